Source: an optimization exercise on an open RTL-to-GDS flow (aim: small area). Production flows keep margins and buffers that such runs may drop. Where RTL was checked, it was by simulation tests only, not by an equivalence proof against the original. Order is by start time. A run may have started before the one above it ended, and the first run may already hold edits. Not every run is shown, and edits may drop behaviour that the tests do not exercise. The RTL of runs 1 to 3, 5, 6 and 8 to 10 was laid out without a check of its function. No activity file was given, so power comes from the tool's default toggle rates.

$ cat flow/run.sh
#!/bin/bash
# synth_recipe.tcl (not shown) runs the flow's synth.tcl, then flattens the netlist and writes it again
# the make line also repeats each setting of config.mk as NAME=value (left out here)
make -C /OpenROAD-flow-scripts/flow DESIGN_CONFIG=/design/flow/config.mk WORK_HOME=/design/flow/orfs CLKGATE_MAP_FILE= SYNTH_SCRIPT=/design/flow/synth_recipe.tcl finish
$ cat flow/design.v
module ker_mem_loader #(
  parameter int KER_NUM        = 3,
  parameter int KER_WIDTH      = 75,
  parameter int KER_ADDR_BITS  = 11,
  parameter int DRAM_DATA_BITS = 512,
  parameter int DRAM_ADDR_BITS = 29
) (
  input  logic                                i_clk,
  input  logic                                i_rst,
  input  logic                                i_start,
  input  logic [$clog2(KER_NUM)-1:0]          i_ker_sel,
  input  logic [KER_ADDR_BITS:0]              i_ker_height,
  input  logic [DRAM_ADDR_BITS-1:0]           i_dram_base,
  output logic                                o_busy,
  output logic                                o_done,
  output logic                                o_err,
  output logic                                o_dram_rd_req,
  output logic [DRAM_ADDR_BITS-1:0]           o_dram_rd_addr,
  output logic [KER_ADDR_BITS:0]              o_dram_rd_len,
  input  logic                                i_dram_rd_gnt,
  input  logic [DRAM_DATA_BITS-1:0]           i_dram_rd_data,
  input  logic                                i_dram_rd_valid,
  output logic                                o_dram_rd_ready,
  output logic [KER_NUM-1:0]                  o_ker_wr_en,
  output logic [KER_ADDR_BITS-1:0]            o_ker_wr_addr,
  output logic [KER_WIDTH-1:0]                o_ker_wr_data,
  output logic [KER_WIDTH-1:0]                o_ker_checksum
);
  localparam int WPB = DRAM_DATA_BITS / KER_WIDTH;    
  localparam int HW  = KER_ADDR_BITS + 1;             
  localparam int LW  = $clog2(((1 << KER_ADDR_BITS) + WPB - 1) / WPB + 1);   
  localparam int CW  = $clog2(WPB + 1);               
  localparam int SW  = $clog2(KER_NUM);
  logic                 r_req, r_stream, r_fin;
  logic [SW-1:0]        r_sel;
  logic [LW-1:0]        r_len;         
  logic [CW-1:0]        r_rem;         
  logic [CW-1:0]        r_cnt;         
  logic [KER_ADDR_BITS-1:0] r_addr;
  logic [KER_WIDTH-1:0] r_slot [WPB];
  logic                 r_rst_seen;    
  logic                 w_idle, w_wr, w_more, w_last, w_ready, w_acc, w_len_one;
  logic [HW:0]          w_len_full;
  logic [CW-1:0]        w_rem;
  logic [CW-1:0]        w_load_n;
  assign w_idle     = !(r_req | r_stream | r_fin);
  assign w_wr       = (r_cnt != '0);
  assign w_more     = (r_cnt > CW'(1));                
  assign w_len_one  = (r_len == LW'(1));
  assign w_last     = (r_cnt == CW'(1)) && (r_len == '0);
  assign w_ready    = r_stream && (r_len != '0) && !w_more;
  assign w_acc      = w_ready && i_dram_rd_valid;
  assign w_len_full = ({1'b0, i_ker_height} + (HW+1)'(WPB - 1)) / (HW+1)'(WPB);
  assign w_rem      = CW'((i_ker_height - HW'(1)) % HW'(WPB)) + CW'(1);
  assign w_load_n   = w_len_one ? r_rem : CW'(WPB);
  assign o_busy          = !w_idle;
  assign o_done          = r_fin;
  assign o_err           = r_fin && (int'(r_sel) >= KER_NUM);
  assign o_dram_rd_req   = r_req;
  assign o_dram_rd_addr  = r_slot[5][DRAM_ADDR_BITS-1:0];
  assign o_dram_rd_len   = HW'(r_len);
  assign o_dram_rd_ready = w_ready;
  assign o_ker_wr_en     = w_wr ? (KER_NUM'(1) << r_sel) : '0;
  assign o_ker_wr_addr   = r_addr;
  assign o_ker_wr_data   = r_slot[0];
  always_ff @(posedge i_clk or posedge i_rst) begin
    if (i_rst) begin
      r_req    <= 1'b0;
      r_stream <= 1'b0;
      r_fin    <= 1'b0;
      r_cnt    <= '0;
    end else begin
      r_fin <= 1'b0;
      if (w_idle) begin
        if (i_start) begin
          if (int'(i_ker_sel) >= KER_NUM || i_ker_height == '0) r_fin <= 1'b1;
          else                                                  r_req <= 1'b1;
        end
      end
      if (r_req && i_dram_rd_gnt) begin
        r_req    <= 1'b0;
        r_stream <= 1'b1;
      end
      if (w_wr && w_last) begin
        r_stream <= 1'b0;
        r_fin    <= 1'b1;
      end
      if (w_acc)     r_cnt <= w_load_n;
      else if (w_wr) r_cnt <= r_cnt - CW'(1);
    end
  end
  always_ff @(posedge i_clk) begin
    if (w_idle) begin
      r_sel  <= i_ker_sel;
      r_len  <= w_len_full[LW-1:0];
      r_rem  <= w_rem;
      r_addr <= '0;
    end else begin
      if (w_acc) r_len <= r_len - LW'(1);
      if (w_wr)  r_addr <= r_addr + KER_ADDR_BITS'(1);
    end
  end
  logic [KER_WIDTH-1:0] w_d [WPB];
  for (genvar k = 0; k < WPB; k++) begin : g_d
    assign w_d[k] = i_dram_rd_data[k*KER_WIDTH +: KER_WIDTH];
  end
  always_ff @(posedge i_clk) begin
    r_slot[5][DRAM_ADDR_BITS-1:0] <= w_idle ? i_dram_base :
                                     r_req  ? r_slot[5][DRAM_ADDR_BITS-1:0] :
                                              w_d[5][DRAM_ADDR_BITS-1:0];
    r_slot[5][KER_WIDTH-1:DRAM_ADDR_BITS] <= w_d[5][KER_WIDTH-1:DRAM_ADDR_BITS];
    r_slot[4] <= ~(({KER_WIDTH{w_acc}} | r_slot[5]) & ({KER_WIDTH{w_more}} | w_d[4]));
    r_slot[3] <= w_acc ? w_d[3] : ~r_slot[4];
    r_slot[2] <= ~(({KER_WIDTH{w_acc}} | r_slot[3]) & ({KER_WIDTH{w_more}} | w_d[2]));
    r_slot[1] <= w_acc ? w_d[1] : ~r_slot[2];
    r_slot[0] <= ({KER_WIDTH{w_acc}} & w_d[0]) | ({KER_WIDTH{w_more}} & r_slot[1]);
  end
  logic [KER_WIDTH-1:0] r_csum;
  always_ff @(posedge i_clk or posedge i_rst) begin
    if (i_rst)                                 r_rst_seen <= 1'b1;
    else                                       r_rst_seen <= 1'b0;
  end
  always_ff @(posedge i_clk or posedge i_rst) begin
    if (i_rst)                                r_csum <= '0;
    else if ((w_idle && i_start) || r_rst_seen) r_csum <= '0;
    else                                      r_csum <= r_csum ^ r_slot[0];
  end
  assign o_ker_checksum = r_csum;
endmodule
$ cat flow/constraint.sdc
create_clock -name core_clock -period 6.0 [get_ports {i_clk}]
set_input_delay 1.2000 -clock core_clock [delete_from_list [all_inputs] [get_ports {i_clk}]]
set_output_delay 1.2000 -clock core_clock [all_outputs]
set_load 0.01 [all_outputs]
$ cat flow/config.mk
export PLATFORM = sky130hd
export DESIGN_NAME = ker_mem_loader
export DESIGN_NICKNAME = ker_mem_loader
export VERILOG_FILES = /design/flow/design.v
export SDC_FILE = /design/flow/constraint.sdc
export NUM_CORES = 4
export LEC_CHECK = 0
export ABC_AREA = 1
export CAP_MARGIN = 20
export CORE_MARGIN = 2
export CORE_UTILIZATION = 40
export SLEW_MARGIN = 20
==> summary.txt, run 1 <==
Max clock buf depth 3; routed len/inst 21.7 µm; post_cts resized 0; Final Slew Violations 0; Reg-to-Reg End r_slot[1][53]; period utilization 84.4%; critical path startpoint i_ker_height[1]; pre-CTS setup slack 0.405 ns; Starting Density 40.7%; Via density 4.85; Max FO, Critical Path 5; Combinational Power Share 33.5%; Final WS setup 0.935 ns; Leak Pwr 11.4 nW; Clock power frac 24.2%; status timing/DRC/antenna clean; Crit path required time 6.37 ns; R2R Path Start r_len[0]; crit path capture r_rem[2]; post-synthesis sequential area ratio 63.1%; Final Util 60.4%; die area 49,300 µm²; Detail Placement HPWL 52.8 mm; power per cell area 518 nW/µm²; drt total wl 69.2 mm; total gr overflow 0; PortBufs 704; Max-slew headroom 25.6%; initial antenna violation count 13; skew final 0.0175 ns; largest net degree at the start of global routing 164; internal power 10.0 mW; peak supply drop 288 µV; Switching Fraction 31.6%; CTS tree done; Synth Warn # 3; Clk pin slew, worst setup/hold paths 0.06 ns; CTS buffer count 57; Reg2Reg Setup Slack 3.02 ns; clk root buf clkbuf_16; first-pass GRT wire length 100 mm; Rows 79; Pre-antenna DRT Iters 5; Tightest Pin Transition 1.12 ns; area overhead of the layout relative to synthesis 48.4%; via count 15,500; worst r2r path cells 9; CTS sink cnt 557; P_sw 4.63 mW; design area 28,200 µm²; most frequent CP cell nand2_1; hold_ws 0.411 ns; setup violators final 0; CP max stage cell clkdlybuf4s50_1; slowest stage delay, CP 0.50 ns; unrepaired setup endpoints after global routing no; min-delay worst type reg2reg; All-Layer GR Usage 27.3%; share of cells above drive strength 1 6.33%; hold wc startpoint r_slot[2][74]; Final Hold Vio Count 0; Die X 222 µm; core area 46,800 µm²; crit path time final 5.06 ns; NumNets Final 3,099; Syn Area/Cell 10.1 µm²; Worst setup EP type flip-flop; max-capacitance violation count 0; vias in the first global route 15,200; Final TNS setup 0 ns; die height 222 µm; DRC viols 0; Clk Latency, worst-skew pair 0.62 ns; fillers 4,057; Cell variety after synth 44; synthesized area 19,000 µm²; Post-DP Area 26,300 µm²; Starting DRT DRC Count 867; # IOs 770; CP Launch Type primary input; Worst Path Arrival 5.44 ns; fmax 197 MHz; antenna viol nets, final 0; routability congestion estimate 0.951; Post-CTS Setup Bufs 0; Post-Syn Instances 1,888; Sequential Power Share 42.3%; post-synthesis register bit count 557; WS Path Type in2reg; H-tree depth 2; CTS Hold Bufs 0
[critical path: cells and delay by family]
family | cells | cell delay, ns
AO/OA/AOI/OAI | 4 | 0.65
XOR/XNOR | 1 | 0.27
adder cells (fa/ha/maj) | 2 | 0.51
buffers and inverters | 7 | 0.90
AND/OR/NAND/NOR | 20 | 1.90
[layout by cell type, fill, tap and decap left out, types with 13 or more instances in the layout]
cell type        count
clkdlybuf4s50_1    704
dfxtp_1            432
nand2_1            361
o21ai_0            162
o22ai_1            150
nor2_1             117
dfrtp_1             81
xnor2_1             79
a22o_1              75
inv_1               65
clkbuf_16           59
edfxtp_1            43
nand3_1             35
clkbuf_1            22
a21oi_1             20
clkbuf_8            17
nand2_2             16
nor3_1              13
[synth_stat cells (all sizes together)]
| library cell | count | area, µm² |
|---|---|---|
| dfxtp | 432 | 8650 |
| nand2 | 379 | 1470 |
| o21ai | 173 | 881 |
| o22ai | 150 | 938 |
| nor2 | 126 | 510 |
| clkbuf | 98 | 368 |
| dfrtp | 81 | 2030 |
| inv | 79 | 297 |
| xnor2 | 79 | 692 |
| a22o | 75 | 657 |
| nand3 | 45 | 283 |
| edfxtp | 43 | 1290 |
| buf | 41 | 298 |
| a21oi | 21 | 109 |
| nor3 | 15 | 80.1 |
| ha | 12 | 150 |
| xor2 | 12 | 113 |
| nand4 | 7 | 43.8 |
| a31oi | 5 | 31.3 |
| and3 | 3 | 18.8 |
| o21bai | 3 | 33.8 |
| or2 | 2 | 12.5 |
| a21o | 1 | 7.51 |
| a32oi | 1 | 8.76 |
| clkinv | 1 | 3.75 |
| conb | 1 | 3.75 |
| dfstp | 1 | 26.3 |
| nand3b | 1 | 7.51 |
| o311ai | 1 | 8.76 |
[flip-flops by register name (all words and copies together) (netlist names)]
| name | flops |
|---|---|
| r_len | 9 |
| r_rst_seen | 1 |
| r_cnt | 3 |
| r_addr | 11 |
| r_sel | 2 |
| r_rem | 3 |
| r_csum | 75 |
| r_req | 1 |
| r_stream | 1 |
| r_slot | 450 |
| r_fin | 1 |
[layout make-up]
type	count	area (µm²)	share of cell area, %
tap	607	759	2.69
multi-input combinational	1115	6080	21.5
clock inverter	10	106	0.377
clock buffer	98	1790	6.35
antenna	6	15.0	0.0532
inverter	80	318	1.13
timing repair buffer	716	7160	25.4
sequential	557	12000	42.5
[power groups by stage]
stage	registers, mW	clock network, mW	logic [mW]
2_1_floorplan	6.37	0	2.26
3_3_place_gp	6.21	0	4.87
3_5_place_dp	6.26	0	4.91
4_1_cts	6.19	3.61	4.95
5_1_grt	6.37	3.76	5.29
6_report	6.19	3.54	4.90
[routing by layer]
metal / vias up / track usage (%) / wire length [µm]
met2: 564 / 48.7 / 34700
met1: 7184 / 30.6 / 26300
met4: 14 / 6.45 / 1520
li1: 7607 / - / -
met3: 88 / 10.6 / 6530
met5: - / 0 / 90
[metrics by stage]
step                      power (mW)  cells
final                           14.6   3189
after global routing            15.4   3185
after CTS                       14.7   3183
after detailed placement        11.2   3075
after global placement          11.1   3075
after floorplan                 8.63   1891
[how the worst min path moves through the flow]
stage | cells after the start | to | slack, ns
CTS | 1 | r_slot[1][9] | 0.41
detailed placement | 1 | r_slot[2][66] | 0.41
global placement | 1 | r_slot[4][38] | 0.40
global route | 1 | r_slot[4][50] | 0.42
finish | 1 | r_slot[1][74] | 0.41
floorplan | 1 | r_slot[2][0] | 0.40
[logic make-up after synthesis]
family	count (synthesis)	share of synthesized area (%)
AO/OA/AOI/OAI	430	14.1
buffers and inverters	219	5.08
adder cells (fa/ha/maj)	12	0.789
other	1	0.0197
XOR/XNOR	91	4.23
AND/OR/NAND/NOR	578	12.8
flip-flops	557	63.1
==> run 2: changes to the inputs <==
--- a/flow/design.v
+++ b/flow/design.v
@@ -51,7 +51,18 @@
   assign w_ready    = r_stream && (r_len != '0) && !w_more;
   assign w_acc      = w_ready && i_dram_rd_valid;
-  assign w_len_full = ({1'b0, i_ker_height} + (HW+1)'(WPB - 1)) / (HW+1)'(WPB);
-  assign w_rem      = CW'((i_ker_height - HW'(1)) % HW'(WPB)) + CW'(1);
-  assign w_load_n   = w_len_one ? r_rem : CW'(WPB);
+  assign w_load_n   = (w_len_one && r_rem != '0) ? r_rem : CW'(WPB);
+  always_comb begin
+    logic [1:0] r;
+    logic [2:0] t;
+    logic [HW-2:0] q;
+    r = '0;
+    for (int i = HW - 1; i >= 1; i--) begin
+      t        = {r, i_ker_height[i]};
+      q[i-1]   = (t >= 3'd3);
+      r        = q[i-1] ? 2'(t - 3'd3) : t[1:0];
+    end
+    w_rem      = {r, i_ker_height[0]};
+    w_len_full = (HW+1)'(q) + (HW+1)'(w_rem != '0);
+  end
   assign o_busy          = !w_idle;
   assign o_done          = r_fin;
==> flow/flow/run.sh (new file) <==
#!/bin/bash
# Layout: the standard flow, with plain buf_1 cells as the port buffers.
set -euo pipefail
export BUFFER_PORTS_ARGS="-buffer_cell sky130_fd_sc_hd__buf_1"
bash standard.sh > standard_flow.log 2>&1
==> flow/standard.sh (new file) <==
#!/bin/bash
# synth_recipe.tcl (not shown) runs the flow's synth.tcl, then flattens the netlist and writes it again
# the make line also repeats each setting of config.mk as NAME=value (left out here)
make -C /OpenROAD-flow-scripts/flow DESIGN_CONFIG=/design/flow/config.mk WORK_HOME=/design/flow/orfs CLKGATE_MAP_FILE= SYNTH_SCRIPT=/design/flow/synth_recipe.tcl "${@:-finish}"
removed: flow/run.sh
==> run 2 against run 1 <==
  * The layout now fails its checks (setup timing)
  * Sequential power barely moved
  * Setup slack worse by 1.6 ns
  * Global-route usage fell by 3.3 points
==> summary.txt, run 2 <==
antenna viol nets, final 0; share of cells above drive strength 1 11.4%; Pre-antenna DRT Iters 5; Final Util 52.7%; Rows 79; cell with the most instances after synthesis dfxtp_1; CP Depth 65; Clk pin slew, worst setup/hold paths 0.06 ns; Leak Pwr 9.73 nW; Starting DRT DRC Count 734; Synth Warn # 3; CP top delay family simple AND/OR/NAND/NOR gates; CTS tree done; Sequential Power Share 44.1%; CTS buffer count 55; period utilization 111%; internal power 9.27 mW; clk root buf clkbuf_16; Detail Placement HPWL 46.5 mm; asr flop ratio synth 14.7%; Die X 220 µm; post-synthesis register bit count 557; routability congestion estimate 0.893; peak supply drop 334 µV; H-tree depth 2; Tightest Pin Transition 1.07 ns; Cell variety after synth 46; die area 48,300 µm²; Via density 4.86; Tot Pwr 14.1 mW; status complete, but fails checks; Combinational Power Share 31.6%; die height 220 µm; Worst setup EP type flip-flop; most common cell after layout, fill and taps aside buf_1; unrepaired setup endpoints after global routing yes; Switching Fraction 34.0%; most frequent CP cell nand2_2; crit path time final 6.66 ns; fillers 4,289; post-synthesis sequential area ratio 64.4%; setup violators final 9; vias in the first global route 15,000; core area 46,300 µm²; Final Slew Violations 0; Post-synth EDFFs 43; Post-DP Area 22,200 µm²; P_sw 4.78 mW; Largest register FFs 450; Metal-1 WL 22.9 mm; Clk Latency, worst-skew pair 0.61 ns; Max FO, Critical Path 3; CTS sink cnt 557; skew final 0.0196 ns; synth cell count leaders 432 x dfxtp_1, 303 x nand2_1, 170 x o21ai_0; DRC viols 0; area share of the largest cell type after synthesis 46.4%; min-delay worst type reg2reg; Reg2Reg Setup Slack 2.65 ns; slowest stage delay, CP 0.18 ns; Primary FF master, synth dfxtp_1; drt total wl 61.2 mm; top post-synthesis cells by area dfxtp_1 46%, dfrtp_1 11%, edfxtp_1 6.9%, nand2_1 6.1%, o22ai_1 5.0%; CP max stage cell o21bai_4; Starting Density 40.2%; Largest Register r_slot; Max clock buf depth 3; routed len/inst 19.3 µm; Crit path required time 6.34 ns; power per cell area 577 nW/µm²; critical path startpoint i_ker_height[10]; design area 24,400 µm²; crit path capture r_len[8]; largest net degree at the start of global routing 175; All-Layer GR Usage 24.0%; Final TNS setup -4.56 ns; CTS Hold Bufs 0; Post-Syn Instances 1,778; Syn Area/Cell 10.5 µm²; area overhead of the layout relative to synthesis 30.8%; highest routing layer actually used met5; met2 wire len 30.8 mm; via count 15,400; # IOs 770; initial antenna violation count 7; NumNets Final 3,082; CP Buf/Inv Count 18; Reg-to-Reg End r_slot[1][23]; most frequent cells in the layout 704 x buf_1, 432 x dfxtp_1, 289 x nand2_1, 164 x o21ai_0, 150 x o22ai_1; Worst Path Arrival 7.00 ns; total gr overflow 0; Final WS setup -0.657 ns; CP Launch Type primary input; SO Faults setup timing; max-capacitance violation count 0; worst r2r path cells 11; WS Path Type in2reg; Yosys top cell by area dfxtp_1; Max-slew headroom 28.4%; routed wl met3 4.53 mm; biggest regs r_slot x450, r_csum x75, r_addr x11; hold_ws 0.414 ns; PortBufs 704; first-pass GRT wire length 87.3 mm; R2R Path Start r_len[0]; Final Hold Vio Count 0; synthesized area 18,600 µm²; Clock power frac 24.3%; fmax 150 MHz
## run 2: logic make-up after synthesis
group,count (synthesis),synth area share [%]
AOI/OAI and AO/OA,429,14.3
xor gates and xnor gates,82,3.86
adders and majority gates,17,1.14
buffers and inverters,199,4.66
DFF,557,64.4
other,1,0.0201
and+or+nand+nor,493,11.6
## run 2: worst reg2reg max path, delay by kind of cell, from the launching register on
kind            cells  cell delay [ns]
buf+inv             5             1.62
flops               1             0.45
simple gates        4             0.64
compound gates      1             0.23
fa+ha+maj           1             0.24
## run 2: per-stage QoR
stage                     worst slack (ns)  instances
after CTS                           -0.508       3151
after detailed placement             -1.56       3029
final                               -0.657       3165
after floorplan                      -1.00       1781
after global routing                 -1.07       3163
after global placement               -1.22       3029
## run 2: final cells by class
class	instances	area, µm²	area share, %
repair buffers	798	3390	13.9
clock buffers	91	1730	7.09
clock inverters	13	91.3	0.375
multi-input cells	1025	6090	25.0
diodes	6	15.0	0.0616
well taps	607	759	3.12
flip-flops and latches	557	12000	49.2
inverters	68	292	1.20
## run 2: timing repair
item                       4_1_cts  5_1_grt
pin swaps                       31        3
resized for setup               26       12
cloned                           0        0
setup endpoints to repair       11       11
setup buffers                   18        9
## run 2: worst min path at each step
stage | from | endpoint | slack [ns] | cells after the start
final | r_slot[3][8] | r_slot[2][8] | 0.41 | 1
after global routing | r_slot[3][74] | r_slot[2][74] | 0.43 | 1
after CTS | r_slot[3][33] | r_slot[2][33] | 0.42 | 1
after detailed placement | r_slot[3][8] | r_slot[2][8] | 0.41 | 1
after global placement | r_slot[5][68] | r_slot[4][68] | 0.41 | 1
after floorplan | r_slot[3][0] | r_slot[2][0] | 0.40 | 1
## run 2: per-layer routing
layer | vias up | global-route usage (%)
li1 | 7465 | -
met1 | 7212 | 26.7
met2 | 572 | 42.1
met3 | 128 | 6.16
met4 | 6 | 12.7
met5 | - | 0
## run 2: power groups by stage
stage                     Combinational (mW)  Sequential (mW)  Clock [mW]
after floorplan                         2.55             6.33           0
after global placement                  4.21             6.23           0
after detailed placement                4.30             6.28           0
after CTS                               4.43             6.20        3.48
after global routing                    4.89             6.36        3.63
final                                   4.44             6.20        3.41
==> run 3: changes to the inputs <==
--- a/flow/config.mk
+++ b/flow/config.mk
@@ -10,3 +10,4 @@
 export CORE_MARGIN = 2
 export CORE_UTILIZATION = 40
+export CTS_BUF_LIST = sky130_fd_sc_hd__clkbuf_4
 export SLEW_MARGIN = 20
==> run 3 against run 2 <==
  * Non-clock buffer count fell by 3
  * Maximum frequency rose by 4.8%
  * The layout still fails its checks (setup timing)
  * Sequential share of layout area fell by 0.31 points
  * Die area did not move
  * Combinational power barely moved
  * Core utilization rose by 0.33 points
  * Power rose by 0.20%
  * Sequential cell count did not move
  * Synthesized cell count did not move
  * Design area rose by 0.63%
==> summary.txt, run 3 <==
SO Faults setup timing; WS Path Type in2reg; grt peak-use layer met2; Syn Area/Cell 10.5 µm²; Final WS setup -0.353 ns; Final Util 53.0%; grt met3 use 8.90%; post-synthesis sequential area ratio 64.4%; biggest regs r_slot x450, r_csum x75, r_addr x11; fillers 4,367; CTS buffer count 147; first-pass GRT wire length 89.3 mm; share of cells above drive strength 1 16.8%; multi-input logic area 6090 µm²; Synth Warn # 3; largest net degree at the start of global routing 175; Starting DRT DRC Count 825; antenna viol nets, final 0; routed len/inst 18.8 µm; Tot Pwr 14.1 mW; NumNets Final 3,171; Via density 4.79; PortBufs 704; core area 46,300 µm²; Final TNS setup -1.61 ns; area overhead of the layout relative to synthesis 31.7%; total gr overflow 0; Final Slew Violations 0; DRC viols 0; CP max stage cell ha_4; synth cell count leaders 432 x dfxtp_1, 303 x nand2_1, 170 x o21ai_0; die area 48,300 µm²; Final Hold Vio Count 0; initial antenna violation count 9; Tightest Pin Transition 1.07 ns; Yosys top cell by area dfxtp_1; period utilization 106%; most frequent cells in the layout 704 x buf_1, 432 x dfxtp_1, 289 x nand2_1, 238 x clkbuf_4, 164 x o21ai_0; Max FO, Critical Path 3; Worst Path Arrival 7.04 ns; vias in the first global route 15,800; setup violators final 8; asr flop ratio synth 14.7%; Post-synth EDFFs 43; skew final 0.0642 ns; crit path time final 6.35 ns; most common cell after layout, fill and taps aside buf_1; CTS tree done; CTS sink cnt 557; Max-slew headroom 28.4%; Max clock buf depth 3; Largest Register r_slot; top post-synthesis cells by area dfxtp_1 46%, dfrtp_1 11%, edfxtp_1 6.9%, nand2_1 6.1%, o22ai_1 5.0%; Worst setup EP type flip-flop; # IOs 770; drt total wl 62.7 mm; Starting Density 40.2%; unrepaired setup endpoints after global routing yes; routability congestion estimate 0.893; Rows 79; H-tree depth 4; Leak Pwr 10.0 nW; Clk Latency, worst-skew pair 0.99 ns; slowest stage delay, CP 0.18 ns; Crit path required time 6.68 ns; clk root buf clkbuf_4; CP Launch Type primary input; Pre-antenna DRT Iters 5; Detail Placement HPWL 46.5 mm; Clk pin slew, worst setup/hold paths 0.07 ns; min-delay worst type in2reg; Post-Syn Instances 1,778; fmax 157 MHz; status complete, but fails checks; Largest register FFs 450; synthesized area 18,600 µm²; met1 usage 26.1%; FF+latch area 12,000 µm²; max-capacitance violation count 0; via count 16,000; All-Layer GR Usage 24.9%; power per cell area 574 nW/µm²; area share of the largest cell type after synthesis 46.4%; Cell variety after synth 46; most frequent CP cell nand2_2; post-synthesis register bit count 557; peak supply drop 290 µV; Die X 220 µm; Primary FF master, synth dfxtp_1; die height 220 µm; met2 Use GR 42.6%; cell with the most instances after synthesis dfxtp_1; pre-CTS setup slack -1.56 ns
-- run 3: cell counts after synthesis --
No cell type changed its count.
-- run 3: timing repair --
item                       4_1_cts  5_1_grt
pin swaps                       24        5
setup endpoints to repair        8        9
hold buffers                     0        0
resized for setup               22        9
setup buffers                   13       10
-- run 3: layout make-up --
class,instances,area share (%)
inverter,68,1.19
multi-input combinational,1025,24.8
antenna,14,0.143
timing repair buffer,795,13.7
tap,607,3.10
clock inverter,30,0.857
sequential,557,48.9
clock buffer,238,7.29
-- run 3: logic make-up (layout without fill, tap and decap cells) --
| kind of cell | Yosys count | in the layout | share of synthesized area, % |
|---|---|---|---|
| and+or+nand+nor | 493 | 493 | 11.6 |
| xor gates and xnor gates | 82 | 82 | 3.86 |
| other | 1 | 18 | 0.0201 |
| AOI/OAI and AO/OA | 429 | 429 | 14.3 |
| adders and majority gates | 17 | 17 | 1.14 |
| buffers and inverters | 199 | 1131 | 4.66 |
| DFF | 557 | 557 | 64.4 |
-- run 3: path summary, 6_finish.rpt --
check	slack, ns	startpoint	cells past startpoint	endpoint
max	-0.35	i_ker_height[10]	64	r_len[6]
min	0.30	i_dram_rd_data[434]	1	r_slot[5][59]
max reg2reg	2.69	r_len[0]	11	r_slot[4][54]
min reg2reg	0.39	r_slot[4][48]	1	r_slot[3][48]
max in group asynchronous	4.43	i_rst	3	r_cnt[0]
min in group asynchronous	0.37	i_rst	2	r_csum[41]
-- run 3: through the flow --
stage                     area (µm²)  instances  hold WS, ns
after floorplan                18800       1781        0.402
after global placement         22200       3029        0.406
after detailed placement       22200       3029        0.407
after CTS                      24400       3310        0.158
after global routing           24500       3328        0.193
final                          24500       3334        0.298
-- run 3: power by group --
group / switching [mW] / total, mW / internal (mW)
clock: 1.56 / 3.46 / 1.89
combinational: 2.60 / 4.42 / 1.82
sequential: 0.757 / 6.20 / 5.44
total: 4.92 / 14.1 / 9.16
-- run 3: per-layer routing --
| layer | vias to the layer above | wire length, µm |
|---|---|---|
| met5 | - | 62 |
| met4 | 8 | 3100 |
| met3 | 146 | 4840 |
| met2 | 620 | 31500 |
| met1 | 7441 | 23200 |
| li1 | 7758 | - |
-- run 3: critical path: cells and delay by family --
kind / cells / cell delay (ns)
AND/OR/NAND/NOR: 31 / 2.39
adder cells (fa/ha/maj): 11 / 1.71
buffers and inverters: 18 / 1.21
AO/OA/AOI/OAI: 3 / 0.38
XOR/XNOR: 1 / 0.14
==> run 4: changes to the inputs <==
==> flow/design.v (replaced) <==
module ker_mem_loader #(
  parameter int KER_NUM        = 3,
  parameter int KER_WIDTH      = 75,
  parameter int KER_ADDR_BITS  = 11,
  parameter int DRAM_DATA_BITS = 512,
  parameter int DRAM_ADDR_BITS = 29
) (
  input  logic                                i_clk,
  input  logic                                i_rst,
  input  logic                                i_start,
  input  logic [$clog2(KER_NUM)-1:0]          i_ker_sel,
  input  logic [KER_ADDR_BITS:0]              i_ker_height,
  input  logic [DRAM_ADDR_BITS-1:0]           i_dram_base,
  output logic                                o_busy,
  output logic                                o_done,
  output logic                                o_err,
  output logic                                o_dram_rd_req,
  output logic [DRAM_ADDR_BITS-1:0]           o_dram_rd_addr,
  output logic [KER_ADDR_BITS:0]              o_dram_rd_len,
  input  logic                                i_dram_rd_gnt,
  input  logic [DRAM_DATA_BITS-1:0]           i_dram_rd_data,
  input  logic                                i_dram_rd_valid,
  output logic                                o_dram_rd_ready,
  output logic [KER_NUM-1:0]                  o_ker_wr_en,
  output logic [KER_ADDR_BITS-1:0]            o_ker_wr_addr,
  output logic [KER_WIDTH-1:0]                o_ker_wr_data,
  output logic [KER_WIDTH-1:0]                o_ker_checksum
);
  localparam int WPB = DRAM_DATA_BITS / KER_WIDTH;    
  localparam int HW  = KER_ADDR_BITS + 1;
  localparam int QW  = $clog2((1 << KER_ADDR_BITS) / WPB + 1);   
  localparam int CW  = $clog2(WPB + 1);
  localparam int SW  = $clog2(KER_NUM);
  localparam int AW  = DRAM_ADDR_BITS;
  logic                 r_req, r_stream, r_fin;
  logic [SW-1:0]        r_sel;
  logic [QW-1:0]        r_q;           
  logic [CW-1:0]        r_rem;         
  logic [CW-1:0]        r_cnt;         
  logic [KER_ADDR_BITS-1:0] r_addr;
  logic [KER_WIDTH-1:0] r_slot [WPB];
  logic                 r_rst_seen;    
  logic                 w_idle, w_wr, w_more, w_part, w_q_zero, w_last, w_ready, w_acc;
  logic [QW-1:0]        w_q;
  logic [CW-1:0]        w_rem;
  logic [KER_WIDTH-1:0] w_d [WPB];
  for (genvar k = 0; k < WPB; k++) begin : g_d
    assign w_d[k] = i_dram_rd_data[k*KER_WIDTH +: KER_WIDTH];
  end
  assign w_idle   = !(r_req | r_stream | r_fin);
  assign w_wr     = (r_cnt != '0);
  assign w_more   = (r_cnt > CW'(1));                  
  assign w_part   = (r_rem != '0);
  assign w_q_zero = (r_q == '0);
  assign w_last   = (r_cnt == CW'(1)) && w_q_zero && !w_part;
  assign w_ready  = r_stream && (!w_q_zero || w_part) && !w_more;
  assign w_acc    = w_ready && i_dram_rd_valid;
  always_comb begin
    logic [1:0]    r;
    logic [2:0]    t;
    logic [HW-2:0] q;
    r = '0;
    for (int i = HW - 1; i >= 1; i--) begin
      t      = {r, i_ker_height[i]};
      q[i-1] = (t >= 3'd3);
      r      = q[i-1] ? 2'(t - 3'd3) : t[1:0];
    end
    w_q   = q[QW-1:0];
    w_rem = {r, i_ker_height[0]};
  end
  assign o_busy          = !w_idle;
  assign o_done          = r_fin;
  assign o_err           = r_fin && (int'(r_sel) >= KER_NUM);
  assign o_dram_rd_req   = r_req;
  assign o_dram_rd_addr  = r_slot[5][AW-1:0];
  assign o_dram_rd_len   = HW'(r_q) + HW'(w_part);
  assign o_dram_rd_ready = w_ready;
  assign o_ker_wr_en     = w_wr ? (KER_NUM'(1) << r_sel) : '0;
  assign o_ker_wr_addr   = r_addr;
  assign o_ker_wr_data   = r_slot[0];
  always_ff @(posedge i_clk or posedge i_rst) begin
    if (i_rst) begin
      r_req    <= 1'b0;
      r_stream <= 1'b0;
      r_fin    <= 1'b0;
      r_cnt    <= '0;
    end else begin
      r_fin <= 1'b0;
      if (w_idle && i_start) begin
        if (int'(i_ker_sel) >= KER_NUM || i_ker_height == '0) r_fin <= 1'b1;
        else                                                  r_req <= 1'b1;
      end
      if (r_req && i_dram_rd_gnt) begin
        r_req    <= 1'b0;
        r_stream <= 1'b1;
      end
      if (w_last) begin
        r_stream <= 1'b0;
        r_fin    <= 1'b1;
      end
      if (w_acc)     r_cnt <= w_q_zero ? r_rem : CW'(WPB);
      else if (w_wr) r_cnt <= r_cnt - CW'(1);
    end
  end
  always_ff @(posedge i_clk) begin
    if (w_idle) begin
      r_sel  <= i_ker_sel;
      r_q    <= w_q;
      r_rem  <= w_rem;
      r_addr <= '0;
    end else begin
      if (w_acc) begin
        if (w_q_zero) r_rem <= '0;
        else          r_q   <= r_q - QW'(1);
      end
      if (w_wr) r_addr <= r_addr + KER_ADDR_BITS'(1);
    end
  end
  always_ff @(posedge i_clk) begin
    r_slot[5][AW-1:0] <= ({AW{r_req}} & r_slot[5][AW-1:0]) | ({AW{w_idle}} & i_dram_base) |
                         ({AW{r_stream}} & w_d[5][AW-1:0]);
    r_slot[5][KER_WIDTH-1:AW] <= w_d[5][KER_WIDTH-1:AW];
    r_slot[4] <= ~(({KER_WIDTH{w_acc}} | r_slot[5]) & ({KER_WIDTH{w_more}} | w_d[4]));
    r_slot[3] <= w_acc ? w_d[3] : ~r_slot[4];
    r_slot[2] <= ~(({KER_WIDTH{w_acc}} | r_slot[3]) & ({KER_WIDTH{w_more}} | w_d[2]));
    r_slot[1] <= w_acc ? w_d[1] : ~r_slot[2];
    r_slot[0] <= ({KER_WIDTH{w_acc}} & w_d[0]) | ({KER_WIDTH{w_more}} & r_slot[1]);
  end
  logic [KER_WIDTH-1:0] r_csum;
  always_ff @(posedge i_clk or posedge i_rst) begin
    if (i_rst) r_rst_seen <= 1'b1;
    else       r_rst_seen <= 1'b0;
  end
  always_ff @(posedge i_clk or posedge i_rst) begin
    if (i_rst)                                  r_csum <= '0;
    else if ((w_idle && i_start) || r_rst_seen) r_csum <= '0;
    else                                        r_csum <= r_csum ^ r_slot[0];
  end
  assign o_ker_checksum = r_csum;
endmodule
--- a/flow/config.mk
+++ b/flow/config.mk
@@ -10,4 +10,3 @@
 export CORE_MARGIN = 2
 export CORE_UTILIZATION = 40
-export CTS_BUF_LIST = sky130_fd_sc_hd__clkbuf_4
 export SLEW_MARGIN = 20
==> run 4 against run 3 <==
  * Setup slack better by 0.65 ns
  * Final cell count down 6.7%
  * Via count down 5.8%
  * The run now finishes clean
  * Critical endpoint is now r_rem[1]
  * Critical path type unchanged
  * Core utilization down 1.2 points
==> summary.txt, run 4 <==
Final Hold Vio Count 0; antenna viol nets, final 0; status timing/DRC/antenna clean; CTS buffer count 56; first-pass GRT wire length 85.6 mm; core area 45,300 µm²; DRC viols 0; fraction of the mapped netlist area in compound gates 14.1%; Worst setup EP type flip-flop; worst r2r path cells 15; CTS tree done; highest routing layer actually used met5; Detail Placement HPWL 45.2 mm; share of cells above drive strength 1 8.02%; largest net degree at the start of global routing 187; met2 wire len 29.6 mm; Metal-1 WL 23.1 mm; via count 15,000; post-synthesis register bit count 557; Pre-antenna DRT Iters 5; simple-gate area share of the yosys netlist 11.8%; Max clock buf depth 3; Via density 4.84; pre-CTS setup slack -0.432 ns; Tot Pwr 13.6 mW; multiplexer area fraction after synthesis 0%; CTS sink cnt 557; Worst Path Arrival 6.05 ns; Starting Density 40.4%; Largest register FFs 450; vias in the first global route 14,600; Reg-to-Reg End r_slot[3][11]; NumNets Final 3,036; largest family of logic cells by synthesized area compound AO/OA/AOI/OAI gates; Yosys top cell by area dfxtp_1; initial antenna violation count 10; period utilization 95.1%; Max-slew headroom 30.9%; area overhead of the layout relative to synthesis 28.3%; Crit path required time 6.34 ns; total gr overflow 0; routed len/inst 19.2 µm; synthesized area 18,300 µm²; routability congestion estimate 0.932; Syn Area/Cell 10.3 µm²; All-Layer GR Usage 23.8%; Final WS setup 0.293 ns; Primary FF master, synth dfxtp_1; die area 47,400 µm²; CP max stage cell ha_2; PortBufs 705; Clk pin slew, worst setup/hold paths 0.06 ns; clk root buf clkbuf_16; Post-Syn Instances 1,782; CP Depth 54; cell with the most instances after synthesis dfxtp_1; fin cells 3,110; critical path startpoint i_ker_height[10]; R2R Path Start r_q[0]; slowest stage delay, CP 0.21 ns; top post-synthesis cells by area dfxtp_1 50%, dfrtp_1 11%, nand2_1 6.1%, o22ai_1 5.1%, xnor2_1 3.7%; fmax 175 MHz; most common cell after layout, fill and taps aside buf_1; max-capacitance violation count 0; Starting DRT DRC Count 884; Cell variety after synth 44; WS Path Type in2reg; area share of the largest cell type after synthesis 50.5%; most frequent CP cell inv_2; crit path time final 5.71 ns; setup violators final 0; drt total wl 59.7 mm; Reg2Reg Setup Slack 2.39 ns; CP Buf/Inv Count 15; Tightest Pin Transition 1.04 ns; Final TNS setup 0 ns; skew final 0.0258 ns; Synth Warn # 3; synth cell count leaders 461 x dfxtp_1, 298 x nand2_1, 150 x o22ai_1; Rows 78; H-tree depth 2; Leak Pwr 9.31 nW; Final Slew Violations 0; crit path capture r_rem[1]; post-synthesis sequential area ratio 64.0%; adder-cell area share of the yosys netlist 1.10%; XOR/XNOR Fraction of Synth Area 4.17%; Post-synth EDFFs 14; # IOs 770; Die X 218 µm; power per cell area 580 nW/µm²; Placed Cells 2,997; min-delay worst type reg2reg; Clk Latency, worst-skew pair 0.61 ns; peak supply drop 292 µV; most frequent cells in the layout 704 x buf_1, 461 x dfxtp_1, 293 x nand2_1, 150 x o22ai_1, 133 x o21ai_0; Largest Register r_slot; CP Launch Type primary input; Max FO, Critical Path 3; asr flop ratio synth 14.7%; biggest regs r_slot x450, r_csum x75, r_addr x11; CP top delay family simple AND/OR/NAND/NOR gates; routed wl met3 4.82 mm; die height 218 µm
run 4: cell types whose count changed after synthesis, sizes merged, moves of 8 or more:
cell and delta:
a21oi -8, edfxtp -29, buf -8, nand3 +35
nand2 -20, clkbuf +11, dfxtp +29
run 4: how the worst min path moves through the flow:
| stage | from | cells after the start | to | slack (ns) |
|---|---|---|---|---|
| 6_report | r_slot[2][26] | 1 | r_slot[1][26] | 0.41 |
| 4_1_cts | r_slot[2][26] | 1 | r_slot[1][26] | 0.41 |
| 5_1_grt | r_slot[2][18] | 1 | r_slot[1][18] | 0.42 |
| 3_5_place_dp | r_slot[2][32] | 1 | r_slot[1][32] | 0.40 |
| 3_3_place_gp | r_slot[2][14] | 1 | r_slot[1][14] | 0.40 |
| 2_1_floorplan | r_slot[2][14] | 1 | r_slot[1][14] | 0.39 |
run 4: per-layer routing:
metal | track usage, % | vias to the layer above
met5 | 0 | -
met4 | 9.12 | 8
met3 | 7.43 | 125
met2 | 41.9 | 564
met1 | 27.0 | 6968
li1 | - | 7374
run 4: cell type report:
cell class              instances  area, µm²
multi-input cells            1025       5790
inverters                      68        268
clock buffers                  87       1730
fillers                      4277      21800
diodes                          5       12.5
clock inverters                16        179
well taps                     600        751
repair buffers                752       3010
flip-flops and latches        557      11700
run 4: cells by family after synthesis:
group,after synthesis
other,1
flip-flops,557
AND/OR/NAND/NOR,504
buffers and inverters,202
adder cells (fa/ha/maj),16
XOR/XNOR,87
AO/OA/AOI/OAI,415
run 4: through the flow:
stage               area, µm²  hold WS [ns]  utilization, %
global route            23400         0.419            51.8
CTS                     23300         0.407            51.5
global placement        21400         0.399            47.3
detailed placement      21400         0.402            47.3
finish                  23500         0.406            51.8
floorplan               18300         0.393               -
run 4: repair_timing:
item,CTS,global route
setup buffers,0,5
resized for setup,0,22
hold buffers,0,0
endpoints found under the setup margin,0,3
run 4: power breakdown:
part           total, mW  switching, mW  internal [mW]  leakage (nW)
sequential          6.07          0.706           5.36          5.08
clock               3.53           1.46           2.08         0.945
combinational       4.00           2.41           1.58          3.29
total               13.6           4.57           9.02          9.31
run 4: worst reg2reg max path, stage by stage (launching register included):
cell,delay (ns)
edfxtp_1,0.43
inv_1,0.13
ha_1,0.20
inv_1,0.05
nor3_1,0.14
inv_1,0.10
nor2_1,0.09
inv_1,0.06
nor2_1,0.16
nand4_1,0.25
o21ai_1,0.19
nor2_1,0.07
nand2_1,0.25
inv_8,0.33
buf_4,0.46
o21ai_0,0.52
==> run 5: changes to the inputs <==
--- a/flow/design.v
+++ b/flow/design.v
@@ -117,12 +117,14 @@
     end
   end
+  logic w_load;    
+  assign w_load = r_stream && !w_more;
   always_ff @(posedge i_clk) begin
     r_slot[5][AW-1:0] <= ({AW{r_req}} & r_slot[5][AW-1:0]) | ({AW{w_idle}} & i_dram_base) |
                          ({AW{r_stream}} & w_d[5][AW-1:0]);
     r_slot[5][KER_WIDTH-1:AW] <= w_d[5][KER_WIDTH-1:AW];
-    r_slot[4] <= ~(({KER_WIDTH{w_acc}} | r_slot[5]) & ({KER_WIDTH{w_more}} | w_d[4]));
-    r_slot[3] <= w_acc ? w_d[3] : ~r_slot[4];
-    r_slot[2] <= ~(({KER_WIDTH{w_acc}} | r_slot[3]) & ({KER_WIDTH{w_more}} | w_d[2]));
-    r_slot[1] <= w_acc ? w_d[1] : ~r_slot[2];
+    r_slot[4] <= ~(({KER_WIDTH{w_load}} | r_slot[5]) & ({KER_WIDTH{w_more}} | w_d[4]));
+    r_slot[3] <= w_more ? ~r_slot[4] : w_d[3];
+    r_slot[2] <= ~(({KER_WIDTH{w_load}} | r_slot[3]) & ({KER_WIDTH{w_more}} | w_d[2]));
+    r_slot[1] <= w_more ? ~r_slot[2] : w_d[1];
     r_slot[0] <= ({KER_WIDTH{w_acc}} & w_d[0]) | ({KER_WIDTH{w_more}} & r_slot[1]);
   end
--- a/flow/config.mk
+++ b/flow/config.mk
@@ -10,3 +10,5 @@
 export CORE_MARGIN = 2
 export CORE_UTILIZATION = 40
+export CTS_CLUSTER_DIAMETER = 100
+export CTS_CLUSTER_SIZE = 30
 export SLEW_MARGIN = 20
==> run 5 against run 4 <==
  * Global-route usage is 1.4 points higher
  * Critical path depth is 2 higher
  * Clock power is 46% lower
  * Synthesized cell count is 0.11% lower
  * Power is 4.1% lower
  * Maximum frequency is 0.22% higher
  * Design area is 5.1% lower
  * Die area hardly changed
  * Register-to-register slack worse by 0.08 ns
  * Largest cell class unchanged
  * Highest routed layer unchanged
==> summary.txt, run 5 <==
status timing/DRC/antenna clean; Max FO, Critical Path 3; die height 218 µm; fmax 176 MHz; CP Buf/Inv Count 16; share of cells above drive strength 1 5.74%; Final Slew Violations 0; Final TNS setup 0 ns; H-tree depth 1; Tightest Pin Transition 1.04 ns; Largest register FFs 450; Worst Path Arrival 6.04 ns; slowest stage delay, CP 0.19 ns; CP top delay family simple AND/OR/NAND/NOR gates; post-synthesis sequential area ratio 64.0%; biggest regs r_slot x450, r_csum x75, r_addr x11; core area 45,300 µm²; Hold EP r_slot[2][16]; routed len/inst 21.0 µm; Max-slew headroom 30.4%; Primary FF master, synth dfxtp_1; Max clock buf depth 3; Hold Crit Depth 1; WS Path Type in2reg; # IOs 770; asr flop ratio synth 14.7%; period utilization 94.9%; Pre-antenna DRT Iters 5; Die X 218 µm; drt total wl 63.8 mm; setup violators final 0; Post-Syn Instances 1,780; Reg-to-Reg End r_cnt[1]; Sequential Power Share 47.9%; skew final 0.0236 ns; Worst setup EP type flip-flop; NumNets Final 3,003; max-capacitance violation count 0; CTS sink cnt 557; Rows 78; via count 15,000; PortBufs 705; antenna viol nets, final 0; routability congestion estimate 0.909; Crit path required time 6.34 ns; Cell variety after synth 44; Synth Warn # 3; min-delay worst type reg2reg; CP Launch Type primary input; most frequent cells in the layout 704 x buf_1, 461 x dfxtp_1, 295 x nand2_1, 165 x o21ai_0, 150 x o22ai_1; post-synthesis register bit count 557; fillers 4,386; Final Hold Vio Count 0; synth cell count leaders 461 x dfxtp_1, 300 x nand2_1, 165 x o21ai_0; internal power 8.00 mW; area share of the largest cell type after synthesis 50.5%; All-Layer GR Usage 25.3%; Starting DRT DRC Count 1,063; Detail Placement HPWL 48.2 mm; Clock power frac 14.7%; Reg2Reg Setup Slack 2.31 ns; CTS tree done; P_sw 5.03 mW; hold_ws 0.417 ns; R2R Path Start r_q[0]; hold wc startpoint r_slot[3][16]; synthesized area 18,300 µm²; cell with the most instances after synthesis dfxtp_1; initial antenna violation count 15; most common cell after layout, fill and taps aside buf_1; Starting Density 40.4%; first-pass GRT wire length 90.3 mm; total gr overflow 0; Post-synth EDFFs 14; largest net degree at the start of global routing 265; DRC viols 0; Final Util 49.2%; Via density 4.94; Clk pin slew, worst setup/hold paths 0.11 ns; top post-synthesis cells by area dfxtp_1 50%, dfrtp_1 11%, nand2_1 6.2%, o22ai_1 5.1%, o21ai_0 4.5%; Largest Register r_slot; clk root buf clkbuf_16; Syn Area/Cell 10.3 µm²; Leak Pwr 8.78 nW; crit path time final 5.70 ns; Clk Latency, worst-skew pair 0.57 ns; Switching Fraction 38.6%; Tot Pwr 13.0 mW; area overhead of the layout relative to synthesis 21.8%; power per cell area 586 nW/µm²; Yosys top cell by area dfxtp_1; die area 47,400 µm²; CTS buffer count 23; peak supply drop 404 µV; CP max stage cell ha_2; worst r2r path cells 13; most frequent CP cell nand2_1; vias in the first global route 14,600; Combinational Power Share 37.3%
## run 5: how the worst max path moves through the flow
stage | startpoint | end | slack [ns] | cells after the start
final | i_ker_height[10] | r_q[0] | 0.30 | 56
after CTS | i_ker_height[10] | r_rem[2] | 0.28 | 54
after floorplan | i_ker_height[10] | r_rem[2] | 0.003 | 53
after global placement | i_ker_height[10] | r_rem[2] | -0.07 | 54
after detailed placement | i_ker_height[10] | r_rem[1] | -0.34 | 54
after global routing | i_ker_height[10] | r_rem[2] | -0.05 | 54
## run 5: layout make-up
| class | count | area, µm² | share of cell area (%) |
|---|---|---|---|
| multi-input combinational | 1023 | 5810 | 26.1 |
| clock buffer | 34 | 617 | 2.77 |
| clock inverter | 4 | 53.8 | 0.242 |
| tap | 600 | 751 | 3.37 |
| sequential | 557 | 11700 | 52.6 |
| timing repair buffer | 752 | 3030 | 13.6 |
| antenna | 6 | 15.0 | 0.0675 |
| inverter | 70 | 278 | 1.25 |
## run 5: stage by stage
stage | cells | instance area [µm²] | setup WS, ns
2_1_floorplan | 1782 | 18300 | 0.00298
3_3_place_gp | 2997 | 21500 | -0.0719
3_5_place_dp | 2997 | 21500 | -0.335
4_1_cts | 3035 | 22200 | 0.276
5_1_grt | 3044 | 22300 | -0.0533
6_report | 3046 | 22300 | 0.305
## run 5: per-layer routing
metal / vias up / global-route usage (%) / routed length [µm]
met5: - / 0 / 108
met4: 18 / 6.83 / 1700
met3: 94 / 7.95 / 5770
met2: 541 / 44.5 / 31300
met1: 7115 / 29.7 / 24900
li1: 7280 / - / -
## run 5: timing repair
| item | in CTS | in global routing |
|---|---|---|
| gates resized for setup | 0 | 12 |
| setup buffers | 0 | 4 |
| setup endpoints to repair | 0 | 3 |
| hold endpoints to repair | 0 | 0 |
| hold buffers | 0 | 0 |
## run 5: cells by family after synthesis
family	Yosys count	share of synthesized area (%)
flip-flops	557	64.0
AND/OR/NAND/NOR	501	11.7
XOR/XNOR	88	4.22
adder cells (fa/ha/maj)	16	1.10
buffers and inverters	202	4.80
other	1	0.0205
AO/OA/AOI/OAI	415	14.1
## run 5: power groups by stage
stage               combinational, mW  sequential [mW]  clock, mW
floorplan                        2.90             6.31          0
global placement                 4.76             6.30          0
detailed placement               4.83             6.34          0
CTS                              4.86             6.25       1.96
global route                     5.37             6.40       2.08
finish                           4.87             6.25       1.92
==> run 6: changes to the inputs <==
--- a/flow/config.mk
+++ b/flow/config.mk
@@ -10,5 +10,5 @@
 export CORE_MARGIN = 2
 export CORE_UTILIZATION = 40
-export CTS_CLUSTER_DIAMETER = 100
-export CTS_CLUSTER_SIZE = 30
+export CTS_CLUSTER_DIAMETER = 80
+export CTS_CLUSTER_SIZE = 20
 export SLEW_MARGIN = 20
==> run 6 against run 5 <==
  * Power grew 4.3%
  * Sequential cell count did not move
  * Final cell count increased by 0.79%
  * Sequential power hardly changed
  * Non-clock buffer count up 1
  * Sequential share of layout area down 0.98 points
  * Clock power up 29%
  * Combinational power about the same
  * Worst hold slack worse by 0.0034 ns
  * Clock-buffer cell count is 19 higher
  * Critical path depth unchanged
  * Design area rose by 1.9%
  * Critical path type unchanged
  * Highest routed layer unchanged
==> summary.txt, run 6 <==
status timing/DRC/antenna clean; biggest regs r_slot x450, r_csum x75, r_addr x11; CTS sink cnt 557; area overhead of the layout relative to synthesis 24.1%; antenna viol nets, final 0; All-Layer GR Usage 25.7%; power per cell area 600 nW/µm²; routed len/inst 20.9 µm; synthesized area 18,300 µm²; CP max stage cell o21bai_2; min-delay worst type reg2reg; setup violators final 0; CTS Hold Bufs 0; Max FO, Critical Path 3; Starting DRT DRC Count 976; H-tree depth 2; post-synthesis register bit count 557; Tightest Pin Transition 1.05 ns; slowest stage delay, CP 0.20 ns; skew final 0.0197 ns; via count 15,200; first-pass GRT wire length 90.9 mm; area share of the largest cell type after synthesis 50.5%; Leak Pwr 8.99 nW; Max-slew headroom 30.2%; Yosys top cell by area dfxtp_1; Via density 4.94; period utilization 95.1%; Die X 218 µm; Largest register FFs 450; Detail Placement HPWL 48.2 mm; CTS tree done; Final Slew Violations 0; Tot Pwr 13.6 mW; share of cells above drive strength 1 6.58%; routability congestion estimate 0.909; vias in the first global route 14,700; CP Launch Type primary input; crit path time final 5.70 ns; Post-Syn Instances 1,780; clk root buf clkbuf_16; Clk pin slew, worst setup/hold paths 0.08 ns; initial antenna violation count 13; drt total wl 64.1 mm; Final Util 50.1%; most frequent cells in the layout 704 x buf_1, 461 x dfxtp_1, 294 x nand2_1, 165 x o21ai_0, 150 x o22ai_1; DRC viols 0; die height 218 µm; die area 47,400 µm²; Crit path required time 6.32 ns; largest net degree at the start of global routing 265; synth cell count leaders 461 x dfxtp_1, 300 x nand2_1, 165 x o21ai_0; fmax 175 MHz; Worst Path Arrival 6.02 ns; top post-synthesis cells by area dfxtp_1 50%, dfrtp_1 11%, nand2_1 6.2%, o22ai_1 5.1%, o21ai_0 4.5%; # IOs 770; peak supply drop 379 µV; WS Path Type in2reg; Syn Area/Cell 10.3 µm²; Primary FF master, synth dfxtp_1; Max clock buf depth 3; Synth Warn # 3; NumNets Final 3,017; max-capacitance violation count 0; Starting Density 40.4%; CTS buffer count 36; Largest Register r_slot; Pre-antenna DRT Iters 5; Post-DP Area 21,500 µm²; Worst setup EP type flip-flop; asr flop ratio synth 14.7%; post-synthesis sequential area ratio 64.0%; Clk Latency, worst-skew pair 0.56 ns; Final Hold Vio Count 0; total gr overflow 0; core area 45,300 µm²; Cell variety after synth 44; Post-synth EDFFs 14; Rows 78; cell with the most instances after synthesis dfxtp_1; most common cell after layout, fill and taps aside buf_1; design area 22,700 µm²; PortBufs 705
run 6: logic make-up (layout without fill, tap and decap cells):
family / count (synthesis) / count (layout) / share of synthesized area, %
other: 1 / 10 / 0.0205
and+or+nand+nor: 501 / 501 / 11.7
buffers and inverters: 202 / 883 / 4.80
adders and majority gates: 16 / 16 / 1.10
xor gates and xnor gates: 88 / 88 / 4.22
AOI/OAI and AO/OA: 415 / 415 / 14.1
DFF: 557 / 557 / 64.0
run 6: worst max-delay path, delay by kind of cell:
| kind | cells | cell delay [ns] |
|---|---|---|
| AO/OA/AOI/OAI | 1 | 0.20 |
| buffers and inverters | 15 | 0.87 |
| adder cells (fa/ha/maj) | 9 | 1.46 |
| AND/OR/NAND/NOR | 31 | 2.25 |
run 6: cell type report:
type	instances	area, µm²
tap	600	751
antenna	7	17.5
clock buffer	53	996
fill	4353	22600
inverter	70	278
clock inverter	7	76.3
multi-input combinational	1023	5820
sequential	557	11700
timing repair buffer	753	3040
run 6: worst paths after layout:
| path | start | to | slack [ns] | cells after the start |
|---|---|---|---|---|
| worst max-delay path | i_ker_height[10] | r_rem[1] | 0.30 | 56 |
| worst min-delay path | r_slot[3][16] | r_slot[2][16] | 0.41 | 1 |
| worst max register to register | r_q[0] | r_cnt[1] | 2.31 | 13 |
| worst min register to register | r_slot[3][16] | r_slot[2][16] | 0.41 | 1 |
| max in group asynchronous | i_rst | r_cnt[1] | 4.14 | 3 |
| min in group asynchronous | i_rst | r_csum[57] | 0.65 | 2 |
run 6: what timing repair did:
action / CTS / global route
setup buffers: 0 / 5
endpoints found under the setup margin: 0 / 3
gates resized for setup: 0 / 15
run 6: stage by stage:
step	instances	TNS, ns	setup WS, ns	hold WS (ns)
after CTS	3057	0	0.259	0.412
after floorplan	1782	0	0.00298	0.402
after global placement	2997	-0.180	-0.0719	0.405
final	3070	0	0.296	0.413
after detailed placement	2997	-0.987	-0.335	0.407
after global routing	3066	-0.0239	-0.0188	0.423
run 6: per-layer routing:
metal | vias up | wire (µm) | global-route usage (%) | part of all wire, %
met5 | - | 94 | 0 | 0.15
met4 | 14 | 1710 | 8.12 | 2.7
met3 | 95 | 6120 | 9.14 | 9.5
met2 | 560 | 31600 | 44.6 | 49
met1 | 7174 | 24600 | 29.5 | 38
li1 | 7324 | - | - | -
run 6: power breakdown:
part / internal, mW / switching, mW
sequential: 5.47 / 0.783
clock: 1.18 / 1.29
combinational: 1.80 / 3.07
total: 8.45 / 5.14
==> run 7: changes to the inputs <==
--- a/flow/design.v
+++ b/flow/design.v
@@ -117,14 +117,12 @@
     end
   end
-  logic w_load;    
-  assign w_load = r_stream && !w_more;
   always_ff @(posedge i_clk) begin
     r_slot[5][AW-1:0] <= ({AW{r_req}} & r_slot[5][AW-1:0]) | ({AW{w_idle}} & i_dram_base) |
                          ({AW{r_stream}} & w_d[5][AW-1:0]);
     r_slot[5][KER_WIDTH-1:AW] <= w_d[5][KER_WIDTH-1:AW];
-    r_slot[4] <= ~(({KER_WIDTH{w_load}} | r_slot[5]) & ({KER_WIDTH{w_more}} | w_d[4]));
-    r_slot[3] <= w_more ? ~r_slot[4] : w_d[3];
-    r_slot[2] <= ~(({KER_WIDTH{w_load}} | r_slot[3]) & ({KER_WIDTH{w_more}} | w_d[2]));
-    r_slot[1] <= w_more ? ~r_slot[2] : w_d[1];
+    r_slot[4] <= ~(({KER_WIDTH{w_acc}} | r_slot[5]) & ({KER_WIDTH{w_more}} | w_d[4]));
+    r_slot[3] <= w_acc ? w_d[3] : ~r_slot[4];
+    r_slot[2] <= ~(({KER_WIDTH{w_acc}} | r_slot[3]) & ({KER_WIDTH{w_more}} | w_d[2]));
+    r_slot[1] <= w_acc ? w_d[1] : ~r_slot[2];
     r_slot[0] <= ({KER_WIDTH{w_acc}} & w_d[0]) | ({KER_WIDTH{w_more}} & r_slot[1]);
   end
--- a/flow/config.mk
+++ b/flow/config.mk
@@ -10,5 +10,5 @@
 export CORE_MARGIN = 2
 export CORE_UTILIZATION = 40
-export CTS_CLUSTER_DIAMETER = 80
-export CTS_CLUSTER_SIZE = 20
+export CTS_CLUSTER_DIAMETER = 100
+export CTS_CLUSTER_SIZE = 30
 export SLEW_MARGIN = 20
==> run 7 against run 6 <==
  * Clock power shrank 23%
  * Critical path depth is 2 lower
  * Power fell by 12%
  * Maximum frequency hardly changed
  * Global-route usage shrank 2.4 points
  * Worst hold slack worse by 0.0049 ns
  * Largest cell class unchanged
  * Highest routed layer unchanged
==> summary.txt, run 7 <==
Crit path required time 6.35 ns; Max FO, Critical Path 3; die height 218 µm; core area 45,300 µm²; slowest stage delay, CP 0.21 ns; routed len/inst 19.3 µm; Tot Pwr 11.9 mW; Final Slew Violations 0; Clk Latency, worst-skew pair 0.58 ns; asr flop ratio synth 14.7%; DRC viols 0; Largest register FFs 450; Cell variety after synth 44; skew final 0.0171 ns; vias in the first global route 14,200; P_sw 4.28 mW; setup violators final 0; post-synthesis sequential area ratio 64.0%; # IOs 770; largest net degree at the start of global routing 187; biggest regs r_slot x450, r_csum x75, r_addr x11; Rows 78; Die X 218 µm; CTS Hold Bufs 0; Via density 4.83; Combinational Power Share 33.4%; first-pass GRT wire length 83.9 mm; period utilization 95.0%; fmax 175 MHz; Tightest Pin Transition 1.05 ns; min-delay worst type reg2reg; clk root buf clkbuf_16; power per cell area 538 nW/µm²; Final Hold Vio Count 0; antenna viol nets, final 0; top post-synthesis cells by area dfxtp_1 50%, dfrtp_1 11%, nand2_1 6.1%, o22ai_1 5.1%, xnor2_1 3.7%; Final Util 49.1%; post-synthesis register bit count 557; Sequential Power Share 50.6%; Largest Register r_slot; NumNets Final 3,003; Starting DRT DRC Count 1,037; drt total wl 58.9 mm; Leak Pwr 8.69 nW; area overhead of the layout relative to synthesis 21.6%; crit path time final 5.70 ns; Worst Path Arrival 6.05 ns; H-tree depth 1; Yosys top cell by area dfxtp_1; synthesized area 18,300 µm²; max-capacitance violation count 0; Worst setup EP type flip-flop; synth cell count leaders 461 x dfxtp_1, 298 x nand2_1, 150 x o22ai_1; cell with the most instances after synthesis dfxtp_1; total gr overflow 0; fillers 4,409; peak supply drop 277 µV; All-Layer GR Usage 23.3%; area share of the largest cell type after synthesis 50.5%; most frequent cells in the layout 704 x buf_1, 461 x dfxtp_1, 293 x nand2_1, 150 x o22ai_1, 133 x o21ai_0; Clock power frac 16.0%; Switching Fraction 35.8%; routability congestion estimate 0.932; CTS tree done; Syn Area/Cell 10.3 µm²; Max clock buf depth 3; Final TNS setup 0 ns; hold_ws 0.409 ns; Clk pin slew, worst setup/hold paths 0.12 ns; CP max stage cell ha_2; Primary FF master, synth dfxtp_1; CTS buffer count 23; Detail Placement HPWL 45.2 mm; Pre-antenna DRT Iters 5; WS Path Type in2reg; CTS sink cnt 557; share of cells above drive strength 1 5.69%; status timing/DRC/antenna clean; via count 14,700; Max-slew headroom 30.3%; CP Launch Type primary input; PortBufs 705; most frequent CP cell inv_2; Post-Syn Instances 1,782; internal power 7.67 mW; Synth Warn # 3; most common cell after layout, fill and taps aside buf_1; die area 47,400 µm²; Post-synth EDFFs 14; Starting Density 40.4%; initial antenna violation count 10
run 7: cell types whose count changed after synthesis, sizes merged, moves of 2 or more:
cell / delta
buf: -10
clkbuf: +12
inv: -2
nand2: -2
nor2: +6
o21a: -2
o21ai: +3
xor2: -2
run 7: kinds of logic (layout without fill, tap and decap cells):
logic type / after synthesis / after routing / synth area share, %
adders and majority gates: 16 / 16 / 1.10
AOI/OAI and AO/OA: 415 / 415 / 14.1
xor gates and xnor gates: 87 / 87 / 4.17
and+or+nand+nor: 504 / 504 / 11.8
buffers and inverters: 202 / 860 / 4.81
other: 1 / 9 / 0.0205
DFF: 557 / 557 / 64.0
run 7: layer usage:
metal | vias up | track usage (%) | routed length (µm)
li1 | 7275 | - | -
met4 | 8 | 8.07 | 2120
met3 | 101 | 6.51 | 4480
met1 | 6848 | 26.8 | 23000
met5 | - | 0 | 53
met2 | 492 | 41.4 | 29300
run 7: area by class of cell:
class / instances / area, µm² / share of cell area, %
repair buffers: 752 / 3010 / 13.6
inverters: 68 / 268 / 1.20
clock inverters: 6 / 61.3 / 0.276
well taps: 600 / 751 / 3.38
diodes: 6 / 15.0 / 0.0676
multi-input cells: 1025 / 5790 / 26.1
clock buffers: 34 / 617 / 2.78
flip-flops and latches: 557 / 11700 / 52.7
run 7: power by group through the flow:
| stage | Sequential [mW] | Clock (mW) | Combinational, mW |
|---|---|---|---|
| CTS | 6.05 | 1.98 | 3.99 |
| global placement | 6.10 | 0 | 3.89 |
| global route | 6.20 | 2.09 | 4.38 |
| finish | 6.05 | 1.91 | 3.99 |
| floorplan | 6.17 | 0 | 2.36 |
| detailed placement | 6.14 | 0 | 3.97 |
run 7: worst paths after layout:
path | cells after the start | slack, ns | startpoint | to
max | 54 | 0.30 | i_ker_height[10] | r_rem[1]
min | 1 | 0.41 | r_slot[3][30] | r_slot[2][30]
max reg2reg | 15 | 2.40 | r_q[0] | r_slot[3][11]
min reg2reg | 1 | 0.41 | r_slot[3][30] | r_slot[2][30]
max in group asynchronous | 3 | 4.22 | i_rst | r_csum[57]
min in group asynchronous | 2 | 0.65 | i_rst | r_csum[1]
run 7: what timing repair did:
action	CTS	global route
setup endpoints to repair	0	3
setup buffers	0	5
resized for setup	0	22
run 7: through the flow:
step / std cells / cell area [µm²] / worst slack, ns
floorplan: 1784 / 18300 / 0.0102
global placement: 2997 / 21400 / -0.116
detailed placement: 2997 / 21400 / -0.432
CTS: 3037 / 22100 / 0.190
global route: 3047 / 22200 / -0.0130
finish: 3048 / 22200 / 0.300
run 7: worst max-delay path: cells and delay by family:
| family | cells | cell delay [ns] |
|---|---|---|
| AND/OR/NAND/NOR | 29 | 2.30 |
| AO/OA/AOI/OAI | 1 | 0.19 |
| adder cells (fa/ha/maj) | 9 | 1.55 |
| buffers and inverters | 15 | 0.76 |
==> run 8: changes to the inputs <==
--- a/flow/design.v
+++ b/flow/design.v
@@ -117,12 +117,14 @@
     end
   end
+  logic w_load;    
+  assign w_load = r_stream && !w_more;
   always_ff @(posedge i_clk) begin
     r_slot[5][AW-1:0] <= ({AW{r_req}} & r_slot[5][AW-1:0]) | ({AW{w_idle}} & i_dram_base) |
                          ({AW{r_stream}} & w_d[5][AW-1:0]);
     r_slot[5][KER_WIDTH-1:AW] <= w_d[5][KER_WIDTH-1:AW];
-    r_slot[4] <= ~(({KER_WIDTH{w_acc}} | r_slot[5]) & ({KER_WIDTH{w_more}} | w_d[4]));
-    r_slot[3] <= w_acc ? w_d[3] : ~r_slot[4];
-    r_slot[2] <= ~(({KER_WIDTH{w_acc}} | r_slot[3]) & ({KER_WIDTH{w_more}} | w_d[2]));
-    r_slot[1] <= w_acc ? w_d[1] : ~r_slot[2];
+    r_slot[4] <= ~(({KER_WIDTH{w_load}} | r_slot[5]) & ({KER_WIDTH{w_more}} | w_d[4]));
+    r_slot[3] <= w_more ? ~r_slot[4] : w_d[3];
+    r_slot[2] <= ~(({KER_WIDTH{w_load}} | r_slot[3]) & ({KER_WIDTH{w_more}} | w_d[2]));
+    r_slot[1] <= w_more ? ~r_slot[2] : w_d[1];
     r_slot[0] <= ({KER_WIDTH{w_acc}} & w_d[0]) | ({KER_WIDTH{w_more}} & r_slot[1]);
   end
==> flow/flow/run.sh (replaced) <==
#!/bin/bash
# Layout: the standard flow, with plain buf_1 cells as the port buffers and ORFS's
# power recovery (downsizing gates off the critical paths) after global routing.
set -euo pipefail
export BUFFER_PORTS_ARGS="-buffer_cell sky130_fd_sc_hd__buf_1"
export RECOVER_POWER=100
bash standard.sh > standard_flow.log 2>&1
==> run 8 against run 7 <==
  * Now fails the layout checks on capacitance limit, slew limit
  * Core utilization barely moved
  * Sequential power rose by 3.3%
  * Wire length rose by 8.4%
  * Largest power group unchanged
  * Via count rose by 2.1%
  * Die area barely moved
  * Final cell count barely moved
  * Largest cell class unchanged
==> summary.txt, run 8 <==
status complete, but fails checks; SO Faults capacitance limit, slew limit; CTS Hold Bufs 0; clk root buf clkbuf_16; Max clock buf depth 3; min-delay worst type reg2reg; Combinational Power Share 37.3%; routability congestion estimate 0.909; Largest Register r_slot; Hold EP r_slot[2][16]; Primary FF master, synth dfxtp_1; fraction of the mapped netlist area in compound gates 14.1%; synthesized area 18,300 µm²; peak supply drop 410 µV; antenna viol nets, final 0; CTS tree done; adder-cell area share of the yosys netlist 1.10%; hold wc startpoint r_slot[3][16]; Crit path required time 6.34 ns; Starting Density 40.4%; slowest stage delay, CP 0.19 ns; Worst setup EP type flip-flop; initial antenna violation count 15; most frequent cells in the layout 679 x buf_1, 461 x dfxtp_1, 295 x nand2_1, 166 x o21ai_0, 150 x o22ai_1; Clock power frac 14.7%; Final Slew Violations 309; post-synthesis sequential area ratio 64.0%; P_sw 5.01 mW; max-capacitance violation count 6; Placed Cells 2,997; R2R Path Start r_cnt[1]; worst r2r path cells 8; PortBufs 705; biggest regs r_slot x450, r_csum x75, r_addr x11; XOR/XNOR Fraction of Synth Area 4.22%; NumNets Final 3,003; CP max stage cell ha_2; design area 22,200 µm²; Die X 218 µm; skew final 0.0237 ns; top post-synthesis cells by area dfxtp_1 50%, dfrtp_1 11%, nand2_1 6.2%, o22ai_1 5.1%, o21ai_0 4.5%; synth cell count leaders 461 x dfxtp_1, 300 x nand2_1, 165 x o21ai_0; CP Buf/Inv Count 16; largest family of logic cells by synthesized area compound AO/OA/AOI/OAI gates; CP Launch Type primary input; Leak Pwr 8.75 nW; Reg2Reg Setup Slack 0.46 ns; Tightest Pin Transition 3.29 ns; Pre-antenna DRT Iters 5; Rows 78; most common cell after layout, fill and taps aside buf_1; Clk Latency, worst-skew pair 0.57 ns; share of cells above drive strength 1 5.41%; Max-slew headroom -119%; largest net degree at the start of global routing 265; core area 45,300 µm²; first-pass GRT wire length 90.3 mm; internal power 8.02 mW; post-synthesis register bit count 557; # IOs 770; Final TNS setup 0 ns; Worst Path Arrival 6.04 ns; drt total wl 63.8 mm; WS Path Type in2reg; Cell variety after synth 44; period utilization 95.0%; Starting DRT DRC Count 1,021; most frequent CP cell nand2_1; All-Layer GR Usage 25.3%; Final Hold Vio Count 0; via count 15,000; vias in the first global route 14,600; Sequential Power Share 48.0%; DRC viols 0; fillers 4,397; Syn Area/Cell 10.3 µm²; Post-synth EDFFs 14; total gr overflow 0; Detail Placement HPWL 48.2 mm; Switching Fraction 38.5%; die area 47,400 µm²; area overhead of the layout relative to synthesis 21.5%; simple-gate area share of the yosys netlist 11.7%; hold_ws 0.416 ns; routed len/inst 21.0 µm; asr flop ratio synth 14.7%; Post-Syn Instances 1,780; Largest register FFs 450; CTS buffer count 23; setup violators final 0; H-tree depth 1; crit path time final 5.70 ns; cell with the most instances after synthesis dfxtp_1; Reg-to-Reg End r_slot[3][7]; die height 218 µm; Yosys top cell by area dfxtp_1; power per cell area 587 nW/µm²; CTS sink cnt 557; multiplexer area fraction after synthesis 0%; Max FO, Critical Path 3; Tot Pwr 13.0 mW; Via density 4.94; area share of the largest cell type after synthesis 50.5%; Clk pin slew, worst setup/hold paths 0.11 ns; fin cells 3,046; CP top delay family simple AND/OR/NAND/NOR gates; Post-DP Area 21,500 µm²; Synth Warn # 3; Hold Crit Depth 1; fmax 175 MHz
run 8: what timing repair did:
action | CTS | global route
setup buffers | 0 | 4
gates resized for setup | 0 | 12
endpoints found under the setup margin | 0 | 3
run 8: layer usage:
metal,global-route usage [%],share of wire [%]
met3,7.95,9.1
met2,44.5,49
met5,0,0.17
met1,29.7,39
met4,6.83,2.7
run 8: worst max-delay path by stage:
stage | startpoint | end | slack (ns) | cells past startpoint
final | i_ker_height[10] | r_q[0] | 0.30 | 56
after global routing | i_ker_height[10] | r_rem[2] | -0.05 | 54
after CTS | i_ker_height[10] | r_rem[2] | 0.28 | 54
after detailed placement | i_ker_height[10] | r_rem[1] | -0.34 | 54
after global placement | i_ker_height[10] | r_rem[2] | -0.07 | 54
after floorplan | i_ker_height[10] | r_rem[2] | 0.003 | 53
run 8: power groups by stage:
| stage | Clock [mW] | Combinational [mW] | Sequential [mW] |
|---|---|---|---|
| after floorplan | 0 | 2.90 | 6.31 |
| after global placement | 0 | 4.76 | 6.30 |
| after detailed placement | 0 | 4.83 | 6.34 |
| after CTS | 1.96 | 4.86 | 6.25 |
| after global routing | 2.08 | 5.37 | 6.40 |
| final | 1.92 | 4.86 | 6.25 |
run 8: layout make-up:
cell class / instances / area [µm²] / share of cell area, %
Antenna cell: 6 / 15.0 / 0.0676
Clock buffer: 34 / 617 / 2.78
Clock inverter: 4 / 53.8 / 0.242
Inverter: 70 / 269 / 1.21
Multi-Input combinational cell: 1023 / 5790 / 26.1
Sequential cell: 557 / 11700 / 52.7
Tap cell: 600 / 751 / 3.38
Timing Repair Buffer: 752 / 3000 / 13.5
run 8: cells by family after synthesis:
group                      Yosys count
and+or+nand+nor                    501
adders and majority gates           16
other                                1
DFF                                557
buffers and inverters              202
xor gates and xnor gates            88
AOI/OAI and AO/OA                  415
run 8: through the flow:
stage,setup slack (ns),utilization (%)
finish,0.302,49.0
global route,-0.0533,49.0
CTS,0.276,48.9
detailed placement,-0.335,47.4
global placement,-0.0719,47.4
floorplan,0.00298,-
==> run 9: changes to the inputs <==
==> flow/flow/run.sh (replaced) <==
#!/bin/bash
# Layout: the standard flow (standard.sh), with two changes:
#  - synthesis maps the logic with an area-oriented ABC script (flow/area.abc) through
#    flow/my_synth.tcl, which otherwise runs synth_recipe.tcl unchanged;
#  - the port buffers are plain buf_1 cells.
# The whole ORFS output goes to standard_flow.log; ORFS's per-step logs are under orfs/logs.
set -euo pipefail
here=$(pwd)
export BUFFER_PORTS_ARGS="-buffer_cell sky130_fd_sc_hd__buf_1"
export MY_ABC_SCRIPT="$here/flow/area.abc"
export FLOW_SYNTH_TCL="$here/synth_recipe.tcl"
sed -E "s#SYNTH_SCRIPT=[^ ]*synth_recipe\.tcl#SYNTH_SCRIPT=$here/flow/my_synth.tcl#" standard.sh > my_standard.sh
grep -q "SYNTH_SCRIPT=$here/flow/my_synth.tcl" my_standard.sh
bash my_standard.sh > standard_flow.log 2>&1
==> flow/flow/area.abc (new file) <==
strash
&get -n
&dch
&nf -a
&put
==> flow/flow/my_synth.tcl (new file) <==
# The standard synthesis (synth_recipe.tcl, unchanged), with only ABC's combinational
# mapping script replaced by $::env(MY_ABC_SCRIPT). Registers are mapped before ABC runs,
# so they are the standard synthesis's, with the same names and cell types.
proc abc {args} {
  set i [lsearch -exact $args -script]
  if {$i >= 0} {
    lset args [expr {$i + 1}] $::env(MY_ABC_SCRIPT)
  }
  puts "abc (area script) $args"
  yosys abc {*}$args
}
source $::env(FLOW_SYNTH_TCL)
==> run 9 against run 8 <==
  * The flow now stops in 3_2_place_iop
  * Synthesized area shrank 4.2%
  * Synthesized cell count shrank 14%
==> summary.txt, run 9 <==
status did not finish; Failed at 3_2_place_iop; first error [ERROR PPL-0024] Number of IO pins (770) exceeds maximum number of available positions (766). Increase the die perimeter from 853.02um to 1047.20um.; multiplexer area fraction after synthesis 0.0571%; Yosys top cell by area dfxtp_1; Rows 76; synth cell count leaders 461 x dfxtp_1, 249 x nor2_1, 167 x a21oi_1; Starting Density 40.6%; XOR/XNOR Fraction of Synth Area 4.60%; adder-cell area share of the yosys netlist 1.14%; post-synthesis sequential area ratio 66.8%; Cell variety after synth 41; die height 213 µm; post-synthesis register bit count 557; Die X 213 µm; cell with the most instances after synthesis dfxtp_1; synthesized area 17,500 µm²; Post-Syn Instances 1,532; simple-gate area share of the yosys netlist 7.45%; Primary FF master, synth dfxtp_1; largest family of logic cells by synthesized area compound AO/OA/AOI/OAI gates; Syn Area/Cell 11.4 µm²; Post-synth EDFFs 14; area share of the largest cell type after synthesis 52.7%; fraction of the mapped netlist area in compound gates 17.7%; top post-synthesis cells by area dfxtp_1 53%, dfrtp_1 12%, o22ai_1 5.5%, nor2_1 5.3%, a21oi_1 4.8%; asr flop ratio synth 14.7%; Synth Warn # 3
run 9: logic make-up after synthesis:
kind of cell / after synthesis
xor+xnor: 92
fa+ha+maj: 16
buf+inv: 73
simple gates: 319
flops: 557
mux: 1
other cells: 1
compound gates: 473
==> run 10: changes to the inputs <==
--- a/flow/config.mk
+++ b/flow/config.mk
@@ -8,7 +8,7 @@
 export ABC_AREA = 1
 export CAP_MARGIN = 20
-export CORE_MARGIN = 2
-export CORE_UTILIZATION = 40
+export CORE_AREA = 5 5 265 265
 export CTS_CLUSTER_DIAMETER = 100
 export CTS_CLUSTER_SIZE = 30
+export DIE_AREA = 0 0 270 270
 export SLEW_MARGIN = 20
==> run 10 against run 9 <==
  * Synthesized area is the same
  * Synthesized cell count is the same
  * The layout now fails its checks (setup timing)
==> summary.txt, run 10 <==
R2R Path Start r_stream; initial antenna violation count 8; biggest regs r_slot x450, r_csum x75, r_addr x11; All-Layer GR Usage 15.1%; Post-synth EDFFs 14; Max FO, Critical Path 5; area share of the largest cell type after synthesis 52.7%; total gr overflow 0; grt met3 use 2.49%; CTS buffer count 25; Synth Warn # 3; Cell variety after synth 41; Rows 95; drt total wl 58.9 mm; max-capacitance violation count 0; H-tree depth 1; Worst Path Arrival 6.76 ns; unrepaired setup endpoints after global routing yes; Placed Cells 3,124; fillers 6,930; Die X 270 µm; post-synthesis register bit count 557; first-pass GRT wire length 86.2 mm; CTS sink cnt 557; post-synthesis sequential area ratio 66.8%; largest net degree at the start of global routing 224; asr flop ratio synth 14.7%; CP top delay family compound AO/OA/AOI/OAI gates; Syn Area/Cell 11.4 µm²; vias in the first global route 13,800; power per cell area 583 nW/µm²; Detail Placement HPWL 43.4 mm; die height 270 µm; Final WS setup -0.414 ns; share of cells above drive strength 1 5.68%; Post-Syn Instances 1,532; Clk pin slew, worst setup/hold paths 0.11 ns; Hold Crit Depth 1; Largest Register r_slot; setup violators final 3; Final Hold Vio Count 0; Yosys top cell by area dfxtp_1; Tightest Pin Transition 1.15 ns; area overhead of the layout relative to synthesis 28.5%; Via density 4.48; peak supply drop 437 µV; Largest register FFs 450; Leak Pwr 8.60 nW; CP Launch Type primary input; fin cells 3,184; synthesized area 17,500 µm²; SO Faults setup timing; Hold EP r_slot[3][46]; via count 14,300; cell with the most instances after synthesis dfxtp_1; core area 67,200 µm²; WS Path Type in2reg; Clk Latency, worst-skew pair 0.60 ns; hold wc startpoint r_slot[4][46]; CTS Hold Bufs 0; crit path time final 6.41 ns; fmax 156 MHz; Final Slew Violations 0; routed len/inst 18.5 µm; synth cell count leaders 461 x dfxtp_1, 249 x nor2_1, 167 x a21oi_1; Reg-to-Reg End r_rem[2]; status complete, but fails checks; most common cell after layout, fill and taps aside buf_1; Worst setup EP type flip-flop; top post-synthesis cells by area dfxtp_1 53%, dfrtp_1 12%, o22ai_1 5.5%, nor2_1 5.3%, a21oi_1 4.8%; routability congestion estimate 0.861; Crit path required time 6.35 ns; DRC viols 0; worst r2r path cells 7; grt peak-use layer met2; PortBufs 705; skew final 0.0471 ns; clk root buf clkbuf_16; CP Buf/Inv Count 1; Max-slew headroom 23.3%; most frequent CP cell ha_2; Reg2Reg Setup Slack 2.09 ns; period utilization 107%; die area 72,900 µm²; met1 usage 19.5%; Starting DRT DRC Count 1,086; min-delay worst type reg2reg; Max clock buf depth 3; antenna viol nets, final 0; NumNets Final 2,864; most frequent cells in the layout 703 x buf_1, 461 x dfxtp_1, 246 x nor2_1, 162 x a21oi_1, 154 x o22ai_1; Final Util 33.5%; CP max stage cell a2111o_1; met2 Use GR 26.1%; Pre-antenna DRT Iters 5; # IOs 770; CTS tree done; pre-CTS setup slack -1.18 ns; Starting Density 26.1%; Tot Pwr 13.1 mW; Primary FF master, synth dfxtp_1; slowest stage delay, CP 0.33 ns
-- run 10: cell counts after synthesis --
No cell type changed its count.
-- run 10: area by class of cell --
| class | count | area (µm²) | area share [%] |
|---|---|---|---|
| inverters | 42 | 161 | 0.717 |
| well taps | 873 | 1090 | 4.85 |
| clock inverters | 7 | 130 | 0.578 |
| repair buffers | 758 | 3080 | 13.7 |
| multi-input cells | 904 | 5650 | 25.1 |
| diodes | 5 | 12.5 | 0.0556 |
| clock buffers | 38 | 674 | 3.00 |
| flip-flops and latches | 557 | 11700 | 52.0 |
-- run 10: power by group --
group | switching (mW) | leakage (nW) | internal [mW]
combinational | 2.82 | 3.16 | 1.93
clock | 1.25 | 0.380 | 0.836
sequential | 0.815 | 5.07 | 5.46
total | 4.88 | 8.60 | 8.23
-- run 10: logic make-up after synthesis --
family                   synth area share [%]
AO/OA/AOI/OAI                            17.7
XOR/XNOR                                 4.60
adder cells (fa/ha/maj)                  1.14
buffers and inverters                    2.23
flip-flops                               66.8
multiplexers                           0.0571
other                                  0.0214
AND/OR/NAND/NOR                          7.45
-- run 10: metal layers --
layer | vias up | part of all wire (%)
met4 | 2 | 2.4
met5 | - | 0.022
met1 | 6689 | 42
met2 | 500 | 49
li1 | 7002 | -
met3 | 69 | 6.2
-- run 10: worst max path at each step --
| stage | from | to | cells after the start |
|---|---|---|---|
| after global routing | i_ker_height[10] | r_rem[2] | 36 |
| after floorplan | r_cnt[1] | o_dram_rd_ready | 6 |
| after detailed placement | i_ker_height[11] | r_q[0] | 35 |
| after CTS | i_ker_height[10] | r_rem[2] | 36 |
| after global placement | i_ker_height[11] | r_q[0] | 35 |
| final | i_ker_height[10] | r_rem[2] | 36 |
-- run 10: metrics by stage --
| step | area [µm²] | hold slack [ns] | setup TNS [ns] |
|---|---|---|---|
| after floorplan | 17700 | 0.383 | -646.72 |
| after global placement | 21500 | 0.386 | -3.41 |
| after detailed placement | 21500 | 0.389 | -4.10 |
| after CTS | 22500 | 0.385 | -1.08 |
| after global routing | 22500 | 0.404 | -2.57 |
| final | 22500 | 0.385 | -1.14 |
-- run 10: what timing repair did --
item                                   4_1_cts  5_1_grt
pin swaps                                    4        3
endpoints found under the hold margin        0        0
gates resized for setup                     13        6
setup endpoints to repair                    3        4
setup buffers                                8        2
==> run 11: changes to the inputs <==
--- a/flow/design.v
+++ b/flow/design.v
@@ -57,15 +57,18 @@
   assign w_acc    = w_ready && i_dram_rd_valid;
   always_comb begin
-    logic [1:0]    r;
-    logic [2:0]    t;
+    logic          r1, r0, n1, n0, b;
     logic [HW-2:0] q;
-    r = '0;
+    r1 = 1'b0;
+    r0 = 1'b0;
     for (int i = HW - 1; i >= 1; i--) begin
-      t      = {r, i_ker_height[i]};
-      q[i-1] = (t >= 3'd3);
-      r      = q[i-1] ? 2'(t - 3'd3) : t[1:0];
+      b      = i_ker_height[i];
+      q[i-1] = r1 | (r0 & b);                       
+      n1     = (r0 & ~b) | (r1 & b);                
+      n0     = (~r1 & ~r0 & b) | (r1 & ~b);         
+      r1     = n1;
+      r0     = n0;
     end
     w_q   = q[QW-1:0];
-    w_rem = {r, i_ker_height[0]};
+    w_rem = {r1, r0, i_ker_height[0]};
   end
   assign o_busy          = !w_idle;
==> run 11 against run 10 <==
  * Sequential power is 0.6% higher
  * Combinational power is 4% lower
  * Clock skew is 0.0088 ns lower
  * Register-to-register slack worse by 0.09 ns
  * Largest cell class unchanged
  * Design area is 2.3% lower
  * Non-clock buffer count is 38 lower
  * The run now finishes clean
  * Critical path type unchanged
  * Clock-buffer cell count is 1 lower
  * Global-route usage is 0.56 points higher
  * Clock power hardly changed
  * Power is 1.4% lower
  * Die area stayed put
  * Synthesized cell count is 0.46% higher
==> summary.txt, run 11 <==
top post-synthesis cells by area dfxtp_1 53%, dfrtp_1 12%, o22ai_1 5.4%, o21ai_0 4.7%, xnor2_1 4.2%; CTS buffer count 24; Tightest Pin Transition 1.03 ns; Pre-antenna DRT Iters 6; FF+latch area 11,700 µm²; Max clock buf depth 3; post-synthesis register bit count 557; CP Buf/Inv Count 2; DRC viols 0; total gr overflow 0; fraction of the mapped netlist area in compound gates 17.5%; Starting Density 26.1%; core area 67,200 µm²; Post-CTS Setup Bufs 0; adder-cell area share of the yosys netlist 0.856%; PortBufs 705; asr flop ratio synth 14.7%; NumNets Final 2,828; fin cells 3,150; setup violators final 0; multi-input logic area 5490 µm²; initial antenna violation count 8; Cell variety after synth 51; peak supply drop 286 µV; Sequential Power Share 48.9%; Switching Fraction 37.7%; Final Slew Violations 0; area share of the largest cell type after synthesis 52.6%; Final Hold Vio Count 0; via count 14,200; Tot Pwr 12.9 mW; Clk Latency, worst-skew pair 0.61 ns; Clock power frac 15.8%; Largest Register r_slot; post_cts resized 0; Largest register FFs 450; largest family of logic cells by synthesized area compound AO/OA/AOI/OAI gates; routability congestion estimate 0.847; Leak Pwr 8.21 nW; status timing/DRC/antenna clean; Hold Crit Depth 1; Yosys top cell by area dfxtp_1; cell with the most instances after synthesis dfxtp_1; Via density 4.51; Primary FF master, synth dfxtp_1; All-Layer GR Usage 15.6%; CP Depth 13; die height 270 µm; max-capacitance violation count 0; Die X 270 µm; CTS sink cnt 557; Starting DRT DRC Count 1,053; crit path time final 4.65 ns; Placed Cells 3,103; WS Path Type in2reg; crit path cell chain buf_1, clkinv_1, ha_1, and2_0, or3b_1, a31o_1, a221oi_1, a221oi_1, a2111oi_0, nor3_1, nor3b_1, o21ai_0, and3b_1; fillers 7,045; synthesized area 17,500 µm²; fmax 215 MHz; Synth Warn # 3; simple-gate area share of the yosys netlist 7.81%; XOR/XNOR Fraction of Synth Area 4.54%; Max-slew headroom 31.6%; drt total wl 61.0 mm; Post-Syn Instances 1,539; Max FO, Critical Path 4; skew final 0.0383 ns; power per cell area 588 nW/µm²; most frequent cells in the layout 705 x buf_1, 461 x dfxtp_1, 166 x nand2_1, 165 x o21ai_0, 152 x o22ai_1; Final TNS setup 0 ns; CTS Hold Bufs 0; Rows 95; clk root buf clkbuf_16; # IOs 770; CP max stage cell a2111oi_0; first-pass GRT wire length 88.9 mm; share of cells above drive strength 1 2.55%; area overhead of the layout relative to synthesis 25.4%; slowest stage delay, CP 0.68 ns; internal power 8.06 mW; Worst Path Arrival 5.01 ns; antenna viol nets, final 0; biggest regs r_slot x450, r_csum x75, r_addr x11; most common cell after layout, fill and taps aside buf_1; CP top delay family compound AO/OA/AOI/OAI gates; period utilization 77.6%; vias in the first global route 14,100; Combinational Power Share 35.3%; H-tree depth 1; multiplexer area fraction after synthesis 0.307%; synth cell count leaders 461 x dfxtp_1, 166 x nand2_1, 165 x o21ai_0; Worst setup EP type flip-flop; CP Launch Type primary input; Crit path required time 6.35 ns; P_sw 4.88 mW; unrepaired setup endpoints after global routing no; min-delay worst type reg2reg; die area 72,900 µm²; Post-synth EDFFs 14; worst r2r path cells 9; CTS tree done; routed len/inst 19.4 µm; Detail Placement HPWL 44.5 mm; largest net degree at the start of global routing 126; post-synthesis sequential area ratio 66.7%; Syn Area/Cell 11.4 µm²; Clk pin slew, worst setup/hold paths 0.11 ns; most frequent CP cell a221oi_1
==> run 11: layer usage <==
layer  track usage, %  part of all wire [%]  wire length [µm]  vias to the layer above
met3             4.15                   7.6              4620                       91
met4             4.81                   3.3              2010                        6
met5                0                 0.061                37                        -
met1             18.8                    40             24400                     6662
met2             27.4                    49             29900                      485
li1                 -                     -                 -                     6949
==> run 11: metrics by stage <==
stage	util [%]	cell area, µm²	worst slack [ns]	hold slack, ns
2_1_floorplan	-	17600	0.116	0.388
3_3_place_gp	31.6	21200	0.894	0.389
3_5_place_dp	31.6	21200	0.804	0.394
4_1_cts	32.7	22000	1.40	0.373
5_1_grt	32.7	22000	0.887	0.391
6_report	32.8	22000	1.35	0.383
==> run 11: worst register-to-register path: stages (launching register included) <==
cell,delay (ns)
dfrtp_1,0.42
clkinv_1,0.08
ha_1,0.13
nor2b_1,0.39
a21o_4,0.52
and2_4,0.51
a21boi_0,0.42
and2_4,0.65
buf_4,0.60
a22o_1,0.25
==> run 11: layout make-up <==
cell class | count | area share (%)
Antenna cell | 4 | 0.0455
Clock buffer | 37 | 3.04
Clock inverter | 6 | 0.415
Inverter | 44 | 0.762
Multi-Input combinational cell | 909 | 25.0
Sequential cell | 557 | 53.2
Tap cell | 873 | 4.97
Timing Repair Buffer | 720 | 12.6
==> run 11: path summary, 6_finish.rpt <==
check                                  from             to  slack [ns]
max                        i_ker_height[10]       r_rem[1]        1.35
min                           r_slot[3][27]  r_slot[2][27]        0.38
max reg2reg                        r_cnt[1]  r_slot[0][37]        2.00
min reg2reg                   r_slot[3][27]  r_slot[2][27]        0.38
max in group asynchronous             i_rst     r_csum[60]        4.08
min in group asynchronous             i_rst      r_csum[4]        0.67
==> run 11: cells by family (layout without fill, tap and decap cells) <==
logic type                 Yosys count  in the layout
DFF                                557            557
AOI/OAI and AO/OA                  470            470
and+or+nand+nor                    329            329
xor gates and xnor gates            91             91
buffers and inverters               75            807
adders and majority gates           12             12
muxes                                4              4
other                                1              7
==> run 11: power groups by stage <==
stage / clock network [mW] / logic, mW / registers (mW)
final: 2.05 / 4.57 / 6.32
after global routing: 2.25 / 5.10 / 6.49
after CTS: 2.13 / 4.65 / 6.32
after detailed placement: 0 / 4.63 / 6.40
after global placement: 0 / 4.56 / 6.37
after floorplan: 0 / 2.82 / 6.40
==> run 12: changes to the inputs <==
--- a/flow/design.v
+++ b/flow/design.v
@@ -41,5 +41,7 @@
   logic [KER_WIDTH-1:0] r_slot [WPB];
   logic                 r_rst_seen;    
+  logic [KER_WIDTH-1:0] r_csum;        
   logic                 w_idle, w_wr, w_more, w_part, w_q_zero, w_last, w_ready, w_acc;
+  logic                 w_start, w_empty, w_clr;
   logic [QW-1:0]        w_q;
   logic [CW-1:0]        w_rem;
@@ -56,4 +58,6 @@
   assign w_ready  = r_stream && (!w_q_zero || w_part) && !w_more;
   assign w_acc    = w_ready && i_dram_rd_valid;
+  assign w_start  = w_idle && i_start;
+  assign w_empty  = (int'(i_ker_sel) >= KER_NUM) || (i_ker_height == '0);   
   always_comb begin
     logic          r1, r0, n1, n0, b;
@@ -76,5 +80,5 @@
   assign o_err           = r_fin && (int'(r_sel) >= KER_NUM);
   assign o_dram_rd_req   = r_req;
-  assign o_dram_rd_addr  = r_slot[5][AW-1:0];
+  assign o_dram_rd_addr  = r_csum[AW-1:0];
   assign o_dram_rd_len   = HW'(r_q) + HW'(w_part);
   assign o_dram_rd_ready = w_ready;
@@ -90,7 +94,7 @@
     end else begin
       r_fin <= 1'b0;
-      if (w_idle && i_start) begin
-        if (int'(i_ker_sel) >= KER_NUM || i_ker_height == '0) r_fin <= 1'b1;
-        else                                                  r_req <= 1'b1;
+      if (w_start) begin
+        if (w_empty) r_fin <= 1'b1;
+        else         r_req <= 1'b1;
       end
       if (r_req && i_dram_rd_gnt) begin
@@ -123,7 +127,5 @@
   assign w_load = r_stream && !w_more;
   always_ff @(posedge i_clk) begin
-    r_slot[5][AW-1:0] <= ({AW{r_req}} & r_slot[5][AW-1:0]) | ({AW{w_idle}} & i_dram_base) |
-                         ({AW{r_stream}} & w_d[5][AW-1:0]);
-    r_slot[5][KER_WIDTH-1:AW] <= w_d[5][KER_WIDTH-1:AW];
+    r_slot[5] <= w_d[5];
     r_slot[4] <= ~(({KER_WIDTH{w_load}} | r_slot[5]) & ({KER_WIDTH{w_more}} | w_d[4]));
     r_slot[3] <= w_more ? ~r_slot[4] : w_d[3];
@@ -132,13 +134,13 @@
     r_slot[0] <= ({KER_WIDTH{w_acc}} & w_d[0]) | ({KER_WIDTH{w_more}} & r_slot[1]);
   end
-  logic [KER_WIDTH-1:0] r_csum;
   always_ff @(posedge i_clk or posedge i_rst) begin
     if (i_rst) r_rst_seen <= 1'b1;
     else       r_rst_seen <= 1'b0;
   end
+  assign w_clr = r_rst_seen || w_start || (r_req && i_dram_rd_gnt);
   always_ff @(posedge i_clk or posedge i_rst) begin
-    if (i_rst)                                  r_csum <= '0;
-    else if ((w_idle && i_start) || r_rst_seen) r_csum <= '0;
-    else                                        r_csum <= r_csum ^ r_slot[0];
+    if (i_rst)      r_csum <= '0;
+    else if (w_clr) r_csum <= (w_start && !w_empty) ? KER_WIDTH'(i_dram_base) : '0;
+    else            r_csum <= r_csum ^ r_slot[0];
   end
   assign o_ker_checksum = r_csum;
==> run 12 against run 11 <==
  * Setup slack better by 0.0045 ns
  * Wire length is 3.5% lower
  * Via count is 2.3% lower
  * Design area is 0.84% lower
  * Worst hold slack better by 0.0053 ns
  * Power is 0.11% higher
  * Largest power group unchanged
  * Highest routed layer is now met4
==> summary.txt, run 12 <==
CTS tree done; fin cells 3,122; Clk Latency, worst-skew pair 0.59 ns; asr flop ratio synth 14.7%; post-synthesis register bit count 557; synthesized area 17,300 µm²; Primary FF master, synth dfxtp_1; Max-slew headroom 40.1%; most frequent cells in the layout 705 x buf_1, 461 x dfxtp_1, 196 x nand2_1, 194 x o21ai_0, 152 x o22ai_1; routability congestion estimate 0.860; Starting Density 25.8%; skew final 0.0253 ns; routed len/inst 18.8 µm; initial antenna violation count 4; Placed Cells 3,075; pre-CTS setup slack 0.747 ns; max-capacitance violation count 0; largest net degree at the start of global routing 147; min-delay worst type reg2reg; multi-input logic area 5380 µm²; CP Launch Type primary input; power per cell area 594 nW/µm²; vias in the first global route 13,500; Worst Path Arrival 5.01 ns; grt met3 use 3.34%; hold wc startpoint r_slot[3][28]; Yosys top cell by area dfxtp_1; fmax 215 MHz; die height 270 µm; critical path startpoint i_ker_height[10]; H-tree depth 1; Final Slew Violations 0; share of cells above drive strength 1 2.67%; die area 72,900 µm²; area share of the largest cell type after synthesis 53.3%; Via density 4.44; FF+latch area 11,700 µm²; Leak Pwr 8.09 nW; via count 13,900; DRC viols 0; CTS buffer count 24; crit path time final 4.65 ns; peak supply drop 558 µV; Starting DRT DRC Count 727; PortBufs 705; Tightest Pin Transition 0.899 ns; antenna viol nets, final 0; Clk pin slew, worst setup/hold paths 0.12 ns; slowest stage delay, CP 0.69 ns; CTS sink cnt 557; Post-CTS Setup Bufs 0; status timing/DRC/antenna clean; Worst setup EP type flip-flop; Syn Area/Cell 11.4 µm²; Crit path required time 6.36 ns; Synth Warn # 3; # IOs 770; area overhead of the layout relative to synthesis 26.0%; R2R Path Start r_stream; Cell variety after synth 51; CP Buf/Inv Count 2; met1 usage 19.3%; Rows 95; NumNets Final 2,800; Tot Pwr 12.9 mW; most frequent CP cell a221oi_1; setup violators final 0; CP top delay family compound AO/OA/AOI/OAI gates; Detail Placement HPWL 43.0 mm; WS Path Type in2reg; unrepaired setup endpoints after global routing no; clk root buf clkbuf_16; top post-synthesis cells by area dfxtp_1 53%, dfrtp_1 12%, o21ai_0 5.8%, o22ai_1 5.5%, nand2_1 4.3%; Final Util 32.5%; crit path cell chain buf_1, clkinv_1, ha_1, and2_0, or3b_1, a31o_1, a221oi_1, a221oi_1, a2111oi_0, nor3_1, nor3b_1, o21ai_0, and4b_1; All-Layer GR Usage 15.1%; CP max stage cell a2111oi_0; total gr overflow 0; Post-synth EDFFs 14; drt total wl 58.8 mm; fillers 6,940; Pre-antenna DRT Iters 5; CTS Hold Bufs 0; biggest regs r_slot x450, r_csum x75, r_addr x11; period utilization 77.5%; grt peak-use layer met2; Die X 270 µm; Max clock buf depth 3; Final Hold Vio Count 0; Largest register FFs 450; cell with the most instances after synthesis dfxtp_1; Post-Syn Instances 1,513; Largest Register r_slot; first-pass GRT wire length 85.8 mm; Final WS setup 1.35 ns; met2 Use GR 25.9%; core area 67,200 µm²; synth cell count leaders 461 x dfxtp_1, 199 x o21ai_0, 198 x nand2_1; post-synthesis sequential area ratio 67.6%; post_cts resized 0; Max FO, Critical Path 4; most common cell after layout, fill and taps aside buf_1
run 12: layout make-up:
class                      count  share of cell area (%)
sequential                   557                    53.7
multi-input combinational    913                    24.7
timing repair buffer         718                    12.8
tap                          873                    5.01
clock buffer                  38                    3.18
clock inverter                 6                   0.373
inverter                      14                   0.252
antenna                        3                  0.0344
run 12: where the power goes:
part | leakage, nW | internal [mW] | switching [mW]
logic | 2.63 | 1.76 | 2.89
clock network | 0.376 | 0.840 | 1.22
registers | 5.08 | 5.44 | 0.795
total | 8.09 | 8.04 | 4.91
run 12: layer usage:
metal  wire, µm  up-vias  part of all wire (%)
met5          0        -                     0
met2      28600      453                    49
li1           -     6803                     -
met3       3700       72                   6.3
met1      25000     6541                    43
met4       1440        0                   2.5
run 12: cells by family (layout without fill, tap and decap cells):
logic type	count (synthesis)	after routing	share of synthesized area, %
flops	557	557	67.6
xor+xnor	90	90	4.56
fa+ha+maj	12	12	0.868
buf+inv	45	776	1.65
mux	4	4	0.311
compound gates	471	471	16.9
other cells	1	6	0.0217
simple gates	333	333	8.07
run 12: final timing paths:
| kind | endpoint | slack, ns | cells after the start |
|---|---|---|---|
| worst max-delay path | r_rem[1] | 1.35 | 13 |
| worst min-delay path | r_slot[2][28] | 0.39 | 1 |
| worst max register to register | r_csum[12] | 2.69 | 6 |
| worst min register to register | r_slot[2][28] | 0.39 | 1 |
| max in group asynchronous | r_csum[30] | 4.03 | 3 |
| min in group asynchronous | r_csum[67] | 0.67 | 2 |
run 12: stage by stage:
step | hold WS [ns] | cell area, µm² | TNS (ns)
final | 0.388 | 21800 | 0
after global routing | 0.414 | 21800 | 0
after floorplan | 0.388 | 17400 | -262.66
after global placement | 0.391 | 21000 | 0
after CTS | 0.394 | 21800 | 0
after detailed placement | 0.394 | 21000 | 0
==> run 13: changes to the inputs <==
--- a/flow/design.v
+++ b/flow/design.v
@@ -59,5 +59,5 @@
   assign w_acc    = w_ready && i_dram_rd_valid;
   assign w_start  = w_idle && i_start;
-  assign w_empty  = (int'(i_ker_sel) >= KER_NUM) || (i_ker_height == '0);   
+  assign w_empty  = (int'(i_ker_sel) >= KER_NUM) || (w_q == '0 && w_rem == '0);   
   always_comb begin
     logic          r1, r0, n1, n0, b;
@@ -81,5 +81,5 @@
   assign o_dram_rd_req   = r_req;
   assign o_dram_rd_addr  = r_csum[AW-1:0];
-  assign o_dram_rd_len   = HW'(r_q) + HW'(w_part);
+  assign o_dram_rd_len   = HW'(QW'(r_q + QW'(w_part)));
   assign o_dram_rd_ready = w_ready;
   assign o_ker_wr_en     = w_wr ? (KER_NUM'(1) << r_sel) : '0;
@@ -111,16 +111,8 @@
   end
   always_ff @(posedge i_clk) begin
-    if (w_idle) begin
-      r_sel  <= i_ker_sel;
-      r_q    <= w_q;
-      r_rem  <= w_rem;
-      r_addr <= '0;
-    end else begin
-      if (w_acc) begin
-        if (w_q_zero) r_rem <= '0;
-        else          r_q   <= r_q - QW'(1);
-      end
-      if (w_wr) r_addr <= r_addr + KER_ADDR_BITS'(1);
-    end
+    r_sel  <= w_idle ? i_ker_sel : r_sel;
+    r_q    <= w_idle ? w_q : r_q - QW'(w_acc && !w_q_zero);
+    r_rem  <= w_idle ? w_rem : (w_acc && w_q_zero) ? '0 : r_rem;
+    r_addr <= w_idle ? '0 : r_addr + KER_ADDR_BITS'(w_wr);
   end
   logic w_load;    
==> flow/flow/area.abc (replaced) <==
strash
dch
&get -n
&dch -f
&nf -a -A 6 -E 6
&put
--- a/flow/config.mk
+++ b/flow/config.mk
@@ -12,3 +12,4 @@
 export CTS_CLUSTER_SIZE = 30
 export DIE_AREA = 0 0 270 270
+export PLACE_DENSITY = 0.8
 export SLEW_MARGIN = 20
==> run 13 against run 12 <==
  * Sequential share of layout area is 0.16 points higher
  * Still clean on timing, DRC and antenna
  * Combinational power is 6.5% lower
  * Setup slack worse by 0.26 ns
  * Design area is 1.1% lower
  * Worst hold slack worse by 0.0070 ns
  * Critical path type unchanged
==> summary.txt, run 13 <==
post-synthesis register bit count 557; crit path cell chain buf_1, clkinv_1, ha_1, mux4_2, and2_0, a41o_1, and2_0, or4_1, a21boi_0, o21ai_0, a21bo_1, a41oi_1, nor2b_4, buf_12, o2bb2ai_1; antenna viol nets, final 0; routed wl met3 4.31 mm; Clk Latency, worst-skew pair 0.60 ns; top post-synthesis cells by area dfxtp_1 55%, dfrtp_1 12%, o22ai_1 5.5%, a21oi_1 4.9%, nor2_1 4.6%; area overhead of the layout relative to synthesis 26.1%; cell with the most instances after synthesis dfxtp_1; post-synthesis sequential area ratio 67.9%; crit path time final 4.91 ns; period utilization 81.9%; Primary FF master, synth dfxtp_1; Detail Placement HPWL 40.9 mm; highest routing layer actually used met5; peak supply drop 449 µV; CTS tree done; Clk pin slew, worst setup/hold paths 0.11 ns; via count 13,800; core area 67,200 µm²; CP max stage cell or4_1; biggest regs r_slot x450, r_csum x75, r_addr x11; CTS Hold Bufs 0; Final Util 32.1%; synthesized area 17,100 µm²; Tightest Pin Transition 0.989 ns; met2 wire len 26.7 mm; Starting Density 25.5%; Largest Register r_slot; min-delay worst type reg2reg; area share of the largest cell type after synthesis 55.0%; Rows 95; PortBufs 704; DRC viols 0; Post-DP Area 20,800 µm²; Post-CTS Setup Bufs 0; Worst Path Arrival 5.43 ns; first-pass GRT wire length 79.0 mm; Largest register FFs 450; largest net degree at the start of global routing 208; ANT cells 0; Final Slew Violations 0; slowest stage delay, CP 0.56 ns; Crit path required time 6.51 ns; All-Layer GR Usage 13.7%; design area 21,600 µm²; Worst setup EP type flip-flop; CTS sink cnt 557; Synth Warn # 3; H-tree depth 1; WS Path Type in2reg; routability congestion estimate 0.871; unrepaired setup endpoints after global routing no; share of cells above drive strength 1 2.51%; clk root buf clkbuf_16; CP Buf/Inv Count 3; Max FO, Critical Path 18; die area 72,900 µm²; CP top delay family compound AO/OA/AOI/OAI gates; Syn Area/Cell 11.7 µm²; CTS buffer count 24; fmax 204 MHz; vias in the first global route 13,600; synth cell count leaders 470 x dfxtp_1, 209 x nor2_1, 167 x a21oi_1; CP Launch Type primary input; Die X 270 µm; status timing/DRC/antenna clean; Max-slew headroom 34.1%; setup violators final 0; max-capacitance violation count 0; die height 270 µm; Yosys top cell by area dfxtp_1; total gr overflow 0; pre-CTS setup slack 0.587 ns; most frequent CP cell and2_0; # IOs 770; Starting DRT DRC Count 745; drt total wl 54.1 mm; most frequent cells in the layout 704 x buf_1, 470 x dfxtp_1, 208 x nor2_1, 167 x a21oi_1, 150 x o22ai_1; Via density 4.51; skew final 0.0331 ns; Post-synth EDFFs 5; most common cell after layout, fill and taps aside buf_1; Max clock buf depth 3; Cell variety after synth 48; power per cell area 587 nW/µm²; hold_ws 0.381 ns; NumNets Final 2,746; routed len/inst 17.7 µm; Pre-antenna DRT Iters 5; Final Hold Vio Count 0; initial antenna violation count 4; post_cts resized 0; Post-Syn Instances 1,462; Final WS setup 1.09 ns; asr flop ratio synth 14.7%; Metal-1 WL 21.2 mm; Leak Pwr 8.12 nW
run 13: changes by cell type after synthesis, sizes merged, moves of 5 or more:
cell	delta
o21ai	-188
nand2	-180
a21oi	+153
nor2	+138
o2bb2ai	+29
dfxtp	+9
edfxtp	-9
nand3	-5
run 13: logic make-up (layout without fill, tap and decap cells):
kind of cell	Yosys count	count (layout)	synth area share (%)
other	1	4	0.0219
AND/OR/NAND/NOR	298	298	7.63
adder cells (fa/ha/maj)	12	12	0.877
multiplexers	3	3	0.256
buffers and inverters	46	770	1.71
AO/OA/AOI/OAI	458	458	17.2
flip-flops	557	557	67.9
XOR/XNOR	87	87	4.45
run 13: worst reg2reg max path, stage by stage (launching register included):
cell and delay [ns]:
dfrtp_1 0.41, clkinv_2 0.08, ha_2 0.16, nor2b_4 0.18, nor2_4 0.04, buf_4 0.34
nor2b_4 0.61, a21boi_0 0.37, nand2_1 0.21, nor2_1 0.16, ha_2 0.21, ha_4 0.15
clkinv_2 0.06, or4_4 0.48, nor2_1 0.14, xor2_1 0.17, nand2_1 0.07, o21ai_1 0.09
run 13: worst paths after layout:
path / endpoint / startpoint / slack, ns / cells past startpoint
setup / recovery: r_csum[14] / i_ker_height[10] / 1.09 / 15
min in group asynchronous: r_csum[68] / i_rst / 0.66 / 2
setup reg to reg: r_q[6] / r_cnt[1] / 2.03 / 17
hold reg to reg: r_slot[3][13] / r_slot[4][13] / 0.38 / 1
hold / removal: r_slot[3][13] / r_slot[4][13] / 0.38 / 1
max in group asynchronous: r_csum[6] / i_rst / 4.18 / 3
run 13: power breakdown:
group	switching, mW	leakage (nW)	total, mW	internal, mW
clock	1.20	0.369	2.05	0.850
sequential	0.853	5.06	6.26	5.40
combinational	2.59	2.69	4.35	1.76
total	4.64	8.12	12.7	8.02
run 13: final cells by class:
class / count / area [µm²]
sequential: 557 / 11600
inverter: 14 / 57.6
clock inverter: 5 / 115
tap: 873 / 1090
multi-input combinational: 862 / 5270
timing repair buffer: 715 / 2760
fill: 6830 / 45600
clock buffer: 36 / 667
run 13: stage by stage:
stage	total power [mW]	std cells	setup TNS (ns)
final	12.7	3062	0
after global routing	13.5	3062	0
after CTS	12.8	3062	0
after detailed placement	10.7	3021	0
after global placement	10.5	3021	0
after floorplan	9.38	1465	-2400.21
run 13: routing by layer:
| metal | vias up | track usage (%) |
|---|---|---|
| met4 | 4 | 4.35 |
| li1 | 6658 | - |
| met1 | 6490 | 16.1 |
| met5 | - | 0 |
| met3 | 97 | 3.77 |
| met2 | 572 | 24.2 |
==> run 14: changes to the inputs <==
--- a/flow/config.mk
+++ b/flow/config.mk
@@ -12,4 +12,3 @@
 export CTS_CLUSTER_SIZE = 30
 export DIE_AREA = 0 0 270 270
-export PLACE_DENSITY = 0.8
 export SLEW_MARGIN = 20
==> run 14 against run 13 <==
  * First-iteration DRC count grew 0.94%
  * Sequential share of layout area grew 0.18 points
  * Non-clock buffer count increased by 1
  * Setup slack improved by 0.25 ns
  * Clock power fell by 5%
  * Die area unchanged
  * Core utilization shrank 0.11 points
  * Global-route usage up 0.36 points
  * Maximum frequency grew 5.3%
  * Final cell count increased by 0.20%
  * Still clean on timing, DRC and antenna
==> summary.txt, run 14 <==
DRC viols 0; most common cell after layout, fill and taps aside buf_1; CP Launch Type primary input; Crit path required time 6.49 ns; core area 67,200 µm²; crit path time final 4.67 ns; fmax 214 MHz; die height 270 µm; hold_ws 0.392 ns; NumNets Final 2,746; R2R Path Start r_cnt[2]; via count 13,500; WS Path Type in2reg; fin cells 3,068; CTS sink cnt 557; post_cts resized 0; unrepaired setup endpoints after global routing no; XOR/XNOR Fraction of Synth Area 4.45%; most frequent CP cell and2_0; Starting DRT DRC Count 752; hold wc startpoint r_slot[2][2]; initial antenna violation count 7; fraction of the mapped netlist area in compound gates 17.2%; vias in the first global route 12,800; synth cell count leaders 470 x dfxtp_1, 209 x nor2_1, 167 x a21oi_1; Syn Area/Cell 11.7 µm²; peak supply drop 351 µV; Max clock buf depth 3; Clk Latency, worst-skew pair 0.59 ns; setup violators final 0; Post-synth EDFFs 5; CP top delay family compound AO/OA/AOI/OAI gates; Final Hold Vio Count 0; Largest register FFs 450; All-Layer GR Usage 14.0%; Cell variety after synth 48; antenna viol nets, final 0; total gr overflow 0; Max-slew headroom 24.9%; synthesized area 17,100 µm²; skew final 0.0605 ns; PortBufs 704; CP max stage cell or4_1; Starting Density 25.5%; asr flop ratio synth 14.7%; Post-CTS Setup Bufs 0; power per cell area 583 nW/µm²; most frequent cells in the layout 704 x buf_1, 470 x dfxtp_1, 208 x nor2_1, 167 x a21oi_1, 150 x o22ai_1; post-synthesis sequential area ratio 67.9%; first-pass GRT wire length 80.4 mm; Placed Cells 3,022; critical path startpoint i_ker_height[10]; top post-synthesis cells by area dfxtp_1 55%, dfrtp_1 12%, o22ai_1 5.5%, a21oi_1 4.9%, nor2_1 4.6%; share of cells above drive strength 1 2.46%; area share of the largest cell type after synthesis 55.0%; Die X 270 µm; CTS Hold Bufs 0; status timing/DRC/antenna clean; Rows 95; Leak Pwr 8.09 nW; adder-cell area share of the yosys netlist 0.877%; largest family of logic cells by synthesized area compound AO/OA/AOI/OAI gates; routed len/inst 17.9 µm; Worst setup EP type flip-flop; Post-Syn Instances 1,462; max-capacitance violation count 0; drt total wl 54.9 mm; Max FO, Critical Path 30; area overhead of the layout relative to synthesis 25.7%; CTS tree done; Final TNS setup 0 ns; CP Buf/Inv Count 3; Tot Pwr 12.5 mW; simple-gate area share of the yosys netlist 7.63%; clk root buf clkbuf_16; Yosys top cell by area dfxtp_1; routability congestion estimate 0.832; Synth Warn # 3; Worst Path Arrival 5.16 ns; Post-DP Area 20,800 µm²; Largest Register r_slot; period utilization 77.8%; H-tree depth 1; design area 21,500 µm²; Final Slew Violations 0; cell with the most instances after synthesis dfxtp_1; CTS buffer count 23; # IOs 770; crit path cell chain buf_1, clkinv_1, ha_1, mux4_2, and2_0, a41o_1, and2_0, or4_1, a21boi_0, o21ai_0, a21bo_1, a41oi_1, nor2b_4, buf_12, o2bb2ai_1; biggest regs r_slot x450, r_csum x75, r_addr x11; min-delay worst type reg2reg; multiplexer area fraction after synthesis 0.256%; die area 72,900 µm²; Detail Placement HPWL 41.4 mm; post-synthesis register bit count 557; largest net degree at the start of global routing 189; Primary FF master, synth dfxtp_1; slowest stage delay, CP 0.56 ns; Via density 4.39; Pre-antenna DRT Iters 5; Tightest Pin Transition 1.13 ns; Clk pin slew, worst setup/hold paths 0.12 ns
run 14: cell counts after synthesis:
No cell type changed its count.
run 14: layout make-up:
cell class              count  area [µm²]
diodes                      4        10.0
clock buffers              38         653
clock inverters             4        52.6
fillers                  7021       45700
inverters                  14        57.6
multi-input cells         862        5270
flip-flops and latches    557       11600
well taps                 873        1090
repair buffers            716        2760
run 14: logic make-up (layout without fill, tap and decap cells):
| group | Yosys count | after routing |
|---|---|---|
| DFF | 557 | 557 |
| adders and majority gates | 12 | 12 |
| AOI/OAI and AO/OA | 458 | 458 |
| other | 1 | 8 |
| xor gates and xnor gates | 87 | 87 |
| muxes | 3 | 3 |
| and+or+nand+nor | 298 | 298 |
| buffers and inverters | 46 | 772 |
run 14: stage by stage:
stage	util (%)	setup WS, ns
floorplan	-	-10.27
global placement	31.0	0.852
detailed placement	31.0	0.832
CTS	32.0	1.44
global route	32.0	0.987
finish	32.0	1.33
run 14: routing by layer:
metal,GRT usage (%),vias to the layer above,wire length [µm]
li1,-,6653,-
met1,18.1,6313,23500
met2,23.6,449,26300
met3,3.30,67,3570
met4,3.90,0,1520
met5,0,-,0
run 14: worst register-to-register path, cell delays in order, from the launching register on:
cell and delay, ns:
dfrtp_1 0.46, nor3_1 0.33, nor2_4 0.22, nor2b_4 0.62, a21boi_0 0.41, nand2_1 0.21
nor2_1 0.16, ha_2 0.22, ha_4 0.15, clkinv_2 0.06, or4_4 0.48, nor2_1 0.12
xor2_1 0.15, nand2_1 0.06, o21ai_1 0.10
run 14: power by group:
part / internal [mW] / switching, mW
Clock: 0.775 / 1.17
Sequential: 5.40 / 0.802
Combinational: 1.76 / 2.64
Total: 7.93 / 4.61
run 14: final timing paths:
path,cells past startpoint,slack (ns),to
min in group asynchronous,2,0.68,r_csum[37]
max in group asynchronous,3,4.17,r_csum[48]
hold reg to reg,1,0.39,r_slot[1][2]
hold / removal,1,0.39,r_slot[1][2]
setup reg to reg,14,2.19,r_q[6]
setup / recovery,15,1.33,r_csum[23]
==> run 15: changes to the inputs <==
--- a/flow/config.mk
+++ b/flow/config.mk
@@ -9,5 +9,5 @@
 export CAP_MARGIN = 20
 export CORE_AREA = 5 5 265 265
-export CTS_CLUSTER_DIAMETER = 100
+export CTS_CLUSTER_DIAMETER = 150
 export CTS_CLUSTER_SIZE = 30
 export DIE_AREA = 0 0 270 270
==> run 15 against run 14 <==
  * Combinational power is essentially flat
  * Highest routed layer unchanged
  * Sequential share of layout area grew 0.15 points
  * Critical endpoint unchanged
  * Core utilization shrank 0.091 points
  * Largest cell class unchanged
  * Die area is the same
  * Still clean
  * Critical path depth is the same
  * Maximum frequency shrank 0.16%
  * Final cell count shrank 0.13%
==> summary.txt, run 15 <==
post-synthesis sequential area ratio 67.9%; max-capacitance violation count 0; Largest Register r_slot; pre-CTS setup slack 0.832 ns; hold_ws 0.391 ns; Clk Latency, worst-skew pair 0.58 ns; Worst setup EP type flip-flop; routed len/inst 18.0 µm; share of cells above drive strength 1 2.29%; WS Path Type in2reg; Starting Density 25.5%; antenna viol nets, final 0; Reg-to-Reg End r_q[6]; Via density 4.39; design area 21,400 µm²; Post-DP Area 20,800 µm²; CTS Hold Bufs 0; Crit path required time 6.49 ns; Reg2Reg Setup Slack 2.17 ns; first-pass GRT wire length 80.5 mm; R2R Path Start r_cnt[2]; unrepaired setup endpoints after global routing no; Post-Syn Instances 1,462; fillers 7,023; die area 72,900 µm²; Pre-antenna DRT Iters 5; Tightest Pin Transition 1.12 ns; setup violators final 0; clk root buf clkbuf_16; CTS sink cnt 557; grt peak-use layer met2; synth cell count leaders 470 x dfxtp_1, 209 x nor2_1, 167 x a21oi_1; NumNets Final 2,745; worst r2r path cells 14; largest net degree at the start of global routing 189; power per cell area 582 nW/µm²; Primary FF master, synth dfxtp_1; Max FO, Critical Path 30; H-tree depth 1; Final Slew Violations 0; Worst Path Arrival 5.16 ns; drt total wl 55.0 mm; die height 270 µm; peak supply drop 353 µV; cell with the most instances after synthesis dfxtp_1; DRC viols 0; Max-slew headroom 25.4%; top post-synthesis cells by area dfxtp_1 55%, dfrtp_1 12%, o22ai_1 5.5%, a21oi_1 4.9%, nor2_1 4.6%; PortBufs 704; biggest regs r_slot x450, r_csum x75, r_addr x11; vias in the first global route 12,800; grt met3 use 3.01%; area share of the largest cell type after synthesis 55.0%; core area 67,200 µm²; most common cell after layout, fill and taps aside buf_1; skew final 0.0332 ns; crit path time final 4.67 ns; Hold EP r_slot[3][57]; hold wc startpoint r_slot[4][57]; met2 Use GR 23.8%; asr flop ratio synth 14.7%; Leak Pwr 8.06 nW; Post-CTS Setup Bufs 0; Detail Placement HPWL 41.4 mm; fmax 214 MHz; status timing/DRC/antenna clean; Syn Area/Cell 11.7 µm²; synthesized area 17,100 µm²; All-Layer GR Usage 14.0%; Tot Pwr 12.5 mW; Rows 95; period utilization 77.9%; Die X 270 µm; met1 usage 18.1%; initial antenna violation count 7; Synth Warn # 3; CTS buffer count 22; Cell variety after synth 48; Hold Crit Depth 1; Clk pin slew, worst setup/hold paths 0.12 ns; routability congestion estimate 0.832; total gr overflow 0; area overhead of the layout relative to synthesis 25.3%; post-synthesis register bit count 557; # IOs 770; post_cts resized 0; Final WS setup 1.33 ns; Final TNS setup 0 ns; CP Launch Type primary input; Post-synth EDFFs 5; Starting DRT DRC Count 661; min-delay worst type reg2reg; Final Hold Vio Count 0; Yosys top cell by area dfxtp_1; Largest register FFs 450; CTS tree done; via count 13,500; most frequent cells in the layout 704 x buf_1, 470 x dfxtp_1, 208 x nor2_1, 167 x a21oi_1, 150 x o22ai_1; Max clock buf depth 3
-- run 15: layout make-up --
cell class	count	area (µm²)	share of cell area [%]
Tap cell	873	1090	5.09
Multi-Input combinational cell	862	5270	24.6
Timing Repair Buffer	716	2760	12.9
Inverter	14	57.6	0.268
Clock buffer	37	628	2.93
Sequential cell	557	11600	54.1
Clock inverter	1	16.3	0.0758
Antenna cell	4	10.0	0.0467
-- run 15: critical path, cell delays in order --
cell	delay [ns]
buf_1	0.11
clkinv_1	0.09
ha_1	0.31
mux4_2	0.51
and2_0	0.17
a41o_1	0.25
and2_0	0.22
or4_1	0.57
a21boi_0	0.28
o21ai_0	0.26
a21bo_1	0.28
a41oi_1	0.28
nor2b_4	0.22
buf_12	0.23
o2bb2ai_1	0.15
-- run 15: through the flow --
step	cells	utilization [%]
floorplan	1465	-
global placement	3022	31.0
detailed placement	3022	31.0
CTS	3060	31.9
global route	3063	31.9
finish	3064	31.9
-- run 15: kinds of logic (layout without fill, tap and decap cells) --
family,after synthesis,after routing,synth area share (%)
buffers and inverters,46,768,1.71
xor gates and xnor gates,87,87,4.45
and+or+nand+nor,298,298,7.63
other,1,8,0.0219
AOI/OAI and AO/OA,458,458,17.2
DFF,557,557,67.9
adders and majority gates,12,12,0.877
muxes,3,3,0.256
-- run 15: how the worst max path moves through the flow --
stage,startpoint,slack [ns],end
finish,i_ker_height[10],1.33,r_csum[23]
global route,i_ker_height[10],0.98,r_csum[6]
CTS,i_ker_height[10],1.43,r_csum[23]
detailed placement,i_ker_height[10],0.83,r_csum[23]
global placement,i_ker_height[10],0.85,r_csum[8]
floorplan,r_cnt[1],-10.27,o_dram_rd_ready
-- run 15: layer usage --
layer	vias to the layer above	share of wire [%]
met1	6323	43
met2	425	48
li1	6644	-
met3	64	6.4
met4	0	2.5
met5	-	0
-- run 15: report_power, final --
part	leakage (nW)	total [mW]	switching, mW	internal [mW]
Combinational	2.69	4.40	2.64	1.76
Sequential	5.06	6.21	0.806	5.40
Clock	0.307	1.88	1.14	0.733
==> run 16: changes to the inputs <==
--- a/flow/design.v
+++ b/flow/design.v
@@ -113,5 +113,5 @@
     r_sel  <= w_idle ? i_ker_sel : r_sel;
     r_q    <= w_idle ? w_q : r_q - QW'(w_acc && !w_q_zero);
-    r_rem  <= w_idle ? w_rem : (w_acc && w_q_zero) ? '0 : r_rem;
+    r_rem  <= ({CW{w_idle}} & w_rem) | ({CW{!w_idle && !(w_acc && w_q_zero)}} & r_rem);
     r_addr <= w_idle ? '0 : r_addr + KER_ADDR_BITS'(w_wr);
   end
==> run 16 against run 15 <==
  * Critical path type unchanged
  * Global-route usage increased by 0.19 points
  * Combinational power increased by 5.0%
  * Synthesized area decreased by 0.22%
  * First-iteration DRC count decreased by 16%
  * Core utilization about the same
  * Critical path depth unchanged
  * Clock-buffer cell count increased by 2
  * Still clean
==> summary.txt, run 16 <==
status timing/DRC/antenna clean; fmax 204 MHz; post_cts resized 0; routability congestion estimate 0.836; top post-synthesis cells by area dfxtp_1 55%, dfrtp_1 12%, o22ai_1 5.5%, a21oi_1 5.0%, nor2_1 4.6%; total gr overflow 0; area share of the largest cell type after synthesis 55.5%; Die X 270 µm; drt total wl 55.6 mm; power per cell area 599 nW/µm²; H-tree depth 1; CTS buffer count 22; cell with the most instances after synthesis dfxtp_1; Starting Density 25.4%; NumNets Final 2,747; Placed Cells 3,024; asr flop ratio synth 14.7%; initial antenna violation count 7; share of cells above drive strength 1 2.37%; design area 21,400 µm²; Tot Pwr 12.8 mW; slowest stage delay, CP 0.60 ns; All-Layer GR Usage 14.2%; CTS tree done; post-synthesis sequential area ratio 67.8%; Post-DP Area 20,800 µm²; vias in the first global route 13,200; Max FO, Critical Path 24; CP top delay family simple AND/OR/NAND/NOR gates; post-synthesis register bit count 557; hold_ws 0.388 ns; setup violators final 0; Starting DRT DRC Count 554; worst r2r path cells 7; min-delay worst type reg2reg; Pre-antenna DRT Iters 5; Max-slew headroom 26.1%; Synth Warn # 3; max-capacitance violation count 0; antenna viol nets, final 0; Final Hold Vio Count 0; Reg2Reg Setup Slack 2.64 ns; core area 67,200 µm²; crit path cell chain buf_1, clkinv_1, ha_1, mux4_2, and2_0, a41o_1, and2_0, or4b_1, and3b_1, o21ai_0, nand2_1, nor4_1, a221oi_4, buf_4, o2bb2ai_1; routed len/inst 18.1 µm; CTS Hold Bufs 0; Reg-to-Reg End r_slot[2][17]; most common cell after layout, fill and taps aside buf_1; Yosys top cell by area dfxtp_1; Rows 95; PortBufs 704; Leak Pwr 8.08 nW; synth cell count leaders 473 x dfxtp_1, 209 x nor2_1, 172 x a21oi_1; R2R Path Start r_cnt[1]; largest net degree at the start of global routing 99; Via density 4.40; Largest register FFs 450; Tightest Pin Transition 1.11 ns; CTS sink cnt 557; Post-CTS Setup Bufs 0; die area 72,900 µm²; synthesized area 17,100 µm²; Clk Latency, worst-skew pair 0.58 ns; most frequent cells in the layout 704 x buf_1, 473 x dfxtp_1, 208 x nor2_1, 172 x a21oi_1, 150 x o22ai_1; DRC viols 0; fin cells 3,066; most frequent CP cell and2_0; Worst Path Arrival 5.32 ns; CP Launch Type primary input; area overhead of the layout relative to synthesis 25.5%; Primary FF master, synth dfxtp_1; period utilization 81.6%; Largest Register r_slot; Post-synth EDFFs 2; Final Slew Violations 0; unrepaired setup endpoints after global routing no; skew final 0.0343 ns; crit path capture r_csum[26]; via count 13,500; Detail Placement HPWL 41.2 mm; peak supply drop 285 µV; CP Depth 15; crit path time final 4.90 ns; # IOs 770; Cell variety after synth 51; CP max stage cell or4b_1; critical path startpoint i_ker_height[10]; Max clock buf depth 3; Clk pin slew, worst setup/hold paths 0.11 ns; Post-Syn Instances 1,462; Worst setup EP type flip-flop; Crit path required time 6.42 ns; WS Path Type in2reg; Syn Area/Cell 11.7 µm²; first-pass GRT wire length 81.9 mm; clk root buf clkbuf_16; die height 270 µm; biggest regs r_slot x450, r_csum x75, r_addr x11; CP Buf/Inv Count 3
run 16: kinds of logic (layout without fill, tap and decap cells):
family / after synthesis / in the layout / share of synthesized area, %
mux: 3 / 3 / 0.256
xor+xnor: 86 / 86 / 4.41
flops: 557 / 557 / 67.8
buf+inv: 44 / 770 / 1.67
other cells: 1 / 6 / 0.0220
fa+ha+maj: 12 / 12 / 0.879
compound gates: 469 / 469 / 17.6
simple gates: 290 / 290 / 7.30
run 16: metal layers:
metal	GRT usage, %	share of wire [%]
met1	17.7	42
met2	24.8	49
met3	3.64	6.9
met4	3.21	2.1
met5	0	0.074
run 16: final cells by class:
| class | count | area (µm²) |
|---|---|---|
| Antenna cell | 2 | 5.00 |
| Inverter | 12 | 48.8 |
| Multi-Input combinational cell | 864 | 5280 |
| Fill cell | 6985 | 45700 |
| Clock inverter | 1 | 16.3 |
| Sequential cell | 557 | 11600 |
| Tap cell | 873 | 1090 |
| Clock buffer | 39 | 636 |
| Timing Repair Buffer | 718 | 2760 |
run 16: worst min-delay path by stage:
stage | from | slack [ns] | cells past startpoint | endpoint
floorplan | r_slot[2][0] | 0.38 | 1 | r_slot[1][0]
global placement | r_slot[4][41] | 0.38 | 1 | r_slot[3][41]
detailed placement | r_slot[2][5] | 0.39 | 1 | r_slot[1][5]
CTS | r_slot[4][68] | 0.39 | 1 | r_slot[3][68]
global route | r_slot[4][63] | 0.40 | 1 | r_slot[3][63]
finish | r_slot[4][50] | 0.39 | 1 | r_slot[3][50]
run 16: where the power goes:
part | leakage, nW | switching (mW) | total [mW] | internal, mW
logic | 2.71 | 2.77 | 4.62 | 1.85
clock network | 0.309 | 1.14 | 1.88 | 0.738
registers | 5.06 | 0.866 | 6.33 | 5.46
total | 8.08 | 4.78 | 12.8 | 8.05
run 16: per-stage QoR:
stage	utilization [%]	setup WS [ns]	setup TNS [ns]
2_1_floorplan	-	-10.54	-2421.92
3_3_place_gp	30.9	0.618	0
3_5_place_dp	30.9	0.537	0
4_1_cts	31.9	1.15	0
5_1_grt	31.9	0.821	0
6_report	31.9	1.10	0
==> run 17: changes to the inputs <==
--- a/flow/config.mk
+++ b/flow/config.mk
@@ -7,8 +7,8 @@
 export LEC_CHECK = 0
 export ABC_AREA = 1
-export CAP_MARGIN = 20
+export CAP_MARGIN = 5
 export CORE_AREA = 5 5 265 265
 export CTS_CLUSTER_DIAMETER = 150
 export CTS_CLUSTER_SIZE = 30
 export DIE_AREA = 0 0 270 270
-export SLEW_MARGIN = 20
+export SLEW_MARGIN = 5
==> run 17 against run 16 <==
  * Sequential cell count is the same
  * Worst hold slack is the same
  * Wire length is the same
  * Sequential share of layout area is the same
  * Critical path depth is the same
  * Sequential power is essentially flat
  * Die area is the same
  * Synthesized area is the same
  * Global-route usage is the same
  * Synthesized cell count is the same
  * Setup slack is the same
==> summary.txt, run 17 <==
Max FO, Critical Path 24; biggest regs r_slot x450, r_csum x75, r_addr x11; Post-synth EDFFs 2; min-delay worst type reg2reg; PortBufs 704; routability congestion estimate 0.836; post-synthesis sequential area ratio 67.8%; Starting Density 25.4%; crit path cell chain buf_1, clkinv_1, ha_1, mux4_2, and2_0, a41o_1, and2_0, or4b_1, and3b_1, o21ai_0, nand2_1, nor4_1, a221oi_4, buf_4, o2bb2ai_1; total gr overflow 0; XOR/XNOR Fraction of Synth Area 4.41%; power per cell area 599 nW/µm²; CTS tree done; Combinational Power Share 36.0%; die height 270 µm; Die X 270 µm; post-synthesis register bit count 557; multi-input logic area 5280 µm²; worst r2r path cells 7; Worst setup EP type flip-flop; largest family of logic cells by synthesized area compound AO/OA/AOI/OAI gates; critical path startpoint i_ker_height[10]; Via density 4.40; clk root buf clkbuf_16; crit path time final 4.90 ns; Post-Syn Instances 1,462; Final TNS setup 0 ns; initial antenna violation count 7; period utilization 81.6%; WS Path Type in2reg; Reg-to-Reg End r_slot[2][17]; most frequent CP cell and2_0; Synth Warn # 3; Pre-antenna DRT Iters 5; Reg2Reg Setup Slack 2.64 ns; Worst Path Arrival 5.32 ns; # IOs 770; skew final 0.0343 ns; post_cts resized 0; Syn Area/Cell 11.7 µm²; crit path capture r_csum[26]; unrepaired setup endpoints after global routing no; Max-slew headroom 26.1%; Sequential Power Share 49.4%; core area 67,200 µm²; max-capacitance violation count 0; via count 13,500; FF+latch area 11,600 µm²; Switching Fraction 37.2%; area overhead of the layout relative to synthesis 25.5%; adder-cell area share of the yosys netlist 0.879%; Final Slew Violations 0; Yosys top cell by area dfxtp_1; H-tree depth 1; largest net degree at the start of global routing 99; antenna viol nets, final 0; Crit path required time 6.42 ns; CTS buffer count 22; Cell variety after synth 51; routed len/inst 18.1 µm; Rows 95; Post-CTS Setup Bufs 0; multiplexer area fraction after synthesis 0.256%; synthesized area 17,100 µm²; Starting DRT DRC Count 554; Tightest Pin Transition 1.11 ns; Clk Latency, worst-skew pair 0.58 ns; fraction of the mapped netlist area in compound gates 17.6%; asr flop ratio synth 14.7%; most common cell after layout, fill and taps aside buf_1; P_sw 4.78 mW; drt total wl 55.6 mm; top post-synthesis cells by area dfxtp_1 55%, dfrtp_1 12%, o22ai_1 5.5%, a21oi_1 5.0%, nor2_1 4.6%; CP max stage cell or4b_1; most frequent cells in the layout 704 x buf_1, 473 x dfxtp_1, 208 x nor2_1, 172 x a21oi_1, 150 x o22ai_1; R2R Path Start r_cnt[1]; Detail Placement HPWL 41.2 mm; vias in the first global route 13,200; synth cell count leaders 473 x dfxtp_1, 209 x nor2_1, 172 x a21oi_1; Clock power frac 14.7%; Tot Pwr 12.8 mW; simple-gate area share of the yosys netlist 7.30%; fillers 6,985; NumNets Final 2,747; Largest register FFs 450; Clk pin slew, worst setup/hold paths 0.11 ns; Primary FF master, synth dfxtp_1; cell with the most instances after synthesis dfxtp_1; Largest Register r_slot; CP Launch Type primary input; Final Hold Vio Count 0; hold_ws 0.388 ns; first-pass GRT wire length 81.9 mm; internal power 8.05 mW; DRC viols 0; fmax 204 MHz; share of cells above drive strength 1 2.37%; peak supply drop 285 µV; die area 72,900 µm²; CTS Hold Bufs 0; CTS sink cnt 557; area share of the largest cell type after synthesis 55.5%; setup violators final 0; Leak Pwr 8.08 nW; status timing/DRC/antenna clean; slowest stage delay, CP 0.60 ns; All-Layer GR Usage 14.2%; Max clock buf depth 3
[run 17: layout make-up]
| cell class | instances | area share [%] |
|---|---|---|
| Sequential cell | 557 | 54.1 |
| Multi-Input combinational cell | 864 | 24.7 |
| Timing Repair Buffer | 718 | 12.9 |
| Tap cell | 873 | 5.10 |
| Clock buffer | 39 | 2.97 |
| Inverter | 12 | 0.228 |
| Clock inverter | 1 | 0.0759 |
| Antenna cell | 2 | 0.0234 |
[run 17: per-layer routing]
layer | track usage (%) | vias to the layer above | part of all wire (%)
li1 | - | 6655 | -
met1 | 17.7 | 6337 | 42
met2 | 24.8 | 430 | 49
met3 | 3.64 | 63 | 6.9
met4 | 3.21 | 6 | 2.1
met5 | 0 | - | 0.074
[run 17: worst min path at each step]
stage                         end          start  cells after the start  slack [ns]
global route        r_slot[3][63]  r_slot[4][63]                      1        0.40
global placement    r_slot[3][41]  r_slot[4][41]                      1        0.38
finish              r_slot[3][50]  r_slot[4][50]                      1        0.39
CTS                 r_slot[3][68]  r_slot[4][68]                      1        0.39
floorplan            r_slot[1][0]   r_slot[2][0]                      1        0.38
detailed placement   r_slot[1][5]   r_slot[2][5]                      1        0.39
[run 17: through the flow]
step | utilization (%) | setup WS (ns) | std cells | instance area [µm²]
floorplan | - | -10.54 | 1465 | 17100
global placement | 30.9 | 0.618 | 3024 | 20800
detailed placement | 30.9 | 0.537 | 3024 | 20800
CTS | 31.9 | 1.15 | 3064 | 21400
global route | 31.9 | 0.821 | 3065 | 21400
finish | 31.9 | 1.10 | 3066 | 21400
[run 17: critical path, delay by kind of cell]
kind	cells	cell delay (ns)
muxes	1	0.50
AOI/OAI and AO/OA	4	0.90
and+or+nand+nor	6	1.89
adders and majority gates	1	0.31
buffers and inverters	3	0.48
[run 17: logic make-up after synthesis]
| logic type | count (synthesis) |
|---|---|
| XOR/XNOR | 86 |
| AND/OR/NAND/NOR | 290 |
| AO/OA/AOI/OAI | 469 |
| buffers and inverters | 44 |
| other | 1 |
| flip-flops | 557 |
| adder cells (fa/ha/maj) | 12 |
| multiplexers | 3 |
[run 17: power by group through the flow]
stage | sequential [mW] | combinational [mW] | clock (mW)
2_1_floorplan | 6.46 | 3.18 | 0
4_1_cts | 6.33 | 4.70 | 1.95
6_report | 6.33 | 4.62 | 1.88
3_3_place_gp | 6.39 | 4.63 | 0
5_1_grt | 6.51 | 5.17 | 2.09
3_5_place_dp | 6.41 | 4.69 | 0

==> what the ideal ports hide <==
In the flow no input, the clock included, has a driving cell. The finished layouts below were timed again as built, in two steps.
Step 1 sets driving cells, clkbuf_16 on the clock port and buf_2 on the other inputs (assumed; they add their load-dependent delay and slew).
Step 2 also shifts input and output timing later by t, the mid clock arrival at the registers, as if the neighbouring blocks saw the same clock.
Three values: no drivers, after step 1, after step 2; two values: the first two.
run	t (ns)	setup slack, ns	clock arrival spread, ns	worst slew at a driven data input, ns
run 1	0.666	0.935 / 0.967 / 0.301	0.019 / 0.018	0.16
run 2	0.653	-0.657 / -0.630 / -1.283	0.020 / 0.020	0.12
run 3	1.008	-0.353 / -0.330 / -1.338	0.068 / 0.069	0.11
run 4	0.649	0.293 / 0.321 / -0.327	0.026 / 0.027	0.13
run 5	0.613	0.305 / 0.328 / -0.285	0.024 / 0.024	0.12
run 6	0.604	0.296 / 0.319 / -0.285	0.026 / 0.026	0.12
run 7	0.625	0.300 / 0.330 / -0.295	0.018 / 0.018	0.14
run 8	0.612	0.302 / 0.325 / -0.287	0.024 / 0.024	0.12
run 10	0.629	-0.414 / -0.398 / -1.027	0.048 / 0.048	0.24
run 11	0.641	1.346 / 1.360 / 0.719	0.043 / 0.043	0.15
run 12	0.641	1.350 / 1.371 / 0.730	0.031 / 0.031	0.12
run 13	0.637	1.087 / 1.116 / 0.479	0.036 / 0.036	0.16
run 14	0.613	1.335 / 1.323 / 0.709	0.061 / 0.061	0.09
run 15	0.615	1.327 / 1.312 / 0.698	0.035 / 0.035	0.09
run 16	0.617	1.101 / 1.123 / 0.506	0.034 / 0.034	0.17
run 17	0.617	1.101 / 1.123 / 0.506	0.034 / 0.034	0.17
The setup slack of run 3, which loses most, moves by +0.023 ns with the drivers and by -0.985 ns with both steps.
